Background: an optimization exercise with open tools, aiming at small area, a short achievable clock period and few clock cycles per item. Do not read the settings as production practice.
In this exercise RTL edits were held to simulation tests only and were not proved equivalent to the original.
Order is by start time. A run may have started before the one above it ended, and the first run may already hold edits.
The series may have gaps, and a smaller design here may also do less where the tests do not look.
Power is estimated from default activity; no workload was simulated.

File: flow/design.v
package bcd_pkg;
  localparam int DEPTH_DEFAULT      = 64;
  localparam int DATA_WIDTH_DEFAULT = 32;
  localparam int OP_W    = 3;
  localparam int VALUE_W = 32;
  localparam int CAP_W   = 7;
  localparam int OCC_W   = 7;
  localparam int              CFG_DATA_W  = 32;
  localparam int              CFG_ADDR_W  = 2;
  localparam logic [CAP_W-1:0] CAP_RESET  = 7'd64;
  localparam logic [CFG_ADDR_W-1:0] REG_CAPACITY = '0;
  localparam logic [OP_W-1:0] OP_INS_FRONT = 3'd0;
  localparam logic [OP_W-1:0] OP_INS_REAR  = 3'd1;
  localparam logic [OP_W-1:0] OP_DEL_FRONT = 3'd2;
  localparam logic [OP_W-1:0] OP_DEL_REAR  = 3'd3;
  localparam logic [OP_W-1:0] OP_PEEK      = 3'd4;
  typedef struct packed {
    logic        [OP_W-1:0]    op;
    logic signed [VALUE_W-1:0] value;
  } bcd_in_t;
  typedef struct packed {
    logic                      ok;
    logic signed [VALUE_W-1:0] front_value;
    logic signed [VALUE_W-1:0] rear_value;
    logic                      is_empty;
    logic                      is_full;
    logic        [OCC_W-1:0]   occupancy;
  } bcd_out_t;
endpackage
module bounded_circular_deque_unit #(
  parameter int DEPTH      = bcd_pkg::DEPTH_DEFAULT,
  parameter int DATA_WIDTH = bcd_pkg::DATA_WIDTH_DEFAULT
) (
  input  logic                  clk,
  input  logic                  rst_n,
  input  logic                  in_valid,
  output logic                  in_stall,
  input  logic [34:0]           in_data,
  output logic                  out_valid,
  input  logic                  out_stall,
  output logic [73:0]           out_data,
  input  logic                  psel,
  input  logic                  penable,
  input  logic                  pwrite,
  input  logic [bcd_pkg::CFG_ADDR_W-1:0] paddr,
  input  logic [bcd_pkg::CFG_DATA_W-1:0] pwdata,
  output logic [bcd_pkg::CFG_DATA_W-1:0] prdata,
  output logic                  pready
);
  localparam int AW = 6;
  localparam int CW = 7;
  localparam int DW = 32;
  logic [6:0] capacity_r;
  logic [6:0] cap_eff;
  logic       cfg_wr;
  assign pready = 1'b1;
  assign cfg_wr = psel && penable && pwrite;
  assign prdata = {25'd0, capacity_r};
  assign cap_eff = capacity_r[6] ? 7'd64 : capacity_r;
  always_ff @(posedge clk) begin
    if (!rst_n) begin
      capacity_r <= bcd_pkg::CAP_RESET;
    end else if (cfg_wr) begin
      capacity_r <= pwdata[6:0];
    end
  end
  logic          ir_v;
  logic [2:0]    ir_op;
  logic [DW-1:0] ir_val;
  logic [AW-1:0] head_r, tail_r;
  logic [CW-1:0] count_r;
  logic          full_r;
  logic          out_v, sk_v;
  logic [73:0]   out_r, sk_r;
  logic          go, take;
  logic [73:0]   res;
  assign go       = ir_v && !(out_v && sk_v);
  assign take     = out_v && !out_stall;
  assign in_stall = ir_v && out_v && sk_v;
  always_ff @(posedge clk) begin
    if (!rst_n) begin
      ir_v <= 1'b0;
    end else if (!ir_v || go) begin
      ir_v <= in_valid;
    end
  end
  always_ff @(posedge clk) begin
    if (!ir_v || go) begin
      ir_op  <= in_data[34:32];
      ir_val <= in_data[31:0];
    end
  end
  logic op_if, op_ir, op_df, op_dr, op_pk;
  logic empty, one;
  logic ins_ok, del_ok, ok;
  assign op_if = (ir_op == bcd_pkg::OP_INS_FRONT);
  assign op_ir = (ir_op == bcd_pkg::OP_INS_REAR);
  assign op_df = (ir_op == bcd_pkg::OP_DEL_FRONT);
  assign op_dr = (ir_op == bcd_pkg::OP_DEL_REAR);
  assign op_pk = (ir_op == bcd_pkg::OP_PEEK);
  assign empty  = (count_r == '0);
  assign one    = (count_r == CW'(1));
  assign ins_ok = (op_if || op_ir) && !full_r;
  assign del_ok = (op_df || op_dr) && !empty;
  assign ok     = ins_ok || del_ok || op_pk;
  logic [DEPTH-1:0] head_oh, tail_oh;
  always_comb begin
    for (int i = 0; i < DEPTH; i++) begin
      head_oh[i] = (head_r == AW'(i));
      tail_oh[i] = (tail_r == AW'(i));
    end
  end
  logic [DW-1:0]    mem [DEPTH];
  logic [DEPTH-1:0] we, rsel;
  logic [DW-1:0]    rd;
  always_comb begin
    for (int i = 0; i < DEPTH; i++) begin
      we[i]   = go && !full_r && ((op_if && head_oh[(i + 1) % DEPTH]) ||
                                  (op_ir && tail_oh[i]));
      rsel[i] = (op_df && head_oh[(i + DEPTH - 1) % DEPTH]) ||
                (op_dr && tail_oh[(i + 2) % DEPTH]);
    end
  end
  always_ff @(posedge clk) begin
    for (int i = 0; i < DEPTH; i++) begin
      if (we[i]) mem[i] <= ir_val;
    end
  end
  always_comb begin
    rd = '0;
    for (int i = 0; i < DEPTH; i++) begin
      rd = rd | (mem[i] & {DW{rsel[i]}});
    end
  end
  logic [CW-1:0] count_n;
  logic          empty_n, full_n;
  logic [DW-1:0] front_n, rear_n, last_front, last_rear;
  assign last_front = out_r[72:41];
  assign last_rear  = out_r[40:9];
  always_comb begin
    count_n = count_r;
    if (ins_ok) count_n = count_r + 1'b1;
    else if (del_ok) count_n = count_r - 1'b1;
  end
  assign empty_n = (count_n == '0);
  assign full_n  = (count_n >= cap_eff);
  always_comb begin
    front_n = last_front;
    rear_n  = last_rear;
    if (ins_ok) begin
      if (op_if || empty) front_n = ir_val;
      if (op_ir || empty) rear_n  = ir_val;
    end else if (del_ok) begin
      if (op_df) front_n = rd;
      if (op_dr) rear_n  = rd;
    end
    if (empty_n) begin
      front_n = '1;
      rear_n  = '1;
    end
  end
  assign res = {ok, front_n, rear_n, empty_n, full_n, count_n};
  always_ff @(posedge clk) begin
    if (!rst_n) begin
      head_r  <= '0;
      tail_r  <= '0;
      count_r <= '0;
      full_r  <= 1'b0;
    end else if (go) begin
      count_r <= count_n;
      full_r  <= full_n;
      if (ins_ok && op_if) head_r <= head_r - 1'b1;
      if (del_ok && op_df) head_r <= head_r + 1'b1;
      if (ins_ok && op_ir) tail_r <= tail_r + 1'b1;
      if (del_ok && op_dr) tail_r <= tail_r - 1'b1;
    end else begin
      full_r <= (count_r >= cap_eff);
    end
  end
  always_ff @(posedge clk) begin
    if (!rst_n) begin
      out_v <= 1'b0;
      sk_v  <= 1'b0;
    end else begin
      if (!out_v || take) begin
        out_v <= sk_v || go;
        sk_v  <= sk_v && go;
      end else begin
        sk_v  <= sk_v || go;
      end
    end
  end
  always_ff @(posedge clk) begin
    if (!out_v || take) begin
      if (sk_v) out_r <= sk_r;
      else if (go) out_r <= res;
    end
    if (go && (sk_v || (out_v && !take))) begin
      sk_r <= res;
    end
  end
  assign out_valid = out_v;
  assign out_data  = out_r;
endmodule
File: flow/run.sh
#!/bin/bash
# synth_recipe.tcl (not shown) runs the flow's synth.tcl, then flattens the netlist and writes it again
# the make line also repeats each setting of config.mk as NAME=value (left out here)
make -C /OpenROAD-flow-scripts/flow DESIGN_CONFIG=/design/flow/config.mk WORK_HOME=/design/flow/orfs CLKGATE_MAP_FILE= SYNTH_SCRIPT=/design/flow/synth_recipe.tcl finish
File: flow/config.mk
export PLATFORM = sky130hd
export DESIGN_NAME = bounded_circular_deque_unit
export DESIGN_NICKNAME = bounded_circular_deque_unit
export VERILOG_FILES = /design/flow/design.v
export SDC_FILE = /design/flow/constraint.sdc
export NUM_CORES = 4
export LEC_CHECK = 0
export CAP_MARGIN = 20
export CORE_MARGIN = 2
export CORE_UTILIZATION = 40
export SLEW_MARGIN = 20
File: flow/constraint.sdc
create_clock -name core_clock -period 7.0 [get_ports {clk}]
set_input_delay 1.4000 -clock core_clock [delete_from_list [all_inputs] [get_ports {clk}]]
set_output_delay 1.4000 -clock core_clock [all_outputs]
set_load 0.01 [all_outputs]
==> flow_metrics.py, run 1 <==
metrics = {
    "run_status": {
        "outcome": "complete, no violations",
    },
    "hold_path": {
        "min_path_type": "flop to flop",
        "hold_path.startpoint": "capacity_r[0]",
    },
    "power_and_ir_drop": {
        "p_per_area_nw_per_um2": 278.8,
        "clkPwrFrac_pct": 41.7,
        "internal_power_mw": 21.72,
        "switching_power_mw": 5.975,
        "power.leakage_nw": 30.48,
        "vdd_drop_max_v": 0.0003000,
        "pwr-share-seq_pct": 54.4,
        "power_switching_share_pct": 21.58,
        "p_comb_share_pct": 3.9,
    },
    "flow_run": {
        "drv_cap": 0,
    },
    "global_route": {
        "grt_antenna_before_repair": 17,
        "busiest_layer": "met2",
        "grtUsageMet1_pct": 38.12,
        "met3_usage_pct": 8.698,
        "grt.total_usage_pct": 28.58,
        "grt_pass1_vias": 49310,
        "grt_pass1_wl_mm": 423.0,
        "met2_usage_pct": 43.81,
        "grt_max_degree": 123,
        "overflow": 0,
    },
    "floorplanning": {
        "initial_core_util_pct": 40.11,
        "num_io_pins": 185,
        "die_h_um": 464.5,
        "num_rows": 169,
        "dieArea_um2": 215700,
        "core_area_um2": 211500,
        "die_w_um": 464.5,
    },
    "cells_and_area": {
        "fin_nets": 5152,
        "layout_commonest_cell": "edfxtp_1",
        "final_cell_mix": "2231 x edfxtp_1, 389 x a221oi_1, 362 x a22o_1",
        "final_cells": 8059,
        "layout-drive-gt1-share_pct": 14.06,
        "utilization_pct": 46.97,
        "area_delta_synth_final_pct": 17.10,
    },
    "placed_design": {
        "dp.cells": 7652,
        "dp_slack_ps": 1885,
        "portBuffers": 131,
        "dp_hpwl_mm": 176.3,
        "place_congestion": 0.8877,
    },
    "sta": {
        "rsz0062_at_grt": "false",
        "slew_viol_final": 0,
        "finalSetupViolCount": 0,
        "fmax_mhz": 188.9,
        "skew_ps": 53.98,
        "max_slew_margin_pct": 9.687,
        "fin_ws_ps": 1705,
        "hold_viol": 0,
        "worstMarginPinSlew_ps": 1355,
        "fin_crit_sh_pct": 75.64,
        "setup_tns_ps": 0,
        "fin_crit_ps": 5295,
    },
    "clocking": {
        "postCtsSetupBuffers": 0,
        "clockBufferDepth": 3,
        "cts.sinks": 2261,
        "cts_htree_levels": 4,
        "cts_made_buffers": 216,
        "ctsHoldBuffers": 0,
        "cts_root_buf": "clkbuf_16",
        "cts_tree": "done",
        "insertion_delay_ps": 890,
        "ctsResizeCount": 0,
        "path_clk_slew_ps": 60,
    },
    "routing": {
        "num_vias": 53760,
        "routed_wl_mm": 316.3,
        "dr.pass1.iters": 7,
        "wire_per_inst_um": 39.25,
        "viasPerCell": 6.671,
        "final_antenna_net_count": 0,
        "drc": 0,
        "drt_iter0_drc": 10190,
    },
    "critical_path": {
        "crit_fanout": 21,
        "crit_required_ps": 7560,
        "endpoint_kind": "flop",
        "crit_type": "flop to flop",
        "crit_path_start": "ir_op[0]",
        "r2r-start": "ir_op[0]",
        "crit_arrival_ps": 5860,
        "start_kind": "flop",
    },
    "logic_synthesis": {
        "ys_seq_area_share_pct": 79.70,
        "ys_ff_latch": 2261,
        "yosysWarnings": 2,
        "ys_dominant_reg_cell": "edfxtp_1",
        "async_flop_share_pct": 0,
        "avgSynthCellArea_um2": 17.84,
        "synth_cells": 4754,
        "netlist_area_um2": 84810,
        "synth_edf_count": 2231,
        "ys_types": 60,
    },
}
-- power by group through the flow --
stage / Sequential, mW / Clock [mW] / Combinational [mW]
2_1_floorplan: 15.4 / 0 / 0.488
3_3_place_gp: 15.3 / 0 / 1.04
3_5_place_dp: 15.3 / 0 / 1.07
4_1_cts: 15.1 / 11.6 / 1.07
5_1_grt: 15.1 / 12.1 / 1.16
6_report: 15.1 / 11.5 / 1.09
-- synthesized netlist by cell type, types with 9 or more instances --
| cell | instances | area, µm² |
|---|---|---|
| mux2i_1 | 13 | 130.1 |
| or4bb_1 | 13 | 146.4 |
| a221oi_1 | 389 | 3407 |
| a22oi_1 | 339 | 2545 |
| nor3_1 | 72 | 360.4 |
| nand3_1 | 11 | 55.05 |
| and4_1 | 42 | 367.9 |
| nor4_1 | 34 | 212.7 |
| o22a_1 | 64 | 560.5 |
| ha_1 | 27 | 337.8 |
| or3_1 | 11 | 68.82 |
| or4b_2 | 9 | 90.09 |
| o22ai_1 | 129 | 807.0 |
| or4_1 | 10 | 75.07 |
| nand4_1 | 134 | 838.3 |
| nor2_1 | 111 | 416.7 |
| buf_2 | 62 | 310.3 |
| nand4b_1 | 25 | 219.0 |
| a21oi_1 | 76 | 380.4 |
| buf_4 | 30 | 225.2 |
| nand2_1 | 83 | 311.6 |
| inv_1 | 81 | 304.0 |
| dfxtp_1 | 30 | 600.6 |
| edfxtp_1 | 2231 | 66990 |
| nand4bb_1 | 13 | 146.4 |
| clkbuf_1 | 240 | 900.9 |
| o21ai_0 | 10 | 50.05 |
| a22o_1 | 362 | 3171 |
-- logic make-up after synthesis --
kind of cell / count (synthesis) / share of synthesized area, %
adders and majority gates: 27 / 0.3983
AOI/OAI and AO/OA: 1406 / 13.22
xor gates and xnor gates: 10 / 0.1033
other: 2 / 0.008855
buffers and inverters: 421 / 2.087
DFF: 2261 / 79.70
and+or+nand+nor: 606 / 4.228
muxes: 21 / 0.2596
-- routing by layer --
layer | vias up | wire (µm)
met3 | 839 | 46550
li1 | 20820 | -
met2 | 4470 | 141600
met4 | 6 | 15370
met5 | - | 38
met1 | 27630 | 112800
-- flip-flops by register name, summed over array words and instances, names as in the netlist --
signal      count
out_v           1
full_r          1
sk_r           74
ir_val         32
count_r         7
head_r          6
tail_r          6
mem          2048
ir_v            1
sk_v            1
ir_op           3
out_r          74
capacity_r      7
-- layout make-up --
| type | instances | area, µm² |
|---|---|---|
| Sequential cell | 2261 | 67600 |
| Timing Repair Buffer | 393 | 3376 |
| Fill cell | 17680 | 112100 |
| Clock buffer | 263 | 5624 |
| Clock inverter | 141 | 1320 |
| Tap cell | 2821 | 3530 |
| Multi-Input combinational cell | 2096 | 17560 |
| Inverter | 81 | 304.0 |
| Antenna cell | 3 | 7.507 |
-- stage by stage --
step | cell area, µm² | hold slack, ps | total power, mW
global placement | 92260 | 501.7 | 16.38
detailed placement | 92360 | 511.2 | 16.42
global route | 99310 | 566.8 | 28.33
finish | 99320 | 528.7 | 27.69
floorplan | 84900 | 500.0 | 15.92
CTS | 99300 | 528.4 | 27.73
-- final timing paths --
check / end / slack, ps / cells past startpoint
hold / removal: capacity_r[0] / 530 / 2
setup / recovery: out_r[42] / 1700 / 11
hold reg to reg: capacity_r[0] / 530 / 2
setup reg to reg: out_r[42] / 1700 / 11
-- worst max-delay path, stage by stage, from the launching register on --
cell	delay [ps]
edfxtp_1	690
nand4bb_4	700
buf_4	490
o22ai_4	230
buf_4	350
buf_4	280
a22o_1	250
a221oi_1	230
nand4_1	430
nor4_1	910
buf_4	260
a221oi_1	70
Testbench counts, summed over its fixed seeds: cycles 12,016, items 12,000.
==> run 2, diff against run 1 <==
--- a/flow/design.v
+++ b/flow/design.v
@@ -53,9 +53,9 @@
   logic [6:0] capacity_r;
   logic [6:0] cap_eff;
   logic       cfg_wr;
-  assign pready = 1'b1;
-  assign cfg_wr = psel && penable && pwrite;
-  assign prdata = {25'd0, capacity_r};
+  assign pready  = 1'b1;
+  assign cfg_wr  = psel && penable && pwrite;
+  assign prdata  = {25'd0, capacity_r};
   assign cap_eff = capacity_r[6] ? 7'd64 : capacity_r;
   always_ff @(posedge clk) begin
     if (!rst_n) begin
@@ -64,44 +64,54 @@
       capacity_r <= pwdata[6:0];
     end
   end
-  logic          ir_v;
-  logic [2:0]    ir_op;
-  logic [DW-1:0] ir_val;
+  logic          ir_v, ir2_v;
+  logic [2:0]    ir_op, ir2_op;
+  logic [DW-1:0] ir_val, ir2_val;
+  logic          out_v;
+  logic          go;
+  assign go       = ir_v && (!out_v || !out_stall);
+  assign in_stall = ir2_v;
+  always_ff @(posedge clk) begin
+    if (!rst_n) begin
+      ir_v  <= 1'b0;
+      ir2_v <= 1'b0;
+    end else if (go || !ir_v) begin
+      ir_v  <= ir2_v || in_valid;
+      ir2_v <= 1'b0;
+    end else if (!ir2_v) begin
+      ir2_v <= in_valid;
+    end
+  end
+  always_ff @(posedge clk) begin
+    if (go || !ir_v) begin
+      if (ir2_v) begin
+        ir_op  <= ir2_op;
+        ir_val <= ir2_val;
+      end else begin
+        ir_op  <= in_data[34:32];
+        ir_val <= in_data[31:0];
+      end
+    end
+    if (!ir2_v) begin
+      ir2_op  <= in_data[34:32];
+      ir2_val <= in_data[31:0];
+    end
+  end
   logic [AW-1:0] head_r, tail_r;
   logic [CW-1:0] count_r;
-  logic          full_r;
-  logic          out_v, sk_v;
-  logic [73:0]   out_r, sk_r;
-  logic          go, take;
-  logic [73:0]   res;
-  assign go       = ir_v && !(out_v && sk_v);
-  assign take     = out_v && !out_stall;
-  assign in_stall = ir_v && out_v && sk_v;
-  always_ff @(posedge clk) begin
-    if (!rst_n) begin
-      ir_v <= 1'b0;
-    end else if (!ir_v || go) begin
-      ir_v <= in_valid;
-    end
-  end
-  always_ff @(posedge clk) begin
-    if (!ir_v || go) begin
-      ir_op  <= in_data[34:32];
-      ir_val <= in_data[31:0];
-    end
-  end
+  logic          full_r, empty_r, ok_r;
+  logic [DW-1:0] front_r, rear_r;
   logic op_if, op_ir, op_df, op_dr, op_pk;
-  logic empty, one;
+  logic one;
   logic ins_ok, del_ok, ok;
   assign op_if = (ir_op == bcd_pkg::OP_INS_FRONT);
   assign op_ir = (ir_op == bcd_pkg::OP_INS_REAR);
   assign op_df = (ir_op == bcd_pkg::OP_DEL_FRONT);
   assign op_dr = (ir_op == bcd_pkg::OP_DEL_REAR);
   assign op_pk = (ir_op == bcd_pkg::OP_PEEK);
-  assign empty  = (count_r == '0);
   assign one    = (count_r == CW'(1));
   assign ins_ok = (op_if || op_ir) && !full_r;
-  assign del_ok = (op_df || op_dr) && !empty;
+  assign del_ok = (op_df || op_dr) && !empty_r;
   assign ok     = ins_ok || del_ok || op_pk;
   logic [DEPTH-1:0] head_oh, tail_oh;
   always_comb begin
@@ -115,8 +125,8 @@
   logic [DW-1:0]    rd;
   always_comb begin
     for (int i = 0; i < DEPTH; i++) begin
-      we[i]   = go && !full_r && ((op_if && head_oh[(i + 1) % DEPTH]) ||
-                                  (op_ir && tail_oh[i]));
+      we[i]   = !full_r && ((op_if && head_oh[(i + 1) % DEPTH]) ||
+                            (op_ir && tail_oh[i]));
       rsel[i] = (op_df && head_oh[(i + DEPTH - 1) % DEPTH]) ||
                 (op_dr && tail_oh[(i + 2) % DEPTH]);
     end
@@ -134,9 +144,7 @@
   end
   logic [CW-1:0] count_n;
   logic          empty_n, full_n;
-  logic [DW-1:0] front_n, rear_n, last_front, last_rear;
-  assign last_front = out_r[72:41];
-  assign last_rear  = out_r[40:9];
+  logic [DW-1:0] front_n, rear_n;
   always_comb begin
     count_n = count_r;
     if (ins_ok) count_n = count_r + 1'b1;
@@ -145,30 +153,35 @@
   assign empty_n = (count_n == '0);
   assign full_n  = (count_n >= cap_eff);
   always_comb begin
-    front_n = last_front;
-    rear_n  = last_rear;
+    front_n = front_r;
+    rear_n  = rear_r;
     if (ins_ok) begin
-      if (op_if || empty) front_n = ir_val;
-      if (op_ir || empty) rear_n  = ir_val;
+      if (op_if || empty_r) front_n = ir_val;
+      if (op_ir || empty_r) rear_n  = ir_val;
     end else if (del_ok) begin
-      if (op_df) front_n = rd;
-      if (op_dr) rear_n  = rd;
-    end
-    if (empty_n) begin
+      if (one) begin
+        front_n = '1;
+        rear_n  = '1;
+      end else begin
+        if (op_df) front_n = rd;
+        if (op_dr) rear_n  = rd;
+      end
+    end else if (empty_r) begin
       front_n = '1;
       rear_n  = '1;
     end
   end
-  assign res = {ok, front_n, rear_n, empty_n, full_n, count_n};
   always_ff @(posedge clk) begin
     if (!rst_n) begin
       head_r  <= '0;
       tail_r  <= '0;
       count_r <= '0;
       full_r  <= 1'b0;
+      empty_r <= 1'b1;
     end else if (go) begin
       count_r <= count_n;
       full_r  <= full_n;
+      empty_r <= empty_n;
       if (ins_ok && op_if) head_r <= head_r - 1'b1;
       if (del_ok && op_df) head_r <= head_r + 1'b1;
       if (ins_ok && op_ir) tail_r <= tail_r + 1'b1;
@@ -178,27 +191,19 @@
     end
   end
   always_ff @(posedge clk) begin
+    if (go) begin
+      ok_r    <= ok;
+      front_r <= front_n;
+      rear_r  <= rear_n;
+    end
+  end
+  always_ff @(posedge clk) begin
     if (!rst_n) begin
       out_v <= 1'b0;
-      sk_v  <= 1'b0;
-    end else begin
-      if (!out_v || take) begin
-        out_v <= sk_v || go;
-        sk_v  <= sk_v && go;
-      end else begin
-        sk_v  <= sk_v || go;
-      end
-    end
-  end
-  always_ff @(posedge clk) begin
-    if (!out_v || take) begin
-      if (sk_v) out_r <= sk_r;
-      else if (go) out_r <= res;
-    end
-    if (go && (sk_v || (out_v && !take))) begin
-      sk_r <= res;
+    end else if (!out_v || !out_stall) begin
+      out_v <= go;
     end
   end
   assign out_valid = out_v;
-  assign out_data  = out_r;
+  assign out_data  = {ok_r, front_r, rear_r, empty_r, full_r, count_r};
 endmodule
--- a/flow/config.mk
+++ b/flow/config.mk
@@ -5,7 +5,10 @@
 export SDC_FILE = /design/flow/constraint.sdc
 export NUM_CORES = 4
 export LEC_CHECK = 0
+export ABC_CLOCK_PERIOD_IN_PS = 2500
 export CAP_MARGIN = 20
 export CORE_MARGIN = 2
 export CORE_UTILIZATION = 40
+export SETUP_SLACK_MARGIN = 4.0
 export SLEW_MARGIN = 20
+export TNS_END_PERCENT = 5
==> flow_metrics.py, run 2 <==
metrics = {
    "sta": {
        "rsz0062_at_grt": "true",
        "hold_viol": 0,
        "fmax_mhz": 283.4,
        "setup_tns_ps": 0,
        "max_slew_margin_pct": 15.78,
        "finalSetupViolCount": 0,
        "worstMarginPinSlew_ps": 1263,
        "fin_crit_sh_pct": 50.41,
        "skew_ps": 41.70,
        "fin_crit_ps": 3529,
        "slew_viol_final": 0,
    },
    "run_status": {
        "outcome": "complete, no violations",
    },
    "routing": {
        "routed_wl_mm": 374.0,
        "viasPerCell": 7.160,
        "final_antenna_net_count": 0,
        "wire_per_inst_um": 46.94,
        "num_vias": 57050,
        "drt_iter0_drc": 12770,
        "drc": 0,
        "dr.pass1.iters": 9,
    },
    "floorplanning": {
        "core_area_um2": 202100,
        "dieArea_um2": 206900,
        "initial_core_util_pct": 40.24,
        "die_h_um": 454.9,
        "die_w_um": 454.9,
        "num_io_pins": 185,
        "num_rows": 165,
    },
    "critical_path": {
        "cp_num_buf_inv": 8,
        "r2r-start": "ir_op[2]",
        "crit_family": "buffers and inverters",
        "crit_type": "flop to flop",
        "max_stage_delay_ps": 590,
        "crit_top_cell": "buf_4",
        "crit_chain": "buf_4, buf_4, or4b_4, buf_16, buf_4, o32ai_4, buf_6, buf_16, buf_12, buf_4, a22oi_1, nand4_1, o32a_4",
        "crit_required_ps": 7710,
        "start_kind": "flop",
        "timing.rr.end": "front_r[13]",
        "crit_arrival_ps": 4240,
        "reg2reg_depth": 13,
        "cpMaxStageDelayCell": "or4b_4",
        "rrSetupSlack_ps": 3470,
        "worst-path-stages": 13,
        "endpoint_kind": "flop",
        "crit_fanout": 5,
    },
    "power_and_ir_drop": {
        "switching_power_mw": 5.838,
        "p_comb_share_pct": 2.8,
        "power_switching_share_pct": 21.45,
        "vdd_drop_max_v": 0.0002878,
        "clkPwrFrac_pct": 43.4,
        "finalPower_mw": 27.22,
        "power.leakage_nw": 32.24,
        "p_per_area_nw_per_um2": 264.5,
        "pwr-share-seq_pct": 53.8,
        "internal_power_mw": 21.38,
    },
    "logic_synthesis": {
        "synth_edf_count": 2148,
        "ys_seq_area_share_pct": 80.94,
        "ys_ff_latch": 2214,
        "synth_cells": 4336,
        "avgSynthCellArea_um2": 18.76,
        "synth.area.top_cells": "edfxtp_1 79%, a22oi_1 5.2%, a221oi_1 2.2%, a22o_1 2.1%, dfxtp_1 1.6%",
        "synth.top_cells.by_count": "2148 x edfxtp_1, 563 x a22oi_1, 201 x a221oi_1",
        "ys_types": 64,
        "synth.most_common_cell": "edfxtp_1",
        "yosysWarnings": 2,
        "netlist_area_um2": 81330,
        "netlist.area_leader.share_pct": 79.31,
        "synth_top_area_cell": "edfxtp_1",
        "async_flop_share_pct": 0,
        "ys_dominant_reg_cell": "edfxtp_1",
    },
    "placed_design": {
        "portBuffers": 131,
        "dp.cells": 7115,
        "place_congestion": 0.8456,
        "dp_hpwl_mm": 169.6,
        "placed_area_um2": 88330,
    },
    "hold_path": {
        "min_path_type": "flop to flop",
        "min_path_cells": 1,
        "hold_path.startpoint": "ir2_val[13]",
        "min_to": "ir2_val[13]",
    },
    "flow_run": {
        "drv_cap": 0,
    },
    "clocking": {
        "path_clk_slew_ps": 60,
        "ctsHoldBuffers": 0,
        "clockBufferDepth": 3,
        "cts.sinks": 2214,
        "insertion_delay_ps": 920,
        "cts_tree": "done",
        "cts_htree_levels": 4,
        "cts_root_buf": "clkbuf_16",
        "cts_made_buffers": 217,
    },
    "cells_and_area": {
        "final_cell_mix": "2148 x edfxtp_1, 556 x a22oi_1, 359 x buf_4",
        "multi_input_area_um2": 16990,
        "largest_reg_flops": 2048,
        "nFillCells": 15890,
        "fin_nets": 5187,
        "top_register": "mem",
        "layout_commonest_cell": "edfxtp_1",
        "final_cells": 7968,
        "area.sequential_um2": 65870,
        "design_area_um2": 102900,
        "layout-drive-gt1-share_pct": 25.46,
        "area_delta_synth_final_pct": 26.54,
    },
    "global_route": {
        "grt_max_degree": 66,
        "grt_pass1_wl_mm": 474.7,
        "grt.total_usage_pct": 34.95,
        "grt_pass1_vias": 50350,
        "overflow": 0,
        "grt_antenna_before_repair": 30,
    },
}
## run 2: cell types whose count changed in the layout (fill, tap and decap cells not counted), sizes merged, moves of 64 or more
cell,previous run,this run
o22a,64,0
a221oi,389,201
buf,262,645
nor2,111,46
a22oi,339,563
edfxtp,2231,2148
a22o,362,198
## run 2: routing by layer
metal  routed length (µm)  vias to the layer above  global-route usage (%)
met1               120300                    28460                   44.38
met4                32820                       34                   22.29
li1                     -                    20100                       -
met5                  702                        -                  0.3676
met3                70740                     1787                   15.83
met2               149400                     6667                   48.25
## run 2: timing repair
action | in CTS | in global routing
gates cloned | 29 | 5
resized for setup | 454 | 92
endpoints found under the setup margin | 2205 | 1853
setup buffers | 325 | 61
endpoints found under the hold margin | 0 | 0
pin swaps | 173 | 42
## run 2: final cells by class
cell class                 count  share of cell area (%)
timing repair buffer         795                   9.295
sequential                  2214                   64.01
clock inverter               125                   1.298
clock buffer                 273                   5.531
multi-input combinational   1846                   16.50
inverter                      10                 0.03647
antenna                       33                 0.08024
tap                         2672                   3.249
## run 2: cells by family after synthesis
group,Yosys count,share of synthesized area (%)
buffers and inverters,302,2.094
AOI/OAI and AO/OA,1196,12.04
xor gates and xnor gates,20,0.2154
and+or+nand+nor,529,3.666
adders and majority gates,27,0.4154
muxes,46,0.6215
DFF,2214,80.94
other,2,0.009234
## run 2: power groups by stage
stage	Combinational (mW)	Sequential (mW)	Clock (mW)
after floorplan	0.179	15.0	0
after global placement	0.578	14.9	0
after detailed placement	0.595	14.9	0
after CTS	0.716	14.6	11.7
after global routing	0.784	14.6	12.3
final	0.765	14.6	11.8
## run 2: worst max path at each step
stage	startpoint	endpoint	slack [ps]
after global placement	ir_op[0]	front_r[25]	2040
after detailed placement	ir_op[0]	rear_r[25]	1960
after global routing	ir_op[0]	front_r[10]	3450
final	ir_op[2]	front_r[13]	3470
after floorplan	ir_op[1]	mem[31][0]	3370
after CTS	count_r[4]	out_data[4]	3560
## run 2: per-stage QoR
| stage | hold slack (ps) | setup WS [ps] | utilization, % |
|---|---|---|---|
| 3_5_place_dp | 461.3 | 1959 | 43.70 |
| 5_1_grt | 486.1 | 3452 | 50.88 |
| 4_1_cts | 475.3 | 3563 | 50.33 |
| 3_3_place_gp | 456.8 | 2038 | 43.64 |
| 2_1_floorplan | 446.1 | 3366 | - |
| 6_report | 472.3 | 3471 | 50.92 |
Testbench counts for the RTL of run 2, summed over its fixed seeds: cycles 12,016, items 12,000.
==> run 3, diff against run 2 <==
--- a/flow/design.v
+++ b/flow/design.v
@@ -65,11 +65,22 @@
     end
   end
   logic          ir_v, ir2_v;
-  logic [2:0]    ir_op, ir2_op;
+  logic [4:0]    ir_op, ir2_op, in_op;
   logic [DW-1:0] ir_val, ir2_val;
   logic          out_v;
   logic          go;
   assign go       = ir_v && (!out_v || !out_stall);
+  always_comb begin
+    in_op = '0;
+    case (in_data[34:32])
+      bcd_pkg::OP_INS_FRONT: in_op[0] = 1'b1;
+      bcd_pkg::OP_INS_REAR:  in_op[1] = 1'b1;
+      bcd_pkg::OP_DEL_FRONT: in_op[2] = 1'b1;
+      bcd_pkg::OP_DEL_REAR:  in_op[3] = 1'b1;
+      bcd_pkg::OP_PEEK:      in_op[4] = 1'b1;
+      default:               in_op    = '0;
+    endcase
+  end
   assign in_stall = ir2_v;
   always_ff @(posedge clk) begin
     if (!rst_n) begin
@@ -88,28 +99,26 @@
         ir_op  <= ir2_op;
         ir_val <= ir2_val;
       end else begin
-        ir_op  <= in_data[34:32];
+        ir_op  <= in_op;
         ir_val <= in_data[31:0];
       end
     end
     if (!ir2_v) begin
-      ir2_op  <= in_data[34:32];
+      ir2_op  <= in_op;
       ir2_val <= in_data[31:0];
     end
   end
   logic [AW-1:0] head_r, tail_r;
   logic [CW-1:0] count_r;
-  logic          full_r, empty_r, ok_r;
+  logic          full_r, empty_r, one_r, ok_r;
   logic [DW-1:0] front_r, rear_r;
   logic op_if, op_ir, op_df, op_dr, op_pk;
-  logic one;
   logic ins_ok, del_ok, ok;
-  assign op_if = (ir_op == bcd_pkg::OP_INS_FRONT);
-  assign op_ir = (ir_op == bcd_pkg::OP_INS_REAR);
-  assign op_df = (ir_op == bcd_pkg::OP_DEL_FRONT);
-  assign op_dr = (ir_op == bcd_pkg::OP_DEL_REAR);
-  assign op_pk = (ir_op == bcd_pkg::OP_PEEK);
-  assign one    = (count_r == CW'(1));
+  assign op_if = ir_op[0];
+  assign op_ir = ir_op[1];
+  assign op_df = ir_op[2];
+  assign op_dr = ir_op[3];
+  assign op_pk = ir_op[4];
   assign ins_ok = (op_if || op_ir) && !full_r;
   assign del_ok = (op_df || op_dr) && !empty_r;
   assign ok     = ins_ok || del_ok || op_pk;
@@ -120,16 +129,29 @@
       tail_oh[i] = (tail_r == AW'(i));
     end
   end
+  logic hd_dn, hd_up, tl_up, tl_dn;
+  assign hd_dn = go && op_if && !full_r;
+  assign hd_up = go && op_df && !empty_r;
+  assign tl_up = go && op_ir && !full_r;
+  assign tl_dn = go && op_dr && !empty_r;
   logic [DW-1:0]    mem [DEPTH];
-  logic [DEPTH-1:0] we, rsel;
+  logic [DEPTH-1:0] we, rsel_r, rsel_n;
   logic [DW-1:0]    rd;
-  always_comb begin
-    for (int i = 0; i < DEPTH; i++) begin
-      we[i]   = !full_r && ((op_if && head_oh[(i + 1) % DEPTH]) ||
-                            (op_ir && tail_oh[i]));
-      rsel[i] = (op_df && head_oh[(i + DEPTH - 1) % DEPTH]) ||
-                (op_dr && tail_oh[(i + 2) % DEPTH]);
-    end
+  logic [4:0]    op_nx;
+  logic [AW-1:0] ra_f, ra_r, raddr_n;
+  assign op_nx   = (go || !ir_v) ? (ir2_v ? ir2_op : in_op) : ir_op;
+  assign ra_f    = hd_dn ? head_r : hd_up ? head_r + AW'(2) : head_r + AW'(1);
+  assign ra_r    = tl_up ? tail_r - AW'(1) : tl_dn ? tail_r - AW'(3) : tail_r - AW'(2);
+  assign raddr_n = op_nx[2] ? ra_f : ra_r;
+  always_comb begin
+    for (int i = 0; i < DEPTH; i++) begin
+      we[i]     = !full_r && ((op_if && head_oh[(i + 1) % DEPTH]) ||
+                              (op_ir && tail_oh[i]));
+      rsel_n[i] = (op_nx[2] || op_nx[3]) && (raddr_n == AW'(i));
+    end
+  end
+  always_ff @(posedge clk) begin
+    rsel_r <= rsel_n;
   end
   always_ff @(posedge clk) begin
     for (int i = 0; i < DEPTH; i++) begin
@@ -139,7 +161,7 @@
   always_comb begin
     rd = '0;
     for (int i = 0; i < DEPTH; i++) begin
-      rd = rd | (mem[i] & {DW{rsel[i]}});
+      rd = rd | (mem[i] & {DW{rsel_r[i]}});
     end
   end
   logic [CW-1:0] count_n;
@@ -159,7 +181,7 @@
       if (op_if || empty_r) front_n = ir_val;
       if (op_ir || empty_r) rear_n  = ir_val;
     end else if (del_ok) begin
-      if (one) begin
+      if (one_r) begin
         front_n = '1;
         rear_n  = '1;
       end else begin
@@ -178,14 +200,16 @@
       count_r <= '0;
       full_r  <= 1'b0;
       empty_r <= 1'b1;
+      one_r   <= 1'b0;
     end else if (go) begin
+      one_r   <= (count_n == CW'(1));
       count_r <= count_n;
       full_r  <= full_n;
       empty_r <= empty_n;
-      if (ins_ok && op_if) head_r <= head_r - 1'b1;
-      if (del_ok && op_df) head_r <= head_r + 1'b1;
-      if (ins_ok && op_ir) tail_r <= tail_r + 1'b1;
-      if (del_ok && op_dr) tail_r <= tail_r - 1'b1;
+      if (hd_dn) head_r <= head_r - 1'b1;
+      if (hd_up) head_r <= head_r + 1'b1;
+      if (tl_up) tail_r <= tail_r + 1'b1;
+      if (tl_dn) tail_r <= tail_r - 1'b1;
     end else begin
       full_r <= (count_r >= cap_eff);
     end
==> flow/flow/run.sh (new file) <==
#!/bin/bash
# Standard ORFS layout with two changes: the port buffers are buf_4 cells
# instead of the delay cells buffer_ports picks by default, and repair may
# resize cells across footprints. Full tool output goes to flow_make.log here.
set -euo pipefail
bash standard.sh \
  "BUFFER_PORTS_ARGS=-buffer_cell sky130_fd_sc_hd__buf_4" \
  "MATCH_CELL_FOOTPRINT=0" \
  finish > flow_make.log 2>&1
==> flow/standard.sh (new file) <==
#!/bin/bash
# synth_recipe.tcl (not shown) runs the flow's synth.tcl, then flattens the netlist and writes it again
# the make line also repeats each setting of config.mk as NAME=value (left out here)
make -C /OpenROAD-flow-scripts/flow DESIGN_CONFIG=/design/flow/config.mk WORK_HOME=/design/flow/orfs CLKGATE_MAP_FILE= SYNTH_SCRIPT=/design/flow/synth_recipe.tcl "${@:-finish}"
--- a/flow/config.mk
+++ b/flow/config.mk
@@ -5,10 +5,11 @@
 export SDC_FILE = /design/flow/constraint.sdc
 export NUM_CORES = 4
 export LEC_CHECK = 0
-export ABC_CLOCK_PERIOD_IN_PS = 2500
 export CAP_MARGIN = 20
 export CORE_MARGIN = 2
-export CORE_UTILIZATION = 40
+export CORE_UTILIZATION = 45
+export CTS_CLUSTER_DIAMETER = 60
+export CTS_CLUSTER_SIZE = 20
 export SETUP_SLACK_MARGIN = 4.0
 export SLEW_MARGIN = 20
-export TNS_END_PERCENT = 5
+export TNS_END_PERCENT = 100
removed: flow/run.sh
==> flow_metrics.py, run 3 <==
metrics = {
    "critical_path": {
        "crit_chain": "buf_4, a22oi_1, nand4_1, nor3_1, a21oi_1",
        "timing.rr.end": "front_r[26]",
        "max_stage_delay_ps": 1060,
        "crit_type": "flop to flop",
        "crit_arrival_ps": 3610,
        "crit_fanout": 17,
        "crit_required_ps": 7510,
        "start_kind": "flop",
        "cp_num_buf_inv": 1,
        "endpoint_kind": "flop",
        "rrSetupSlack_ps": 3900,
        "cpMaxStageDelayCell": "dfxtp_2",
        "r2r-start": "rsel_r[50]",
        "reg2reg_depth": 5,
        "crit_family": "flip-flops",
    },
    "routing": {
        "routed_wl_mm": 343.7,
        "drc": 0,
        "wire_per_inst_um": 46.40,
        "final_antenna_net_count": 0,
        "drt_iter0_drc": 12320,
        "dr.pass1.iters": 8,
        "num_vias": 54280,
        "viasPerCell": 7.328,
    },
    "floorplanning": {
        "num_io_pins": 185,
        "dieArea_um2": 187200,
        "die_w_um": 432.7,
        "core_area_um2": 182900,
        "die_h_um": 432.7,
        "initial_core_util_pct": 45.22,
        "num_rows": 157,
    },
    "hold_path": {
        "min_path_type": "flop to flop",
        "hold_path.startpoint": "ir2_val[11]",
        "min_to": "ir2_val[11]",
        "min_path_cells": 1,
    },
    "sta": {
        "worst_hold_slack_ps": 476.1,
        "setup_tns_ps": 0,
        "slew_viol_final": 0,
        "fmax_mhz": 322.2,
        "fin_crit_sh_pct": 44.33,
        "fin_crit_ps": 3103,
        "finalSetupViolCount": 0,
        "worstMarginPinSlew_ps": 1218,
        "skew_ps": 45.40,
        "hold_viol": 0,
        "rsz0062_at_grt": "true",
        "max_slew_margin_pct": 18.78,
    },
    "cells_and_area": {
        "layout-drive-gt1-share_pct": 16.53,
        "largest_reg_flops": 2048,
        "nFillCells": 14720,
        "reg.largest.list": "mem (2048), rsel_r (64)",
        "area_delta_synth_final_pct": 12.89,
        "fin_nets": 4970,
        "layout_commonest_cell": "edfxtp_1",
        "top_register": "mem",
        "final_cells": 7407,
        "final_cell_mix": "2148 x edfxtp_1, 709 x a22oi_1, 337 x buf_4",
    },
    "logic_synthesis": {
        "synth.most_common_cell": "edfxtp_1",
        "synth.top_cells.by_count": "2148 x edfxtp_1, 716 x a22oi_1, 210 x clkbuf_1",
        "synth_top_area_cell": "edfxtp_1",
        "netlist_area_um2": 82700,
        "netlist.area_leader.share_pct": 77.99,
        "avgSynthCellArea_um2": 18.07,
        "ys_seq_area_share_pct": 81.26,
        "async_flop_share_pct": 0,
        "synth_cells": 4578,
        "synth.area.top_cells": "edfxtp_1 78%, a22oi_1 6.5%, dfxtp_1 3.3%, a221oi_1 2.0%, a22o_1 1.9%",
        "synth_edf_count": 2148,
        "ys_types": 75,
        "yosysWarnings": 2,
        "ys_dominant_reg_cell": "edfxtp_1",
        "ys_ff_latch": 2283,
    },
    "global_route": {
        "grt_pass1_vias": 48490,
        "met2_usage_pct": 52.97,
        "busiest_layer": "met2",
        "grt.total_usage_pct": 36.17,
        "grt_antenna_before_repair": 19,
        "met3_usage_pct": 11.71,
        "overflow": 0,
        "grt_max_degree": 66,
        "grt_pass1_wl_mm": 447.1,
        "grtUsageMet1_pct": 47.80,
    },
    "clocking": {
        "insertion_delay_ps": 830,
        "path_clk_slew_ps": 80,
        "cts_made_buffers": 143,
        "cts.sinks": 2283,
        "clockBufferDepth": 3,
        "cts_root_buf": "clkbuf_16",
        "cts_htree_levels": 4,
        "cts_tree": "done",
        "ctsHoldBuffers": 0,
    },
    "placed_design": {
        "dp.cells": 7136,
        "portBuffers": 131,
        "place_congestion": 0.8653,
        "dp_hpwl_mm": 171.8,
    },
    "power_and_ir_drop": {
        "clkPwrFrac_pct": 35.8,
        "internal_power_mw": 19.38,
        "p_comb_share_pct": 2.9,
        "power_switching_share_pct": 21.11,
        "switching_power_mw": 5.184,
        "finalPower_mw": 24.56,
        "p_per_area_nw_per_um2": 263.1,
        "vdd_drop_max_v": 0.0002218,
        "power.leakage_nw": 28.77,
        "pwr-share-seq_pct": 61.3,
    },
    "run_status": {
        "outcome": "complete, no violations",
    },
    "flow_run": {
        "drv_cap": 0,
    },
}
-- run 3: changes by cell type in the layout (fill, tap and decap cells not counted), moves of 38 or more --
| cell | before | now |
|---|---|---|
| nor2_1 | 43 | 129 |
| nand2_1 | 84 | 41 |
| clkbuf_16 | 224 | 155 |
| clkdlybuf4s50_1 | 130 | 0 |
| buf_12 | 145 | 9 |
| a22oi_1 | 556 | 709 |
| dfxtp_2 | 12 | 62 |
| a221oi_1 | 132 | 185 |
| clkinv_1 | 45 | 7 |
| a221oi_2 | 64 | 0 |
| buf_6 | 89 | 24 |
| o22ai_4 | 72 | 1 |
| nor2_4 | 3 | 67 |
| o32ai_4 | 56 | 1 |
-- run 3: per-stage QoR --
| stage | util (%) | setup WS [ps] | area, µm² |
|---|---|---|---|
| global route | 51.04 | 3883 | 93350 |
| finish | 51.05 | 3897 | 93370 |
| global placement | 48.09 | 2781 | 87940 |
| floorplan | - | 3783 | 83080 |
| detailed placement | 48.20 | 2780 | 88150 |
| CTS | 50.89 | 3810 | 93080 |
-- run 3: logic make-up after synthesis --
family | share of synthesized area (%)
buffers and inverters | 1.527
xor gates and xnor gates | 0.2012
adders and majority gates | 0.5598
muxes | 0.5204
other | 0.009081
AOI/OAI and AO/OA | 11.59
and+or+nand+nor | 4.327
DFF | 81.26
-- run 3: area by class of cell --
cell class                      count  area [µm²]  share of cell area [%]
Tap cell                         2464        3083                   3.302
Multi-Input combinational cell   2025       15170                   16.25
Clock inverter                     38       425.4                  0.4556
Sequential cell                  2283       67300                   72.09
Clock buffer                      186        3953                   4.233
Inverter                           17       72.57                 0.07773
Antenna cell                        7       17.52                 0.01876
Timing Repair Buffer              387        3341                   3.578
-- run 3: worst reg2reg max path, stage by stage (launching register included) --
cell,delay [ps]
dfxtp_2,1060
buf_4,630
a22oi_1,190
nand4_1,160
nor3_1,80
a21oi_1,660
-- run 3: how the worst max path moves through the flow --
stage                           start     endpoint  slack [ps]  depth (start not counted)
after floorplan           in_data[34]   rsel_r[18]        3780                          7
after global placement      out_stall   rsel_r[32]        2780                          8
after detailed placement    out_stall   rsel_r[32]        2780                          8
after CTS                       out_v    out_valid        3810                          1
after global routing        out_stall   rsel_r[11]        3880                         10
final                      rsel_r[50]  front_r[26]        3900                          5
-- run 3: layer usage --
| metal | vias to the layer above | part of all wire (%) |
|---|---|---|
| met1 | 27750 | 33 |
| li1 | 19600 | - |
| met2 | 5660 | 43 |
| met5 | - | 0.030 |
| met3 | 1250 | 17 |
| met4 | 14 | 7.3 |
-- run 3: power groups by stage --
stage | sequential, mW | clock (mW) | combinational (mW)
floorplan | 15.5 | 0 | 0.232
global placement | 15.4 | 0 | 0.628
detailed placement | 15.4 | 0 | 0.643
CTS | 15.1 | 8.76 | 0.671
global route | 15.1 | 9.21 | 0.732
finish | 15.1 | 8.80 | 0.708
-- run 3: what timing repair did --
action                                  CTS  global route
cloned                                    4             0
pin swaps                                21             6
setup buffers                            25            10
gates resized for setup                  76            39
endpoints found under the setup margin  831           493
Testbench counts for the RTL of run 3, summed over its fixed seeds: cycles 12,016, items 12,000.
==> run 4, diff against run 3 <==
--- a/flow/design.v
+++ b/flow/design.v
@@ -137,19 +137,26 @@
   logic [DW-1:0]    mem [DEPTH];
   logic [DEPTH-1:0] we, rsel_r, rsel_n;
   logic [DW-1:0]    rd;
-  logic [4:0]    op_nx;
-  logic [AW-1:0] ra_f, ra_r, raddr_n;
-  assign op_nx   = (go || !ir_v) ? (ir2_v ? ir2_op : in_op) : ir_op;
-  assign ra_f    = hd_dn ? head_r : hd_up ? head_r + AW'(2) : head_r + AW'(1);
-  assign ra_r    = tl_up ? tail_r - AW'(1) : tl_dn ? tail_r - AW'(3) : tail_r - AW'(2);
-  assign raddr_n = op_nx[2] ? ra_f : ra_r;
-  always_comb begin
-    for (int i = 0; i < DEPTH; i++) begin
-      we[i]     = !full_r && ((op_if && head_oh[(i + 1) % DEPTH]) ||
-                              (op_ir && tail_oh[i]));
-      rsel_n[i] = (op_nx[2] || op_nx[3]) && (raddr_n == AW'(i));
-    end
-  end
+  logic [4:0]       op_go, op_st;
+  logic [AW-1:0]    ra_f_go, ra_r_go, ra_go, ra_st;
+  logic [DEPTH-1:0] rsel_go, rsel_st;
+  assign op_go   = ir2_v ? ir2_op : in_op;
+  assign op_st   = ir_v ? ir_op : in_op;
+  assign ra_f_go = (op_if && !full_r) ? head_r :
+                   (op_df && !empty_r) ? head_r + AW'(2) : head_r + AW'(1);
+  assign ra_r_go = (op_ir && !full_r) ? tail_r - AW'(1) :
+                   (op_dr && !empty_r) ? tail_r - AW'(3) : tail_r - AW'(2);
+  assign ra_go   = op_go[2] ? ra_f_go : ra_r_go;
+  assign ra_st   = op_st[2] ? head_r + AW'(1) : tail_r - AW'(2);
+  always_comb begin
+    for (int i = 0; i < DEPTH; i++) begin
+      we[i]      = !full_r && ((op_if && head_oh[(i + 1) % DEPTH]) ||
+                               (op_ir && tail_oh[i]));
+      rsel_go[i] = (op_go[2] || op_go[3]) && (ra_go == AW'(i));
+      rsel_st[i] = (op_st[2] || op_st[3]) && (ra_st == AW'(i));
+    end
+  end
+  assign rsel_n = go ? rsel_go : rsel_st;
   always_ff @(posedge clk) begin
     rsel_r <= rsel_n;
   end
--- a/flow/config.mk
+++ b/flow/config.mk
@@ -10,6 +10,6 @@
 export CORE_UTILIZATION = 45
 export CTS_CLUSTER_DIAMETER = 60
 export CTS_CLUSTER_SIZE = 20
-export SETUP_SLACK_MARGIN = 4.0
+export SETUP_SLACK_MARGIN = 4.5
 export SLEW_MARGIN = 20
 export TNS_END_PERCENT = 100
==> flow_metrics.py, run 4 <==
metrics = {
    "run_status": {
        "outcome": "complete, no violations",
    },
    "logic_synthesis": {
        "netlist_area_um2": 83060,
        "synth_cells": 4628,
        "netlist.area_leader.share_pct": 77.73,
        "synth.top_cells.by_count": "2150 x edfxtp_1, 714 x a22oi_1, 210 x nand4_1",
        "synth_top_area_cell": "edfxtp_1",
        "synth.most_common_cell": "edfxtp_1",
        "yosysWarnings": 2,
        "synth.area.top_cells": "edfxtp_1 78%, a22oi_1 6.5%, dfxtp_1 3.2%, a22o_1 1.9%, a221oi_1 1.9%",
        "avgSynthCellArea_um2": 17.95,
        "ys_ff_latch": 2283,
        "ys_dominant_reg_cell": "edfxtp_1",
        "async_flop_share_pct": 0,
        "synth_edf_count": 2150,
        "ys_seq_area_share_pct": 80.93,
        "ys_types": 70,
    },
    "cells_and_area": {
        "layout_commonest_cell": "edfxtp_1",
        "fin_nets": 5061,
        "layout-drive-gt1-share_pct": 19.67,
        "area_delta_synth_final_pct": 15.27,
        "reg.largest.list": "mem (2048), rsel_r (64)",
        "multi_input_area_um2": 16080,
        "final_cell_mix": "2150 x edfxtp_1, 714 x a22oi_1, 236 x buf_4",
        "top_register": "mem",
        "nFillCells": 14600,
        "area.sequential_um2": 67440,
        "largest_reg_flops": 2048,
    },
    "floorplanning": {
        "core_area_um2": 183300,
        "die_h_um": 433.6,
        "num_io_pins": 185,
        "initial_core_util_pct": 45.32,
        "die_w_um": 433.6,
        "num_rows": 157,
        "dieArea_um2": 188000,
    },
    "placed_design": {
        "dp_hpwl_mm": 171.6,
        "portBuffers": 131,
        "place_congestion": 0.8425,
    },
    "critical_path": {
        "cp-endpoint": "out_data[73]",
        "endpoint_kind": "primary output",
        "start_kind": "flop",
        "cpMaxStageDelayCell": "edfxtp_1",
        "timing.rr.end": "rear_r[23]",
        "crit_family": "flip-flops",
        "crit_fanout": 1,
        "worst-path-stages": 1,
        "r2r-start": "rsel_r[13]",
        "crit_arrival_ps": 1400,
        "crit_required_ps": 5600,
        "rrSetupSlack_ps": 4400,
        "crit_path_start": "ok_r",
        "crit_type": "flop to primary output",
        "reg2reg_depth": 6,
        "crit_chain": "buf_6",
        "cp_num_buf_inv": 1,
        "max_stage_delay_ps": 460,
    },
    "clocking": {
        "insertion_delay_ps": 830,
        "cts_htree_levels": 4,
        "cts_root_buf": "clkbuf_16",
        "path_clk_slew_ps": 60,
        "cts_tree": "done",
        "cts.sinks": 2283,
        "clockBufferDepth": 3,
        "ctsHoldBuffers": 0,
        "cts_made_buffers": 144,
    },
    "routing": {
        "dr.pass1.iters": 6,
        "drt_iter0_drc": 13100,
        "num_vias": 54940,
        "routed_wl_mm": 345.6,
        "viasPerCell": 7.325,
        "drc": 0,
        "wire_per_inst_um": 46.09,
        "final_antenna_net_count": 0,
    },
    "sta": {
        "slew_viol_final": 0,
        "fin_crit_ps": 2799,
        "hold_viol": 0,
        "finalSetupViolCount": 0,
        "skew_ps": 49.44,
        "max_slew_margin_pct": 23.04,
        "fin_crit_sh_pct": 39.98,
        "setup_tns_ps": 0,
        "worstMarginPinSlew_ps": 1154,
        "fmax_mhz": 357.3,
        "rsz0062_at_grt": "true",
    },
    "global_route": {
        "overflow": 0,
        "grt_pass1_wl_mm": 449.3,
        "grt_pass1_vias": 49400,
        "grt_max_degree": 66,
        "grt.total_usage_pct": 36.20,
        "grt_antenna_before_repair": 14,
    },
    "power_and_ir_drop": {
        "power.leakage_nw": 29.41,
        "p_per_area_nw_per_um2": 257.3,
        "vdd_drop_max_v": 0.0002454,
        "finalPower_mw": 24.63,
    },
    "hold_path": {
        "min_path_type": "flop to flop",
    },
    "flow_run": {
        "drv_cap": 0,
    },
}
run 4: worst register-to-register path, cell delays in order (launching register included):
cell	delay, ps
dfxtp_2	510
buf_4	390
a22o_1	320
a221oi_2	240
nand4_1	190
nor4_4	450
a21oi_4	200
run 4: cell type report:
class                   instances  area share (%)
flip-flops and latches       2283           70.44
clock buffers                 180           4.106
well taps                    2464           3.220
repair buffers                447           4.884
clock inverters                43          0.4718
diodes                          7         0.01830
multi-input cells            2062           16.80
inverters                      14         0.06273
run 4: per-stage QoR:
stage,util (%),area (µm²),hold WS (ps),worst slack (ps),std cells
after floorplan,-,83810,424.6,3911,4652
after global placement,48.10,88160,450.4,2996,7143
after detailed placement,48.11,88180,444.0,2964,7144
after CTS,51.76,94860,458.4,4137,7470
after global routing,52.23,95720,493.7,4158,7493
final,52.24,95740,458.9,4201,7500
run 4: worst min path at each step:
stage | start | slack, ps | cells after the start | endpoint
floorplan | ir2_op[3] | 420 | 2 | ir2_op[3]
global placement | ir2_op[3] | 450 | 2 | ir2_op[3]
detailed placement | ir2_op[3] | 440 | 2 | ir2_op[3]
CTS | ir2_op[3] | 460 | 2 | ir2_op[3]
global route | ir2_val[8] | 490 | 1 | ir2_val[8]
finish | ir2_op[3] | 460 | 2 | ir2_op[3]
run 4: layer usage:
metal / routed length, µm / part of all wire, % / GRT usage (%) / up-vias
li1: - / - / - / 19960
met2: 144800 / 42 / 51.69 / 5792
met4: 22350 / 6.5 / 18.26 / 10
met1: 117000 / 34 / 49.35 / 27990
met5: 96 / 0.028 / 0.1301 / -
met3: 61440 / 18 / 12.27 / 1182
run 4: power by group:
group / switching (mW) / internal [mW] / total [mW] / leakage (nW)
Clock: 4.60 / 4.20 / 8.80 / 2.13
Combinational: 0.579 / 0.211 / 0.790 / 6.78
Sequential: 0.0448 / 15.0 / 15.0 / 20.5
Total: 5.23 / 19.4 / 24.6 / 29.4
run 4: logic make-up after synthesis:
group / synth area share, %
compound gates: 11.97
xor+xnor: 0.3676
fa+ha+maj: 0.4971
buf+inv: 1.588
flops: 80.93
mux: 0.5694
other cells: 0.009042
simple gates: 4.061
run 4: repair_timing:
action / CTS / global route
setup buffers: 99 / 21
resized for setup: 384 / 159
cloned: 4 / 2
pin swaps: 57 / 30
setup endpoints to repair: 2257 / 1196
Testbench counts for the RTL of run 4, summed over its fixed seeds: cycles 12,016, items 12,000.
==> run 5, diff against run 4 <==
--- a/flow/config.mk
+++ b/flow/config.mk
@@ -8,8 +8,8 @@
 export CAP_MARGIN = 20
 export CORE_MARGIN = 2
 export CORE_UTILIZATION = 45
-export CTS_CLUSTER_DIAMETER = 60
-export CTS_CLUSTER_SIZE = 20
+export CTS_CLUSTER_DIAMETER = 70
+export CTS_CLUSTER_SIZE = 24
 export SETUP_SLACK_MARGIN = 4.5
 export SLEW_MARGIN = 20
 export TNS_END_PERCENT = 100
==> flow_metrics.py, run 5 <==
metrics = {
    "run_status": {
        "outcome": "complete, no violations",
    },
    "clocking": {
        "cts_made_buffers": 119,
        "cts.sinks": 2283,
        "ctsHoldBuffers": 0,
        "cts_root_buf": "clkbuf_16",
        "cts_tree": "done",
        "path_clk_slew_ps": 90,
        "clockBufferDepth": 3,
        "cts_htree_levels": 3,
        "insertion_delay_ps": 830,
    },
    "critical_path": {
        "timing.rr.end": "front_r[1]",
        "r2r-start": "ir_op[1]",
        "cpMaxStageDelayCell": "edfxtp_1",
        "rrSetupSlack_ps": 4340,
        "max_stage_delay_ps": 470,
        "cp_num_buf_inv": 1,
        "crit_required_ps": 5600,
        "endpoint_kind": "primary output",
        "crit_family": "flip-flops",
        "crit_chain": "buf_6",
        "crit_arrival_ps": 1410,
        "crit_type": "flop to primary output",
        "reg2reg_depth": 9,
        "crit_fanout": 1,
        "start_kind": "flop",
    },
    "logic_synthesis": {
        "ys_types": 70,
        "yosysWarnings": 2,
        "netlist_area_um2": 83060,
        "synth_top_area_cell": "edfxtp_1",
        "netlist.area_leader.share_pct": 77.73,
        "async_flop_share_pct": 0,
        "ys_dominant_reg_cell": "edfxtp_1",
        "synth.top_cells.by_count": "2150 x edfxtp_1, 714 x a22oi_1, 210 x nand4_1",
        "avgSynthCellArea_um2": 17.95,
        "synth.most_common_cell": "edfxtp_1",
        "synth_cells": 4628,
        "ys_ff_latch": 2283,
        "synth_edf_count": 2150,
        "ys_seq_area_share_pct": 80.93,
        "synth.area.top_cells": "edfxtp_1 78%, a22oi_1 6.5%, dfxtp_1 3.2%, a22o_1 1.9%, a221oi_1 1.9%",
    },
    "global_route": {
        "grt_pass1_vias": 49060,
        "overflow": 0,
        "grt_antenna_before_repair": 13,
        "grt.total_usage_pct": 35.95,
        "grt_pass1_wl_mm": 447.1,
        "grt_max_degree": 66,
    },
    "routing": {
        "num_vias": 54810,
        "drt_iter0_drc": 13300,
        "drc": 0,
        "routed_wl_mm": 345.9,
        "final_antenna_net_count": 0,
        "dr.pass1.iters": 9,
        "viasPerCell": 7.301,
        "wire_per_inst_um": 46.07,
    },
    "floorplanning": {
        "num_rows": 157,
        "dieArea_um2": 188000,
        "die_h_um": 433.6,
        "core_area_um2": 183300,
        "num_io_pins": 185,
        "initial_core_util_pct": 45.32,
        "die_w_um": 433.6,
    },
    "power_and_ir_drop": {
        "clkPwrFrac_pct": 34.8,
        "vdd_drop_max_v": 0.0002220,
        "p_per_area_nw_per_um2": 254.0,
        "power.leakage_nw": 29.34,
        "power_switching_share_pct": 21.43,
        "pwr-share-seq_pct": 61.9,
        "finalPower_mw": 24.31,
        "p_comb_share_pct": 3.3,
        "internal_power_mw": 19.10,
        "switching_power_mw": 5.208,
    },
    "sta": {
        "slew_viol_final": 0,
        "hold_viol": 0,
        "worstMarginPinSlew_ps": 1150,
        "max_slew_margin_pct": 23.34,
        "rsz0062_at_grt": "true",
        "skew_ps": 61.56,
        "fmax_mhz": 356.1,
        "finalSetupViolCount": 0,
        "fin_crit_ps": 2808,
        "fin_ws_ps": 4192,
        "fin_crit_sh_pct": 40.11,
        "setup_tns_ps": 0,
        "worst_hold_slack_ps": 477.7,
    },
    "hold_path": {
        "min_path_cells": 1,
        "hold_path.startpoint": "ir2_val[12]",
        "min_to": "ir2_val[12]",
        "min_path_type": "flop to flop",
    },
    "placed_design": {
        "dp_slack_ps": 2964,
        "portBuffers": 131,
        "place_congestion": 0.8425,
        "dp_hpwl_mm": 171.6,
    },
    "cells_and_area": {
        "final_cell_mix": "2150 x edfxtp_1, 714 x a22oi_1, 236 x buf_4",
        "largest_reg_flops": 2048,
        "reg.largest.list": "mem (2048), rsel_r (64)",
        "multi_input_area_um2": 16130,
        "area.sequential_um2": 67440,
        "utilization_pct": 52.21,
        "nFillCells": 14650,
        "layout_commonest_cell": "edfxtp_1",
        "fin_nets": 5050,
        "layout-drive-gt1-share_pct": 19.73,
        "area_delta_synth_final_pct": 15.21,
        "top_register": "mem",
    },
    "flow_run": {
        "drv_cap": 0,
    },
}
==> run 5: cell count changes in the layout (fill, tap and decap cells not counted), sizes merged, moves of 5 or more <==
cell	change
clkbuf	-26
buf	+10
clkinv	+10
bufinv	+9
clkinvlp	+5
==> run 5: worst max-delay path by stage <==
| stage | start | depth (start not counted) | slack (ps) | endpoint |
|---|---|---|---|---|
| final | ok_r | 1 | 4190 | out_data[73] |
| after global routing | ok_r | 1 | 4150 | out_data[73] |
| after CTS | ok_r | 1 | 4130 | out_data[73] |
| after detailed placement | out_stall | 7 | 2960 | rsel_r[2] |
| after global placement | out_stall | 7 | 3000 | rsel_r[42] |
| after floorplan | out_stall | 6 | 3910 | front_r[0] |
==> run 5: kinds of logic after synthesis <==
logic type / count (synthesis) / synth area share (%)
fa+ha+maj: 33 / 0.4971
mux: 42 / 0.5694
flops: 2283 / 80.93
compound gates: 1289 / 11.97
other cells: 2 / 0.009042
simple gates: 637 / 4.061
xor+xnor: 34 / 0.3676
buf+inv: 308 / 1.588
==> run 5: power groups by stage <==
stage | logic (mW) | registers (mW) | clock network [mW]
after floorplan | 0.242 | 15.5 | 0
after global placement | 0.629 | 15.4 | 0
after detailed placement | 0.643 | 15.4 | 0
after CTS | 0.729 | 15.0 | 8.41
after global routing | 0.830 | 15.0 | 8.85
final | 0.808 | 15.0 | 8.46
==> run 5: final cells by class <==
type | count | area share (%)
timing repair buffer | 458 | 5.051
sequential | 2283 | 70.48
multi-input combinational | 2064 | 16.86
inverter | 14 | 0.06668
timing repair inverter | 1 | 0.007845
antenna | 6 | 0.01569
clock buffer | 153 | 3.387
clock inverter | 65 | 0.9166
tap | 2464 | 3.222
==> run 5: repair_timing <==
action / 4_1_cts / 5_1_grt
setup buffers: 103 / 28
endpoints found under the setup margin: 2256 / 1410
pin swaps: 53 / 35
gates cloned: 3 / 6
gates resized for setup: 390 / 183
==> run 5: stage by stage <==
step / instance area [µm²] / std cells
finish: 95690 / 7508
global route: 95680 / 7502
CTS: 94610 / 7468
detailed placement: 88180 / 7144
global placement: 88160 / 7143
floorplan: 83810 / 4652
==> run 5: per-layer routing <==
metal,vias to the layer above,GRT usage (%),share of wire [%],wire length [µm]
met5,-,0,0.030,105
met2,5640,51.50,42,145100
met3,1185,12.20,18,60870
li1,19950,-,-,-
met1,28030,49.07,34,117500
met4,10,17.59,6.4,22290
==> run 6, diff against run 5 <==
--- a/flow/config.mk
+++ b/flow/config.mk
@@ -7,9 +7,9 @@
 export LEC_CHECK = 0
 export CAP_MARGIN = 20
 export CORE_MARGIN = 2
-export CORE_UTILIZATION = 45
-export CTS_CLUSTER_DIAMETER = 70
-export CTS_CLUSTER_SIZE = 24
+export CORE_UTILIZATION = 50
+export CTS_CLUSTER_DIAMETER = 60
+export CTS_CLUSTER_SIZE = 20
 export SETUP_SLACK_MARGIN = 4.5
 export SLEW_MARGIN = 20
 export TNS_END_PERCENT = 100
==> flow_metrics.py, run 6 <==
metrics = {
    "placed_design": {
        "portBuffers": 131,
        "dp_hpwl_mm": 177.6,
        "dp.cells": 6890,
        "place_congestion": 0.8818,
    },
    "logic_synthesis": {
        "async_flop_share_pct": 0,
        "ys_dominant_reg_cell": "edfxtp_1",
        "ys_seq_area_share_pct": 80.93,
        "synth_edf_count": 2150,
        "synth_top_area_cell": "edfxtp_1",
        "synth.top_cells.by_count": "2150 x edfxtp_1, 714 x a22oi_1, 210 x nand4_1",
        "ys_types": 70,
        "avgSynthCellArea_um2": 17.95,
        "synth_cells": 4628,
        "netlist.area_leader.share_pct": 77.73,
        "netlist_area_um2": 83060,
        "synth.most_common_cell": "edfxtp_1",
        "ys_ff_latch": 2283,
        "yosysWarnings": 2,
        "synth.area.top_cells": "edfxtp_1 78%, a22oi_1 6.5%, dfxtp_1 3.2%, a22o_1 1.9%, a221oi_1 1.9%",
    },
    "critical_path": {
        "crit_type": "flop to primary output",
        "endpoint_kind": "primary output",
        "crit_fanout": 1,
        "crit_family": "flip-flops",
        "max_stage_delay_ps": 430,
        "start_kind": "flop",
        "cp_num_buf_inv": 1,
        "crit_chain": "buf_6",
        "crit_arrival_ps": 1380,
        "crit_required_ps": 5600,
        "cpMaxStageDelayCell": "edfxtp_1",
    },
    "sta": {
        "setup_tns_ps": 0,
        "worstMarginPinSlew_ps": 1117,
        "fin_crit_ps": 2775,
        "skew_ps": 61.20,
        "worst_hold_slack_ps": 471.3,
        "hold_viol": 0,
        "slew_viol_final": 0,
        "fmax_mhz": 360.3,
        "max_slew_margin_pct": 25.46,
        "rsz0062_at_grt": "true",
        "fin_crit_sh_pct": 39.65,
        "finalSetupViolCount": 0,
    },
    "routing": {
        "wire_per_inst_um": 47.94,
        "final_antenna_net_count": 0,
        "viasPerCell": 7.646,
        "drc": 0,
        "dr.pass1.iters": 27,
        "num_vias": 55630,
        "drt_iter0_drc": 12900,
        "routed_wl_mm": 348.8,
    },
    "clocking": {
        "cts_tree": "done",
        "cts_htree_levels": 4,
        "cts_made_buffers": 149,
        "path_clk_slew_ps": 80,
        "cts.sinks": 2283,
        "ctsHoldBuffers": 0,
        "cts_root_buf": "clkbuf_16",
        "insertion_delay_ps": 830,
        "clockBufferDepth": 3,
    },
    "global_route": {
        "grt_max_degree": 66,
        "grt_pass1_vias": 49440,
        "grt.total_usage_pct": 40.50,
        "grt_pass1_wl_mm": 452.3,
        "grt_antenna_before_repair": 9,
        "overflow": 0,
    },
    "floorplanning": {
        "die_w_um": 411.6,
        "num_rows": 149,
        "die_h_um": 411.6,
        "dieArea_um2": 169400,
        "num_io_pins": 185,
        "initial_core_util_pct": 50.34,
        "core_area_um2": 165000,
    },
    "cells_and_area": {
        "nFillCells": 12370,
        "reg.largest.list": "mem (2048), rsel_r (64)",
        "area_delta_synth_final_pct": 15.55,
        "final_cells": 7275,
        "layout_commonest_cell": "edfxtp_1",
        "final_cell_mix": "2150 x edfxtp_1, 714 x a22oi_1, 229 x buf_4",
        "utilization_pct": 58.17,
        "fin_nets": 5087,
        "top_register": "mem",
        "layout-drive-gt1-share_pct": 20.05,
        "largest_reg_flops": 2048,
    },
    "power_and_ir_drop": {
        "p_per_area_nw_per_um2": 260.6,
        "vdd_drop_max_v": 0.0002586,
        "finalPower_mw": 25.01,
        "power.leakage_nw": 29.69,
    },
    "flow_run": {
        "drv_cap": 0,
    },
    "hold_path": {
        "min_path_type": "flop to flop",
    },
    "run_status": {
        "outcome": "complete, no violations",
    },
}
## run 6: cell counts after synthesis
Identical to the previous run, type by type.
## run 6: routing by layer
metal	vias up	part of all wire (%)	track usage, %
met2	5950	42	58.03
met1	28340	33	55.17
met5	-	0.013	0
li1	20030	-	-
met4	8	7.0	21.54
met3	1292	18	13.27
## run 6: worst paths after layout
path | to | start | slack, ps | cells after the start
worst max-delay path | out_data[72] | front_r[31] | 4220 | 1
worst min-delay path | ir2_op[4] | ir2_op[4] | 470 | 1
worst max register to register | full_r | full_r | 4380 | 15
worst min register to register | ir2_op[4] | ir2_op[4] | 470 | 1
## run 6: what timing repair did
action / CTS / global route
setup buffers: 87 / 33
gates cloned: 3 / 3
gates resized for setup: 368 / 144
pin swaps: 48 / 17
endpoints found under the setup margin: 2286 / 906
## run 6: area by class of cell
type                    count  area [µm²]  area share, %
well taps                2189        2739          2.854
repair buffers            466        4987          5.196
repair inverters            2       10.01        0.01043
clock buffers             183        4034          4.203
inverters                  14       60.06        0.06257
flip-flops and latches   2283       67430          70.25
multi-input cells        2062       15980          16.65
clock inverters            67       718.2         0.7483
diodes                      9       22.52        0.02346
## run 6: power by group
part           total [mW]  switching (mW)  internal (mW)
clock network        9.19            4.72           4.47
logic               0.790           0.578          0.211
registers            15.0          0.0386           15.0
## run 6: kinds of logic after synthesis
group	count (synthesis)	share of synthesized area [%]
muxes	42	0.5694
AOI/OAI and AO/OA	1289	11.97
and+or+nand+nor	637	4.061
other	2	0.009042
DFF	2283	80.93
buffers and inverters	308	1.588
adders and majority gates	33	0.4971
xor gates and xnor gates	34	0.3676
## run 6: per-stage QoR
stage | area [µm²] | worst slack (ps)
floorplan | 83810 | 3911
global placement | 87920 | 1993
detailed placement | 88090 | 2558
CTS | 95090 | 4180
global route | 95960 | 4170
finish | 95980 | 4225
==> run 7, diff against run 6 <==
--- a/flow/config.mk
+++ b/flow/config.mk
@@ -7,9 +7,9 @@
 export LEC_CHECK = 0
 export CAP_MARGIN = 20
 export CORE_MARGIN = 2
-export CORE_UTILIZATION = 50
+export CORE_UTILIZATION = 45
 export CTS_CLUSTER_DIAMETER = 60
 export CTS_CLUSTER_SIZE = 20
-export SETUP_SLACK_MARGIN = 4.5
+export SETUP_SLACK_MARGIN = 4.25
 export SLEW_MARGIN = 20
 export TNS_END_PERCENT = 100
==> flow_metrics.py, run 7 <==
metrics = {
    "cells_and_area": {
        "area.sequential_um2": 67400,
        "reg.largest.list": "mem (2048), rsel_r (64)",
        "layout_commonest_cell": "edfxtp_1",
        "fin_nets": 5014,
        "multi_input_area_um2": 15590,
        "final_cell_mix": "2150 x edfxtp_1, 714 x a22oi_1, 237 x buf_4",
        "largest_reg_flops": 2048,
        "top_register": "mem",
        "layout-drive-gt1-share_pct": 18.13,
        "area_delta_synth_final_pct": 13.88,
        "nFillCells": 14760,
        "design_area_um2": 94590,
    },
    "logic_synthesis": {
        "synth_cells": 4628,
        "synth_edf_count": 2150,
        "async_flop_share_pct": 0,
        "yosysWarnings": 2,
        "avgSynthCellArea_um2": 17.95,
        "synth.area.top_cells": "edfxtp_1 78%, a22oi_1 6.5%, dfxtp_1 3.2%, a22o_1 1.9%, a221oi_1 1.9%",
        "ys_seq_area_share_pct": 80.93,
        "synth.top_cells.by_count": "2150 x edfxtp_1, 714 x a22oi_1, 210 x nand4_1",
        "ys_types": 70,
        "synth_top_area_cell": "edfxtp_1",
        "netlist.area_leader.share_pct": 77.73,
        "ys_dominant_reg_cell": "edfxtp_1",
        "netlist_area_um2": 83060,
        "ys_ff_latch": 2283,
        "synth.most_common_cell": "edfxtp_1",
    },
    "routing": {
        "drc": 0,
        "dr.pass1.iters": 7,
        "final_antenna_net_count": 0,
        "num_vias": 54940,
        "routed_wl_mm": 346.0,
        "drt_iter0_drc": 12600,
        "wire_per_inst_um": 46.32,
        "viasPerCell": 7.356,
    },
    "critical_path": {
        "crit_type": "flop to flop",
        "max_stage_delay_ps": 780,
        "crit_required_ps": 7550,
        "crit_chain": "buf_4, a22oi_1, nand4_1, nor4_1, a21oi_1",
        "crit_arrival_ps": 3440,
        "crit_family": "flip-flops",
        "cpMaxStageDelayCell": "dfxtp_2",
        "endpoint_kind": "flop",
        "cp_num_buf_inv": 1,
        "start_kind": "flop",
        "crit_fanout": 23,
    },
    "power_and_ir_drop": {
        "power.leakage_nw": 29.01,
        "vdd_drop_max_v": 0.0002435,
        "finalPower_mw": 24.75,
        "p_per_area_nw_per_um2": 261.7,
    },
    "sta": {
        "worstMarginPinSlew_ps": 1234,
        "fin_crit_ps": 2897,
        "finalSetupViolCount": 0,
        "setup_tns_ps": 0,
        "hold_viol": 0,
        "fin_ws_ps": 4103,
        "max_slew_margin_pct": 17.73,
        "rsz0062_at_grt": "true",
        "skew_ps": 45.49,
        "fin_crit_sh_pct": 41.38,
        "slew_viol_final": 0,
        "fmax_mhz": 345.2,
    },
    "global_route": {
        "grt_antenna_before_repair": 12,
        "overflow": 0,
        "grt_max_degree": 66,
        "grt_pass1_vias": 48640,
        "grt.total_usage_pct": 36.25,
        "grt_pass1_wl_mm": 448.5,
    },
    "clocking": {
        "cts_made_buffers": 146,
        "clockBufferDepth": 3,
        "insertion_delay_ps": 870,
        "cts.sinks": 2283,
        "cts_tree": "done",
        "cts_htree_levels": 4,
        "cts_root_buf": "clkbuf_16",
        "path_clk_slew_ps": 80,
    },
    "floorplanning": {
        "num_rows": 157,
        "dieArea_um2": 188000,
        "core_area_um2": 183300,
        "die_h_um": 433.6,
        "die_w_um": 433.6,
        "initial_core_util_pct": 45.32,
        "num_io_pins": 185,
    },
    "flow_run": {
        "drv_cap": 0,
    },
    "placed_design": {
        "placed_area_um2": 88210,
        "portBuffers": 131,
        "dp_hpwl_mm": 172.8,
        "dp_slack_ps": 2540,
        "place_congestion": 0.8700,
    },
    "hold_path": {
        "min_path_type": "flop to flop",
    },
    "run_status": {
        "outcome": "complete, no violations",
    },
}
-- run 7: cell types whose count changed in the layout (fill, tap and decap cells not counted), sizes merged --
cell / delta
diode: -2
inv: -3
clkinv: +5
clkinvlp: +1
clkbuf: -19
o32a: -1
bufinv: -2
buf: -60
-- run 7: per-layer routing --
layer / GRT usage (%) / wire length, µm / up-vias / share of wire (%)
met2: 51.81 / 145100 / 5814 / 42
met3: 12.92 / 61170 / 1238 / 18
met4: 18.28 / 23110 / 8 / 6.7
met1: 48.93 / 116300 / 28010 / 34
met5: 0.1561 / 312 / - / 0.090
li1: - / - / 19880 / -
-- run 7: timing repair --
item | 4_1_cts | 5_1_grt
endpoints found under the setup margin | 2081 | 740
gates cloned | 2 | 1
hold buffers | 0 | 0
setup buffers | 64 | 7
pin swaps | 32 | 4
resized for setup | 216 | 82
-- run 7: cell type report --
cell class	instances	area share, %
Antenna cell	7	0.01852
Clock buffer	172	4.020
Clock inverter	69	0.8201
Inverter	14	0.06349
Multi-Input combinational cell	2061	16.48
Sequential cell	2283	71.26
Tap cell	2464	3.259
Timing Repair Buffer	398	4.077
Timing Repair inverter	1	0.005291
-- run 7: logic make-up (layout without fill, tap and decap cells) --
| family | Yosys count | count (layout) | share of synthesized area, % |
|---|---|---|---|
| DFF | 2283 | 2283 | 80.93 |
| AOI/OAI and AO/OA | 1289 | 1289 | 11.97 |
| and+or+nand+nor | 637 | 637 | 4.061 |
| buffers and inverters | 308 | 654 | 1.588 |
| muxes | 42 | 42 | 0.5694 |
| xor gates and xnor gates | 34 | 34 | 0.3676 |
| adders and majority gates | 33 | 33 | 0.4971 |
| other | 2 | 33 | 0.009042 |
-- run 7: worst paths after layout --
check | startpoint | endpoint | slack [ps] | cells past startpoint
setup / recovery | rsel_r[53] | rear_r[1] | 4100 | 5
hold / removal | ir2_val[23] | ir2_val[23] | 470 | 1
setup reg to reg | rsel_r[53] | rear_r[1] | 4100 | 5
hold reg to reg | ir2_val[23] | ir2_val[23] | 470 | 1
-- run 7: per-stage QoR --
stage	std cells	hold WS [ps]	utilization (%)
2_1_floorplan	4652	424.6	-
3_3_place_gp	7144	441.9	48.10
3_5_place_dp	7147	457.0	48.13
4_1_cts	7454	475.7	51.39
5_1_grt	7463	492.8	51.60
6_report	7469	473.4	51.61
-- run 7: worst register-to-register path, stage by stage (launching register included) --
cell and delay, ps:
dfxtp_2 780, buf_4 720, a22oi_1 290, nand4_1 170, nor4_1 80, a21oi_1 550
-- run 7: report_power, final --
part	leakage (nW)	switching, mW	internal (mW)
registers	20.5	0.0388	15.0
clock network	2.20	4.77	4.21
logic	6.32	0.553	0.180
==> run 8, diff against run 7 <==
--- a/flow/design.v
+++ b/flow/design.v
@@ -222,7 +222,11 @@
     end
   end
   always_ff @(posedge clk) begin
-    if (go) begin
+    if (!rst_n) begin
+      ok_r    <= 1'b0;
+      front_r <= '1;
+      rear_r  <= '1;
+    end else if (go) begin
       ok_r    <= ok;
       front_r <= front_n;
       rear_r  <= rear_n;
--- a/flow/config.mk
+++ b/flow/config.mk
@@ -10,6 +10,6 @@
 export CORE_UTILIZATION = 45
 export CTS_CLUSTER_DIAMETER = 60
 export CTS_CLUSTER_SIZE = 20
-export SETUP_SLACK_MARGIN = 4.25
+export SETUP_SLACK_MARGIN = 4.5
 export SLEW_MARGIN = 20
 export TNS_END_PERCENT = 100
==> flow_metrics.py, run 8 <==
metrics = {
    "run_status": {
        "outcome": "complete, no violations",
    },
    "sta": {
        "worstMarginPinSlew_ps": 1020,
        "finalSetupViolCount": 0,
        "fin_crit_ps": 2775,
        "fin_crit_sh_pct": 39.65,
        "fmax_mhz": 360.3,
        "setup_tns_ps": 0,
        "hold_viol": 0,
        "max_slew_margin_pct": 32.01,
        "slew_viol_final": 0,
        "skew_ps": 51.62,
        "rsz0062_at_grt": "true",
    },
    "hold_path": {
        "min_path_type": "flop to flop",
        "min_path_cells": 2,
        "hold_path.startpoint": "ir2_op[3]",
        "min_to": "ir2_op[3]",
    },
    "critical_path": {
        "start_kind": "flop",
        "timing.rr.end": "rear_r[25]",
        "rrSetupSlack_ps": 4220,
        "cp_num_buf_inv": 2,
        "crit_arrival_ps": 3460,
        "crit_family": "simple AND/OR/NAND/NOR gates",
        "crit_required_ps": 7690,
        "r2r-start": "rsel_r[42]",
        "crit_fanout": 23,
        "endpoint_kind": "flop",
        "crit_top_cell": "buf_12",
        "cpMaxStageDelayCell": "or4_4",
        "crit_chain": "buf_12, a22o_1, a221oi_1, nand4_1, or4_4, o32ai_4, buf_12, o211ai_1",
        "max_stage_delay_ps": 630,
        "reg2reg_depth": 8,
        "crit_type": "flop to flop",
    },
    "global_route": {
        "grt_pass1_vias": 51950,
        "grt_antenna_before_repair": 31,
        "grt.total_usage_pct": 39.35,
        "grt_max_degree": 99,
        "overflow": 0,
        "grt_pass1_wl_mm": 485.4,
    },
    "routing": {
        "final_antenna_net_count": 0,
        "viasPerCell": 7.470,
        "num_vias": 59160,
        "wire_per_inst_um": 48.03,
        "drt_iter0_drc": 13520,
        "dr.pass1.iters": 9,
        "drc": 0,
        "routed_wl_mm": 380.4,
    },
    "logic_synthesis": {
        "netlist.area_leader.share_pct": 75.21,
        "ys_seq_area_share_pct": 79.97,
        "synth_edf_count": 2085,
        "synth.top_cells.by_count": "2085 x edfxtp_1, 388 x a22o_1, 384 x a221oi_1",
        "ys_dominant_reg_cell": "edfxtp_1",
        "synth_cells": 4646,
        "async_flop_share_pct": 0,
        "synth.most_common_cell": "edfxtp_1",
        "netlist_area_um2": 83250,
        "yosysWarnings": 2,
        "ys_ff_latch": 2283,
        "avgSynthCellArea_um2": 17.92,
        "ys_types": 66,
        "synth_top_area_cell": "edfxtp_1",
        "synth.area.top_cells": "edfxtp_1 75%, dfxtp_1 4.8%, a22o_1 4.1%, a221oi_1 4.0%, a22oi_1 2.8%",
    },
    "floorplanning": {
        "die_w_um": 434.1,
        "core_area_um2": 183500,
        "dieArea_um2": 188500,
        "initial_core_util_pct": 45.37,
        "num_rows": 157,
        "num_io_pins": 185,
        "die_h_um": 434.1,
    },
    "cells_and_area": {
        "final_cells": 7919,
        "reg.largest.list": "mem (2048), rsel_r (64)",
        "area_delta_synth_final_pct": 24.02,
        "largest_reg_flops": 2048,
        "nFillCells": 13930,
        "top_register": "mem",
        "layout_commonest_cell": "edfxtp_1",
        "area.sequential_um2": 66910,
        "multi_input_area_um2": 18300,
        "fin_nets": 5446,
        "final_cell_mix": "2085 x edfxtp_1, 411 x buf_4, 385 x a22o_1",
        "design_area_um2": 103200,
        "utilization_pct": 56.27,
        "layout-drive-gt1-share_pct": 30.29,
    },
    "clocking": {
        "cts_made_buffers": 150,
        "cts_root_buf": "clkbuf_16",
        "path_clk_slew_ps": 80,
        "insertion_delay_ps": 860,
        "cts_tree": "done",
        "cts.sinks": 2283,
        "clockBufferDepth": 3,
        "ctsHoldBuffers": 0,
        "cts_htree_levels": 4,
    },
    "placed_design": {
        "dp_hpwl_mm": 184.3,
        "place_congestion": 0.8845,
        "placed_area_um2": 88660,
        "dp.cells": 7180,
        "portBuffers": 131,
    },
    "power_and_ir_drop": {
        "power.leakage_nw": 33.71,
        "p_per_area_nw_per_um2": 246.3,
        "vdd_drop_max_v": 0.0002348,
        "finalPower_mw": 25.42,
    },
    "flow_run": {
        "drv_cap": 0,
    },
}
[run 8: how the worst max path moves through the flow]
stage,from,endpoint,slack [ps],cells after the start
floorplan,in_data[32],rsel_r[43],4070,8
global placement,in_data[32],rsel_r[59],3300,6
detailed placement,rsel_r[24],rear_r[25],3280,8
CTS,ir2_v,in_stall,4280,1
global route,rsel_r[24],rear_r[22],4190,10
finish,rsel_r[42],rear_r[25],4220,8
[run 8: metal layers]
metal	wire [µm]	track usage, %	share of wire (%)
met5	707	0.4944	0.19
met4	34020	26.08	8.9
met3	74200	18.66	20
met2	151300	53.60	40
met1	120200	49.69	32
[run 8: cell families after synthesis]
logic type / synth area share (%)
flip-flops: 79.97
AO/OA/AOI/OAI: 13.44
AND/OR/NAND/NOR: 3.559
buffers and inverters: 1.634
multiplexers: 0.5291
XOR/XNOR: 0.3682
adder cells (fa/ha/maj): 0.4960
other: 0.009021
[run 8: layout make-up]
| cell class | instances | share of cell area (%) |
|---|---|---|
| flip-flops and latches | 2283 | 64.81 |
| multi-input cells | 2063 | 17.73 |
| repair buffers | 826 | 9.752 |
| clock buffers | 188 | 3.947 |
| well taps | 2464 | 2.986 |
| clock inverters | 64 | 0.6787 |
| inverters | 13 | 0.05454 |
| diodes | 18 | 0.04363 |
[run 8: what timing repair did]
action	4_1_cts	5_1_grt
cloned	31	10
pin swaps	136	100
setup endpoints to repair	2211	880
setup buffers	334	93
gates resized for setup	883	254
[run 8: worst register-to-register path, stage by stage (launching register included)]
cell	delay (ps)
dfxtp_2	330
buf_12	190
a22o_1	330
a221oi_1	240
nand4_1	350
or4_4	630
o32ai_4	260
buf_12	190
o211ai_1	110
[run 8: stage by stage]
step | setup slack (ps) | hold WS, ps
floorplan | 4072 | 422.3
global placement | 3302 | 446.1
detailed placement | 3284 | 454.0
CTS | 4277 | 472.4
global route | 4194 | 490.2
finish | 4225 | 467.9
[run 8: power breakdown]
| group | switching, mW | internal [mW] | leakage (nW) |
|---|---|---|---|
| registers | 0.0579 | 14.9 | 20.5 |
| logic | 0.739 | 0.374 | 10.9 |
| clock network | 4.80 | 4.51 | 2.32 |
Testbench counts for the RTL of run 8, summed over its fixed seeds: cycles 12,016, items 12,000.

[what the ideal ports hide]
Ports are ideal in the flow. The routed layouts listed here were re-timed in OpenROAD.
Step 1, drivers: a clkbuf_16 drives clk and a buf_2 each remaining input, both assumed.
Step 2 also shifts input and output timing later by t, the mid clock arrival at the registers, as if the neighbouring blocks saw the same clock.
Three values: ideal, step 1, step 2; two values: the first two.
| run | t (ns) | setup WS [ns] | worst data-port slew with drivers (ns) |
|---|---|---|---|
| run 1 | 0.941 | 1.705 / 1.705 / 1.705 | 0.14 |
| run 2 | 0.982 | 3.471 / 3.471 / 3.049 | 0.04 |
| run 3 | 0.899 | 3.897 / 3.897 / 3.066 | 0.06 |
| run 4 | 0.891 | 4.201 / 4.116 / 3.708 | 0.05 |
| run 5 | 0.885 | 4.192 / 4.111 / 3.663 | 0.05 |
| run 6 | 0.889 | 4.225 / 4.134 / 3.705 | 0.06 |
| run 7 | 0.938 | 4.103 / 4.070 / 3.452 | 0.04 |
| run 8 | 0.917 | 4.225 / 4.198 / 3.637 | 0.04 |
After both steps setup and hold are still met in every run listed. The setup slack of run 3, which loses most, moves by 0.000 ns with the drivers and by -0.831 ns with both steps.
